This design comes from an exercise in tuning for small area and a short achievable clock period on the open sky130 flow, not from production work. The RTL was checked by simulation tests, not by an equivalence proof against the original design. Runs are listed by start time; runs that overlapped did not see each other's results, and the first one shown may already differ from the original design. The series may have gaps, and a smaller design here may also do less where the tests do not look. The clock port is modelled as an ideal driver; clocking choices that lean on that would not hold on a real chip. Power is estimated from default activity; no workload was simulated.

`flow/config.mk`:
```
export PLATFORM = sky130hd
export DESIGN_NAME = mem_gate
export DESIGN_NICKNAME = mem_gate
export VERILOG_FILES = /design/flow/design.v
export SDC_FILE = /design/flow/constraint.sdc
export NUM_CORES = 4
export LEC_CHECK = 0
export CAP_MARGIN = 20
export CORE_MARGIN = 2
export CORE_UTILIZATION = 30
export PLACE_DENSITY = 0.5
export SLEW_MARGIN = 20
```
`flow/constraint.sdc`:
```
create_clock -name core_clock -period 6.5 [get_ports {clk}]
set_input_delay 1.3000 -clock core_clock [delete_from_list [all_inputs] [get_ports {clk}]]
set_output_delay 1.3000 -clock core_clock [all_outputs]
set_load 0.01 [all_outputs]
```
`flow/design.v`:
```
`timescale 1ns/100ps
package mem_gate_pkg;
  typedef enum logic [1:0] {
    SEG_CODE  = 2'd0,
    SEG_DATA  = 2'd1,
    SEG_STACK = 2'd2
  } seg_e;
  typedef enum logic [1:0] {
    ERR_OKAY    = 2'd0,
    ERR_PROTERR = 2'd1      
  } err_e;
  typedef enum logic [1:0] {
    TBL_NOP   = 2'd0,
    TBL_WRITE = 2'd1,
    TBL_READ  = 2'd2
  } tbl_op_e;
  typedef enum logic [2:0] {
    LK_NONE   = 3'd0,
    LK_REQ    = 3'd1,
    LK_SWEEP  = 3'd2,
    LK_TBL_WR = 3'd3,
    LK_TBL_RD = 3'd4
  } lookup_e;
  typedef struct packed {
    logic                 code;    
    logic [23-1:0] key;
    logic [8-1:0]  pl;
    logic                 refd;    
    logic [27-1:0] cnt;
  } page_entry_t;
endpackage
`timescale 1ns/100ps
module page_table_ram
(
  input  logic                  clk,
  input  logic [6-1:0] rd_idx_i,     
  input  logic                  wr_en_i,      
  input  logic [6-1:0] wr_idx_i,
  input  mem_gate_pkg::page_entry_t           wr_entry_i,
  output mem_gate_pkg::page_entry_t           rd_entry_o    
);
  logic [23+8+27+1:0] mem [0:64-1];    
  logic bypass;    
  always_ff @(posedge clk) begin
    if (wr_en_i)
      mem[wr_idx_i] <= wr_entry_i;
  end
  assign bypass = wr_en_i && (wr_idx_i == rd_idx_i);
  always_ff @(posedge clk) begin
    if (bypass)
      rd_entry_o <= wr_entry_i;
    else
      rd_entry_o <= mem[rd_idx_i];
  end
endmodule
`timescale 1ns/100ps
module page_table_regs
(
  input  logic                  clk,
  input  logic                  rst,
  input  logic                  age_i,         
  input  logic                  req_valid_i,
  input  logic [6-1:0] req_page_i,
  input  mem_gate_pkg::tbl_op_e               tbl_op_i,
  input  logic [6-1:0] tbl_idx_i,
  input  logic                  tbl_code_i,
  input  logic [23-1:0]  tbl_key_i,
  input  logic [8-1:0]   tbl_pl_i,
  output logic [6-1:0] rd_idx_o,      
  output mem_gate_pkg::lookup_e               lk_kind_o,     
  output logic [6-1:0] lk_idx_o,      
  output mem_gate_pkg::page_entry_t           lk_new_o,      
  input  mem_gate_pkg::page_entry_t           rd_entry_i,    
  output logic                  tbl_rvalid_o,
  output logic                  tbl_code_o,
  output logic [23-1:0]  tbl_key_o,
  output logic [8-1:0]   tbl_pl_o,
  output logic                  tbl_ref_o,
  output logic [27-1:0]  tbl_cnt_o
);
  logic [6:0] sweep_ptr;    
  logic                sweep_run;
  mem_gate_pkg::lookup_e             kind_nxt;
  assign sweep_run = (sweep_ptr < (6+1)'(64));
  always_comb begin
    kind_nxt = mem_gate_pkg::LK_NONE;
    rd_idx_o = sweep_ptr[6-1:0];    
    case (tbl_op_i)
      mem_gate_pkg::TBL_WRITE: begin
        kind_nxt = mem_gate_pkg::LK_TBL_WR;
        rd_idx_o = tbl_idx_i;
      end
      mem_gate_pkg::TBL_READ: begin
        kind_nxt = mem_gate_pkg::LK_TBL_RD;
        rd_idx_o = tbl_idx_i;
      end
      default: begin
        if (req_valid_i) begin
          kind_nxt = mem_gate_pkg::LK_REQ;
          rd_idx_o = req_page_i;
        end else if (sweep_run) begin
          kind_nxt = mem_gate_pkg::LK_SWEEP;               
        end
      end
    endcase
  end
  always_ff @(posedge clk) begin
    if (rst)
      sweep_ptr <= (6+1)'(64);
    else if (age_i)
      sweep_ptr <= '0;
    else if (kind_nxt == mem_gate_pkg::LK_SWEEP)
      sweep_ptr <= sweep_ptr + 1'b1;
  end
  always_ff @(posedge clk) begin
    if (rst)
      lk_kind_o <= mem_gate_pkg::LK_NONE;
    else
      lk_kind_o <= kind_nxt;
  end
  always_ff @(posedge clk) begin
    lk_idx_o <= rd_idx_o;
    if (tbl_op_i == mem_gate_pkg::TBL_WRITE)
      lk_new_o <= {tbl_code_i, tbl_key_i, tbl_pl_i, 1'b0, {27{1'b0}}};    
  end
  always_ff @(posedge clk) begin
    if (rst)
      tbl_rvalid_o <= 1'b0;
    else
      tbl_rvalid_o <= (lk_kind_o == mem_gate_pkg::LK_TBL_RD);
  end
  always_ff @(posedge clk) begin
    if (lk_kind_o == mem_gate_pkg::LK_TBL_RD) begin
      tbl_code_o <= rd_entry_i.code;
      tbl_key_o  <= rd_entry_i.key;
      tbl_pl_o   <= rd_entry_i.pl;
      tbl_ref_o  <= rd_entry_i.refd;
      tbl_cnt_o  <= rd_entry_i.cnt;
    end
  end
endmodule
`timescale 1ns/100ps
module access_checker
(
  input  logic                  clk,
  input  logic                  rst,
  input  logic                  req_valid_i,
  input  logic [32-1:0] req_adr_i,
  input  logic                  req_we_i,
  input  logic [8-1:0]   req_pl_i,
  input  logic [23-1:0]  req_key_i,
  input  mem_gate_pkg::seg_e                  req_seg_i,
  input  logic [8-1:0]  req_tid_i,
  input  logic [32-1:0] req_dat_i,
  input  mem_gate_pkg::lookup_e               lk_kind_i,
  input  logic [6-1:0] lk_idx_i,
  input  mem_gate_pkg::page_entry_t           lk_new_i,
  input  mem_gate_pkg::page_entry_t           rd_entry_i,
  output logic                  wr_en_o,
  output logic [6-1:0] wr_idx_o,
  output mem_gate_pkg::page_entry_t           wr_entry_o,
  output logic                  fwd_valid_o,
  output logic [32-1:0] fwd_adr_o,
  output logic                  fwd_we_o,
  output logic [8-1:0]  fwd_tid_o,
  output logic [32-1:0] fwd_dat_o,
  output logic                  err_valid_o,
  output logic [8-1:0]  err_tid_o,
  output logic [32-1:0] err_adr_o,
  output mem_gate_pkg::err_e                  err_code_o
);
  logic [32-1:0] s1_adr;
  logic                  s1_we;
  logic [8-1:0]   s1_pl;
  logic [23-1:0]  s1_key;
  mem_gate_pkg::seg_e                  s1_seg;
  logic [8-1:0]  s1_tid;
  logic [32-1:0] s1_dat;
  logic                  s1_req;      
  logic                  key_ok;
  logic                  pl_open;     
  logic                  priv_ok;
  logic                  pass;
  logic [27-1:0]  cnt_inc;     
  always_ff @(posedge clk) begin
    if (req_valid_i) begin
      s1_adr <= req_adr_i;
      s1_we  <= req_we_i;
      s1_pl  <= req_pl_i;
      s1_key <= req_key_i;
      s1_seg <= req_seg_i;
      s1_tid <= req_tid_i;
      s1_dat <= req_dat_i;
    end
  end
  assign s1_req = (lk_kind_i == mem_gate_pkg::LK_REQ);
  assign key_ok  = (s1_key == rd_entry_i.key);
  assign pl_open = (rd_entry_i.pl == '0);
  always_comb begin
    if (rd_entry_i.code)    
      priv_ok = (pl_open || rd_entry_i.pl == s1_pl) && (s1_seg == mem_gate_pkg::SEG_CODE);
    else                    
      priv_ok = (pl_open || rd_entry_i.pl <= s1_pl) && (s1_seg != mem_gate_pkg::SEG_CODE);
  end
  assign pass = key_ok && priv_ok;
  assign cnt_inc = (&rd_entry_i.cnt) ? rd_entry_i.cnt : rd_entry_i.cnt + 1'b1;
  always_comb begin
    wr_en_o    = 1'b0;
    wr_entry_o = rd_entry_i;
    case (lk_kind_i)
      mem_gate_pkg::LK_REQ: begin                      
        wr_en_o         = 1'b1;
        wr_entry_o.refd = 1'b1;
        wr_entry_o.cnt  = cnt_inc;
      end
      mem_gate_pkg::LK_SWEEP: begin
        wr_en_o        = 1'b1;
        wr_entry_o.cnt = rd_entry_i.cnt >> 1;    
      end
      mem_gate_pkg::LK_TBL_WR: begin
        wr_en_o    = 1'b1;
        wr_entry_o = lk_new_i;           
      end
      default: ;
    endcase
  end
  assign wr_idx_o = lk_idx_i;
  always_ff @(posedge clk) begin
    if (rst) begin
      fwd_valid_o <= 1'b0;
      err_valid_o <= 1'b0;
    end else begin
      fwd_valid_o <= s1_req && pass;
      err_valid_o <= s1_req && !pass;
    end
  end
  always_ff @(posedge clk) begin
    if (s1_req) begin
      fwd_adr_o  <= s1_adr;
      fwd_we_o   <= s1_we;
      fwd_tid_o  <= s1_tid;
      fwd_dat_o  <= s1_dat;
      err_tid_o  <= s1_tid;
      err_adr_o  <= s1_adr;
      err_code_o <= pass ? mem_gate_pkg::ERR_OKAY : mem_gate_pkg::ERR_PROTERR;
    end
  end
endmodule
`timescale 1ns/100ps
module mem_gate
(
  input  logic                  clk,
  input  logic                  rst,
  input  logic                  age_i,
  input  logic                  req_valid_i,
  input  logic [32-1:0] req_adr_i,
  input  logic                  req_we_i,
  input  logic [8-1:0]   req_pl_i,
  input  logic [23-1:0]  req_key_i,
  input  logic [1:0]            req_seg_i,     
  input  logic [8-1:0]  req_tid_i,
  input  logic [32-1:0] req_dat_i,
  input  logic [1:0]            tbl_op_i,      
  input  logic [6-1:0] tbl_idx_i,
  input  logic                  tbl_code_i,
  input  logic [23-1:0]  tbl_key_i,
  input  logic [8-1:0]   tbl_pl_i,
  output logic                  tbl_rvalid_o,
  output logic                  tbl_code_o,
  output logic [23-1:0]  tbl_key_o,
  output logic [8-1:0]   tbl_pl_o,
  output logic                  tbl_ref_o,
  output logic [27-1:0]  tbl_cnt_o,
  output logic                  fwd_valid_o,
  output logic [32-1:0] fwd_adr_o,
  output logic                  fwd_we_o,
  output logic [8-1:0]  fwd_tid_o,
  output logic [32-1:0] fwd_dat_o,
  output logic                  err_valid_o,
  output logic [8-1:0]  err_tid_o,
  output logic [32-1:0] err_adr_o,
  output logic [1:0]            err_code_o     
);
  logic [6-1:0] rd_idx;
  mem_gate_pkg::lookup_e               lk_kind;
  logic [6-1:0] lk_idx;
  mem_gate_pkg::page_entry_t           lk_new;
  mem_gate_pkg::page_entry_t           rd_entry;    
  logic                  wr_en;
  logic [6-1:0] wr_idx;
  mem_gate_pkg::page_entry_t           wr_entry;
  page_table_ram u_ram (
    .clk        (clk),
    .rd_idx_i   (rd_idx),
    .wr_en_i    (wr_en),
    .wr_idx_i   (wr_idx),
    .wr_entry_i (wr_entry),
    .rd_entry_o (rd_entry)
  );
  page_table_regs u_regs (
    .clk          (clk),
    .rst          (rst),
    .age_i        (age_i),
    .req_valid_i  (req_valid_i),
    .req_page_i   (req_adr_i[16 +: 6]),    
    .tbl_op_i     (tbl_op_i),
    .tbl_idx_i    (tbl_idx_i),
    .tbl_code_i   (tbl_code_i),
    .tbl_key_i    (tbl_key_i),
    .tbl_pl_i     (tbl_pl_i),
    .rd_idx_o     (rd_idx),
    .lk_kind_o    (lk_kind),
    .lk_idx_o     (lk_idx),
    .lk_new_o     (lk_new),
    .rd_entry_i   (rd_entry),
    .tbl_rvalid_o (tbl_rvalid_o),
    .tbl_code_o   (tbl_code_o),
    .tbl_key_o    (tbl_key_o),
    .tbl_pl_o     (tbl_pl_o),
    .tbl_ref_o    (tbl_ref_o),
    .tbl_cnt_o    (tbl_cnt_o)
  );
  access_checker u_chk (
    .clk         (clk),
    .rst         (rst),
    .req_valid_i (req_valid_i),
    .req_adr_i   (req_adr_i),
    .req_we_i    (req_we_i),
    .req_pl_i    (req_pl_i),
    .req_key_i   (req_key_i),
    .req_seg_i   (req_seg_i),
    .req_tid_i   (req_tid_i),
    .req_dat_i   (req_dat_i),
    .lk_kind_i   (lk_kind),
    .lk_idx_i    (lk_idx),
    .lk_new_i    (lk_new),
    .rd_entry_i  (rd_entry),
    .wr_en_o     (wr_en),
    .wr_idx_o    (wr_idx),
    .wr_entry_o  (wr_entry),
    .fwd_valid_o (fwd_valid_o),
    .fwd_adr_o   (fwd_adr_o),
    .fwd_we_o    (fwd_we_o),
    .fwd_tid_o   (fwd_tid_o),
    .fwd_dat_o   (fwd_dat_o),
    .err_valid_o (err_valid_o),
    .err_tid_o   (err_tid_o),
    .err_adr_o   (err_adr_o),
    .err_code_o  (err_code_o)
  );
endmodule
```
`flow/run.sh`:
```
#!/bin/bash
# synth_recipe.tcl (not shown) runs the flow's synth.tcl, then flattens the netlist and writes it again
# the make line also repeats each setting of config.mk as NAME=value (left out here)
make -C /OpenROAD-flow-scripts/flow DESIGN_CONFIG=/design/flow/config.mk WORK_HOME=/design/flow/orfs CLKGATE_MAP_FILE= SYNTH_SCRIPT=/design/flow/synth_recipe.tcl finish
```
==> impl_metrics.json, run 1 <==
{
  "power.total_mw": 67.5,
  "max-slew-margin-rel_pct": 17.7,
  "startpoint_type": "flop",
  "async_reset_ff_share_pct": 0,
  "synth_comb_area_leader": "multiplexers",
  "synth_seq_area_share_pct": 77.6,
  "cts.path.max_buffers": 4,
  "cts_root_buf": "clkbuf_16",
  "cp-end-kind": "flop",
  "syn_to_final_growth_pct": 18.2,
  "min_path_cells": 0,
  "finClkSkew_ns": 0.0833,
  "port_buffers": 326,
  "post_cts_buffers": 0,
  "routedWlPerCell_um": 39.2,
  "synth_area_mm2": 0.160,
  "status": "complete, no violations",
  "worstMarginPinSlew_ns": 1.23,
  "hp-class": "flop to flop",
  "fmaxAchievable_ghz": 0.165,
  "critical-path-max-stage-delay_ns": 0.82,
  "mostFrequentLayoutCells": "edfxtp_1 (4112), mux2i_1 (436), clkbuf_16 (429), buf_4 (375), a221oi_1 (346)",
  "synthFlopType": "edfxtp_1",
  "drc_errors": 0,
  "endpoint": "u_chk.err_code_o[0]$_DFFE_PP_",
  "cts_tree": "done",
  "fill_cells": 49000,
  "critPathMostFrequentCell": "o21a_1",
  "grtUsageTotal_pct": 22.9,
  "muxShareOfSynthArea_pct": 9.55,
  "cp_cell_sequence": "buf_12, mux4_2, nand2_1, o21ai_0, o21a_1, nor4_2, buf_4, inv_1, ha_1, nor2b_1, o21a_1, o21a_1, o21a_1, o21ai_0, a21oi_1, a211oi_1, o21bai_1, a2111oi_4, inv_1",
  "cts_resized": 0,
  "mostFrequentLayoutCell": "edfxtp_1",
  "die_w_um": 733,
  "syn_nets": 8504,
  "chipHeight_um": 733,
  "grt_pass1_wl_mm": 843,
  "synthXorXnorAreaFrac_pct": 0.209,
  "ant_nets": 0,
  "final_util_pct": 35.6,
  "numCtsBuffers": 424,
  "totalWireLength_mm": 641,
  "drv_slew": 0,
  "fin_nets": 9158,
  "required_ns": 7.26,
  "yosys.area_share.simple_pct": 2.55,
  "clock_sinks": 4131,
  "drv_cap": 0,
  "rsz0062_at_grt": "false",
  "ios": 328,
  "ys_ff_latch": 4131,
  "grt_pass1_vias": 90500,
  "arrival_ns": 6.81,
  "gp_congestion": 0.850,
  "min_from": "u_chk.s1_dat[17]$_DFFE_PP_",
  "num_rows": 267,
  "vias": 95300,
  "hpwl_mm": 348,
  "htree_num_levels": 5,
  "synthCells": 8342,
  "drtIter0Drc": 16300,
  "antenna_found_initial": 30,
  "p_leak_nw": 59.6,
  "dr.pass1.iters": 7,
  "critical_path_class": "flop to flop",
  "cellPowerDensity_mw_per_mm2": 358,
  "crit_start": "u_regs.lk_idx_o[0]$_DFF_P_",
  "reg2regPathDepth": 19,
  "synth_edf_count": 4112,
  "synth-compound-area-share_pct": 7.67,
  "finalCritPeriodShare_pct": 93.0,
  "die_area_mm2": 0.538,
  "clk_pin_slew_worst_paths_ns": 0.06,
  "hold_violations": 0,
  "setup_viol": 0,
  "critical_path.slowest_cell": "nor4_2",
  "syn_area_per_cell_um2": 19.1,
  "ys.warnings.count": 3,
  "grt_max_degree": 93,
  "peakVddDrop_v": 0.000226,
  "start_util_pct": 30.1,
  "r2r-end": "u_chk.err_code_o[0]$_DFFE_PP_",
  "cp_max_fo": 57,
  "reg2reg_from": "u_regs.lk_idx_o[0]$_DFF_P_",
  "period_needed_ns": 6.05,
  "synth_cell_type_count": 94,
  "rrSetupSlack_ns": 0.45,
  "via_per_inst": 5.83,
  "coreArea_mm2": 0.529,
  "clock_latency_ns": 1.07,
  "yosys.area_share.adder_pct": 0.0941,
  "grt_overflow_total": 0,
  "holdBufCountCts": 0,
  "drive_above_1_share_pct": 20.6
}
per-layer routing:
layer	global-route usage, %	wire length (µm)	part of all wire, %	up-vias
li1	-	-	-	36000
met1	30.8	248000	39	51500
met3	4.18	64400	10	1240
met2	36.8	299000	47	6577
met5	0	41	0.0064	-
met4	9.17	29300	4.6	6
critical path: cells and delay by family, from the launching register on:
kind	cells	cell delay, ns
fa+ha+maj	1	0.32
flops	1	0.71
compound gates	10	2.09
mux	1	0.59
simple gates	3	1.05
buf+inv	4	0.84
flip-flops by register name, summed over array words and instances (netlist names), 2 cells and up:
signal            flops
u_regs.sweep_ptr      7
u_chk.s1_tid          8
u_regs.tbl_key_o     23
u_chk.s1_adr         32
u_chk.fwd_tid_o       8
u_chk.s1_pl           8
u_chk.fwd_dat_o      32
u_regs.tbl_pl_o       8
u_chk.fwd_adr_o      32
u_regs.tbl_cnt_o     27
u_chk.s1_dat         32
u_regs.lk_new_o      32
u_ram.mem          3840
u_regs.lk_kind_o      3
u_regs.lk_idx_o       6
u_chk.s1_seg          2
u_chk.s1_key         23
synthesized netlist by cell type, types with 20 or more instances:
library cell  instances  area share, %
nand3b_1             27           0.13
and3_1               23          0.090
edfxtp_1           4112             77
buf_4               119           0.56
o22ai_1             158           0.62
inv_1                32          0.075
o22a_1               49           0.27
nor2_1              192           0.45
mux2i_1             436            2.7
mux2_2              332            2.3
nand3_1              38           0.12
buf_6                52           0.37
and3b_1              28           0.15
o21ai_0             129           0.40
nand4_1              35           0.14
mux4_2              299            4.2
a22o_1               51           0.28
xor2_1               21           0.12
o211ai_1             25           0.12
a211oi_1             25           0.12
a22oi_1             329            1.5
a221o_1              96           0.60
a31oi_1              22          0.086
a21oi_1             175           0.55
clkbuf_1            179           0.42
buf_2               189           0.59
a221oi_1            346            1.9
nand2_1             277           0.65
o221ai_1             35           0.19
a222oi_1             20           0.13
nand2b_1             53           0.21
o2bb2ai_1            53           0.29
buf_1                60           0.14
kinds of logic (layout without fill, tap and decap cells):
kind of cell / after synthesis / after routing
other: 1 / 19
adders and majority gates: 12 / 12
buffers and inverters: 643 / 1641
muxes: 1091 / 1091
xor gates and xnor gates: 38 / 38
AOI/OAI and AO/OA: 1616 / 1616
DFF: 4131 / 4131
and+or+nand+nor: 810 / 810
cell type report:
class | count | area (µm²) | share of cell area [%]
clock buffers | 503 | 11100 | 5.86
inverters | 33 | 149 | 0.0790
multi-input cells | 3568 | 33100 | 17.6
flip-flops and latches | 4131 | 124000 | 65.7
diodes | 18 | 45.0 | 0.0239
repair buffers | 838 | 8850 | 4.70
clock inverters | 267 | 2640 | 1.40
well taps | 6994 | 8750 | 4.64
worst min path at each step:
stage	to
final	u_chk.fwd_dat_o[17]$_DFFE_PP_
after global routing	u_chk.fwd_dat_o[3]$_DFFE_PP_
after CTS	u_chk.fwd_dat_o[17]$_DFFE_PP_
after detailed placement	u_chk.fwd_adr_o[18]$_DFFE_PP_
after global placement	u_chk.fwd_dat_o[30]$_DFFE_PP_
after floorplan	u_chk.fwd_adr_o[0]$_DFFE_PP_
metrics by stage:
step | setup TNS, ns | hold slack (ns) | instances | instance area [µm²] | worst slack, ns
floorplan | -12.06 | 0.400 | 8342 | 160000 | -0.188
global placement | 0 | 0.400 | 15600 | 175000 | 0.110
detailed placement | 0 | 0.405 | 15600 | 175000 | 0.526
CTS | 0 | 0.408 | 16300 | 188000 | 0.555
global route | 0 | 0.423 | 16300 | 188000 | 0.343
finish | 0 | 0.404 | 16400 | 189000 | 0.452
report_power, final:
group	total [mW]	internal (mW)	switching (mW)
registers	32.5	32.3	0.136
clock network	24.5	13.8	10.7
logic	10.5	2.82	7.67
total	67.5	49.0	18.5
==> inputs of run 2 (changes only) <==
==> flow/design.v (replaced) <==
`timescale 1ns/100ps
package mem_gate_pkg;
  typedef enum logic [1:0] {
    SEG_CODE  = 2'd0,
    SEG_DATA  = 2'd1,
    SEG_STACK = 2'd2
  } seg_e;
  typedef enum logic [1:0] {
    ERR_OKAY    = 2'd0,
    ERR_PROTERR = 2'd1      
  } err_e;
  typedef enum logic [1:0] {
    TBL_NOP   = 2'd0,
    TBL_WRITE = 2'd1,
    TBL_READ  = 2'd2
  } tbl_op_e;
  typedef enum logic [2:0] {
    LK_NONE   = 3'd0,
    LK_REQ    = 3'd1,
    LK_SWEEP  = 3'd2,
    LK_TBL_WR = 3'd3,
    LK_TBL_RD = 3'd4
  } lookup_e;
  typedef struct packed {
    logic                 code;    
    logic [23-1:0] key;
    logic [8-1:0]  pl;
    logic                 refd;    
    logic [27-1:0] cnt;
  } page_entry_t;
endpackage
`timescale 1ns/100ps
module mg_ao8
(
  input  logic [7:0] sel_i,
  input  logic [7:0] d_i,
  output logic       y_o
);
  assign y_o = |(sel_i & d_i);
endmodule
module mg_nor2 (input logic a, b, output logic y);
  assign y = ~(a | b);
endmodule
module mg_nand4 (input logic a, b, c, d, output logic y);
  assign y = ~(a & b & c & d);
endmodule
module mg_or8
(
  input  logic [7:0] a_i,
  output logic       y_o
);
  logic [3:0] n;
  genvar i;
  generate
    for (i = 0; i < 4; i++) begin : g_n
      mg_nor2 u (.a(a_i[2*i]), .b(a_i[2*i+1]), .y(n[i]));
    end
  endgenerate
  mg_nand4 u_y (.a(n[0]), .b(n[1]), .c(n[2]), .d(n[3]), .y(y_o));
endmodule
module mg_rd_bit
(
  input  logic [64-1:0] sel_i,
  input  logic [64-1:0] d_i,
  output logic                 q_o
);
  logic [7:0] p;    
  genvar i;
  generate
    for (i = 0; i < 8; i++) begin : g_l1
      mg_ao8 u (.sel_i(sel_i[8*i +: 8]), .d_i(d_i[8*i +: 8]), .y_o(p[i]));
    end
  endgenerate
  mg_or8 u_or (.a_i(p), .y_o(q_o));
endmodule
module page_table_ram
(
  input  logic                                clk,
  input  logic [64-1:0]                wk_sel_i,     
  input  logic [23+8:0]         wk_dat_i,     
  input  logic [64-1:0]                wc_sel_i,     
  input  logic [27:0]                  wc_dat_i,     
  input  logic [64-1:0]                ra_sel_i,     
  output logic [8:0]                   ra_dat_o,     
  input  logic [64-1:0]                rb_sel_i,     
  output logic [23+27:0]        rb_dat_o      
);
  localparam int KW = 23 + 8 + 1;
  localparam int CW = 27 + 1;
  localparam int AW = 8 + 1;
  localparam int BW = 23 + CW;
  logic [64-1:0][KW-1:0] kmem;    
  logic [64-1:0][CW-1:0] cmem;    
  logic [AW-1:0][64-1:0] col_a;   
  logic [BW-1:0][64-1:0] col_b;   
  genvar e, b;
  generate
    for (e = 0; e < 64; e++) begin : g_ent
      always_ff @(posedge clk) begin
        if (wk_sel_i[e])
          kmem[e] <= wk_dat_i;
        if (wc_sel_i[e])
          cmem[e] <= wc_dat_i;
      end
      for (b = 0; b < 8; b++) begin : g_pl
        assign col_a[b][e] = kmem[e][b];
      end
      assign col_a[8][e] = kmem[e][KW-1];
      for (b = 0; b < CW; b++) begin : g_rc
        assign col_b[b][e] = cmem[e][b];
      end
      for (b = 0; b < 23; b++) begin : g_key
        assign col_b[CW+b][e] = kmem[e][8+b];
      end
    end
    for (b = 0; b < AW; b++) begin : g_ra
      mg_rd_bit u_bit (.sel_i(ra_sel_i), .d_i(col_a[b]), .q_o(ra_dat_o[b]));
    end
    for (b = 0; b < BW; b++) begin : g_rb
      mg_rd_bit u_bit (.sel_i(rb_sel_i), .d_i(col_b[b]), .q_o(rb_dat_o[b]));
    end
  endgenerate
endmodule
`timescale 1ns/100ps
module page_table_regs
(
  input  logic                  clk,
  input  logic                  rst,
  input  logic                  age_i,         
  input  logic                  req_valid_i,
  input  logic [6-1:0] req_page_i,
  input  logic [1:0]            tbl_op_i,
  input  logic [6-1:0] tbl_idx_i,
  output logic                  op_wr_o,       
  output logic                  op_rd_o,       
  output logic                  op_req_o,      
  output logic                  op_sweep_o,    
  output logic [6-1:0] op_idx_o       
);
  logic [6:0] sweep_ptr;    
  logic                tbl_any;
  assign tbl_any    = (tbl_op_i == 2'd1) || (tbl_op_i == 2'd2);
  assign op_wr_o    = (tbl_op_i == 2'd1);
  assign op_rd_o    = (tbl_op_i == 2'd2);
  assign op_req_o   = !tbl_any && req_valid_i;
  assign op_sweep_o = !tbl_any && !req_valid_i && !sweep_ptr[6];
  assign op_idx_o   = tbl_any ? tbl_idx_i :
                      req_valid_i ? req_page_i : sweep_ptr[6-1:0];
  always_ff @(posedge clk) begin
    if (rst)
      sweep_ptr <= (6+1)'(64);
    else if (age_i)
      sweep_ptr <= '0;
    else if (op_sweep_o)
      sweep_ptr <= sweep_ptr + 1'b1;
  end
endmodule
module mg_inv (input logic a, output logic y);
  assign y = ~a;
endmodule
module mg_dec3n
(
  input  logic [2:0] a_i,
  output logic [7:0] y_n_o
);
  logic [2:0] a_n;
  genvar i;
  generate
    for (i = 0; i < 3; i++) begin : g_inv
      mg_inv u (.a(a_i[i]), .y(a_n[i]));
    end
    for (i = 0; i < 8; i++) begin : g_y
      mg_nand3 u (.a((i & 1) ? a_i[0] : a_n[0]),
                  .b((i & 2) ? a_i[1] : a_n[1]),
                  .c((i & 4) ? a_i[2] : a_n[2]),
                  .y(y_n_o[i]));
    end
  endgenerate
endmodule
module mg_dec6
(
  input  logic [5:0]  a_i,
  output logic [63:0] y_o
);
  logic [7:0] hi_n, lo_n;
  mg_dec3n u_hi (.a_i(a_i[5:3]), .y_n_o(hi_n));
  mg_dec3n u_lo (.a_i(a_i[2:0]), .y_n_o(lo_n));
  genvar i;
  generate
    for (i = 0; i < 64; i++) begin : g_y
      mg_nor2 u (.a(hi_n[i/8]), .b(lo_n[i%8]), .y(y_o[i]));
    end
  endgenerate
endmodule
`timescale 1ns/100ps
module mg_xnor2 (input logic a, b, output logic y);
  assign y = ~(a ^ b);
endmodule
module mg_nand3 (input logic a, b, c, output logic y);
  assign y = ~(a & b & c);
endmodule
module mg_nor3 (input logic a, b, c, output logic y);
  assign y = ~(a | b | c);
endmodule
module mg_key_eq
(
  input  logic [23-1:0] a_i,
  input  logic [23-1:0] b_i,
  output logic [1:0]           eq_o
);
  logic [23:0] x;    
  logic [5:0]  n;    
  genvar i;
  generate
    for (i = 0; i < 23; i++) begin : g_x
      mg_xnor2 u (.a(a_i[i]), .b(b_i[i]), .y(x[i]));
    end
    for (i = 0; i < 5; i++) begin : g_n
      mg_nand4 u (.a(x[4*i]), .b(x[4*i+1]), .c(x[4*i+2]), .d(x[4*i+3]), .y(n[i]));
    end
  endgenerate
  assign x[23] = 1'b1;
  mg_nand3 u_n5 (.a(x[20]), .b(x[21]), .c(x[22]), .y(n[5]));
  mg_nor3  u_e0 (.a(n[0]), .b(n[1]), .c(n[2]), .y(eq_o[0]));
  mg_nor3  u_e1 (.a(n[3]), .b(n[4]), .c(n[5]), .y(eq_o[1]));
endmodule
module mg_and2 (input logic a, b, output logic y);
  assign y = a & b;
endmodule
module mg_and3 (input logic a, b, c, output logic y);
  assign y = a & b & c;
endmodule
module access_checker
(
  input  logic                  go_i,          
  input  logic [23-1:0]  req_key_i,
  input  logic [8-1:0]   req_pl_i,
  input  logic                  req_code_i,    
  input  logic                  ent_code_i,
  input  logic [23-1:0]  ent_key_i,
  input  logic [8-1:0]   ent_pl_i,
  output logic                  fwd_o,         
  output logic                  err_o          
);
  logic [1:0] key_eq;    
  logic       pl_open;   
  logic       priv_ok;
  logic       go_priv;   
  logic       fail_n;    
  mg_key_eq u_key (.a_i(req_key_i), .b_i(ent_key_i), .eq_o(key_eq));
  assign pl_open = (ent_pl_i == '0);
  always_comb begin
    if (ent_code_i)    
      priv_ok = (pl_open || ent_pl_i == req_pl_i) && req_code_i;
    else               
      priv_ok = (pl_open || ent_pl_i <= req_pl_i) && !req_code_i;
  end
  assign go_priv = go_i && priv_ok;
  mg_and3  u_fwd  (.a(key_eq[0]), .b(key_eq[1]), .c(go_priv), .y(fwd_o));
  mg_nand3 u_fail (.a(key_eq[0]), .b(key_eq[1]), .c(priv_ok), .y(fail_n));
  mg_and2  u_err  (.a(go_i), .b(fail_n), .y(err_o));
endmodule
`timescale 1ns/100ps
module mem_gate
(
  input  logic                  clk,
  input  logic                  rst,
  input  logic                  age_i,
  input  logic                  req_valid_i,
  input  logic [32-1:0] req_adr_i,
  input  logic                  req_we_i,
  input  logic [8-1:0]   req_pl_i,
  input  logic [23-1:0]  req_key_i,
  input  logic [1:0]            req_seg_i,     
  input  logic [8-1:0]  req_tid_i,
  input  logic [32-1:0] req_dat_i,
  input  logic [1:0]            tbl_op_i,      
  input  logic [6-1:0] tbl_idx_i,
  input  logic                  tbl_code_i,
  input  logic [23-1:0]  tbl_key_i,
  input  logic [8-1:0]   tbl_pl_i,
  output logic                  tbl_rvalid_o,
  output logic                  tbl_code_o,
  output logic [23-1:0]  tbl_key_o,
  output logic [8-1:0]   tbl_pl_o,
  output logic                  tbl_ref_o,
  output logic [27-1:0]  tbl_cnt_o,
  output logic                  fwd_valid_o,
  output logic [32-1:0] fwd_adr_o,
  output logic                  fwd_we_o,
  output logic [8-1:0]  fwd_tid_o,
  output logic [32-1:0] fwd_dat_o,
  output logic                  err_valid_o,
  output logic [8-1:0]  err_tid_o,
  output logic [32-1:0] err_adr_o,
  output logic [1:0]            err_code_o     
);
  logic                  op_wr, op_rd, op_req, op_sweep;
  logic [6-1:0] op_idx;
  page_table_regs u_regs (
    .clk         (clk),
    .rst         (rst),
    .age_i       (age_i),
    .req_valid_i (req_valid_i),
    .req_page_i  (req_adr_i[16 +: 6]),    
    .tbl_op_i    (tbl_op_i),
    .tbl_idx_i   (tbl_idx_i),
    .op_wr_o     (op_wr),
    .op_rd_o     (op_rd),
    .op_req_o    (op_req),
    .op_sweep_o  (op_sweep),
    .op_idx_o    (op_idx)
  );
  logic                  s1_req, s1_sweep, s1_rd;
  logic [64-1:0]  s1_sel;     
  logic [32-1:0] s1_adr;
  logic                  s1_we;
  logic [8-1:0]  s1_tid;
  logic [32-1:0] s1_dat;
  logic [23-1:0]  s1_key;
  logic                  e1_code;    
  logic [8-1:0]   e1_pl;
  always_ff @(posedge clk) begin
    if (rst) begin
      s1_req   <= 1'b0;
      s1_sweep <= 1'b0;
      s1_wr    <= 1'b0;
      s1_rd    <= 1'b0;
    end else begin
      s1_req   <= op_req;
      s1_sweep <= op_sweep;
      s1_wr    <= op_wr;
      s1_rd    <= op_rd;
    end
  end
  logic [6-1:0] ra_idx;
  logic [64-1:0]  ra_sel;
  logic [8:0]     ra_dat;     
  logic [8:0]     ra_now;     
  logic                  s1_wr, s1_code;
  logic [6-1:0] s1_idx;
  logic [8-1:0]   s1_pl;
  assign ra_idx = (tbl_op_i == 2'd2) ? tbl_idx_i : req_adr_i[16 +: 6];
  mg_dec6 u_ra_dec (.a_i(ra_idx), .y_o(ra_sel));
  logic [64-1:0] op_sel;    
  mg_dec6 u_op_dec (.a_i(op_idx), .y_o(op_sel));
  assign ra_now = (s1_wr && s1_idx == ra_idx) ? {s1_code, s1_pl} : ra_dat;
  always_ff @(posedge clk) begin
    s1_idx  <= op_idx;
    s1_sel  <= op_sel;
    s1_adr  <= req_adr_i;
    s1_we   <= req_we_i;
    s1_tid  <= req_tid_i;
    s1_dat  <= req_dat_i;
    s1_key  <= op_wr ? tbl_key_i  : req_key_i;
    s1_pl   <= op_wr ? tbl_pl_i   : req_pl_i;
    s1_code <= op_wr ? tbl_code_i : (req_seg_i == 2'd0);
    {e1_code, e1_pl} <= ra_now;
  end
  logic [64-1:0] wk_sel;
  assign wk_sel = s1_wr ? s1_sel : '0;
  logic [23-1:0]      e_key;      
  logic [27:0]        rc_dat;     
  logic                      fwd_d, err_d;    
  logic [64-1:0]      wc_sel;
  logic [27:0]        wc_dat;     
  logic                      s2_req, s2_sweep, s2_wr;
  logic [6-1:0]     s2_idx;
  logic [27:0]        s2_rc;      
  logic                      s2_w;       
  logic [64-1:0]      s2_sel;     
  logic                      hit;        
  logic [27:0]        rc_now;     
  page_table_ram u_ram (
    .clk        (clk),
    .wk_sel_i   (wk_sel),
    .wk_dat_i   ({s1_code, s1_key, s1_pl}),
    .wc_sel_i   (wc_sel),
    .wc_dat_i   (wc_dat),
    .ra_sel_i   (ra_sel),
    .ra_dat_o   (ra_dat),
    .rb_sel_i   (s1_sel),
    .rb_dat_o   ({e_key, rc_dat})
  );
  access_checker u_chk (
    .go_i       (s1_req && !rst),
    .req_key_i  (s1_key),
    .req_pl_i   (s1_pl),
    .req_code_i (s1_code),
    .ent_code_i (e1_code),
    .ent_key_i  (e_key),
    .ent_pl_i   (e1_pl),
    .fwd_o      (fwd_d),
    .err_o      (err_d)
  );
  assign hit    = s2_w && (s2_idx == s1_idx);
  assign rc_now = hit ? wc_dat : rc_dat;
  always_ff @(posedge clk) begin
    s2_req   <= s1_req;
    s2_sweep <= s1_sweep;
    s2_wr    <= s1_wr;
    s2_w     <= s1_req || s1_sweep || s1_wr;
    s2_sel   <= (s1_req || s1_sweep || s1_wr) ? s1_sel : '0;
    s2_idx   <= s1_idx;
    s2_rc    <= rc_now;
  end
  logic [27-1:0] cnt_inc;    
  assign cnt_inc = (&s2_rc[27-1:0]) ? s2_rc[27-1:0] : s2_rc[27-1:0] + 1'b1;
  always_comb begin
    if (s2_req)                          
      wc_dat = {1'b1, cnt_inc};
    else if (s2_sweep)                   
      wc_dat = {s2_rc[27], 1'b0, s2_rc[27-1:1]};
    else                                 
      wc_dat = '0;
  end
  assign wc_sel = s2_sel;
  logic [32-1:0] out_adr;
  logic [8-1:0]  out_tid;
  always_ff @(posedge clk) begin
    if (rst)
      tbl_rvalid_o <= 1'b0;
    else
      tbl_rvalid_o <= s1_rd;
  end
  always_ff @(posedge clk) begin
    fwd_valid_o <= fwd_d;
    err_valid_o <= err_d;
  end
  always_ff @(posedge clk) begin
    out_adr    <= s1_adr;
    fwd_we_o   <= s1_we;
    out_tid    <= s1_tid;
    fwd_dat_o  <= s1_dat;
    tbl_code_o <= e1_code;
    tbl_key_o  <= e_key;
    tbl_pl_o   <= e1_pl;
  end
  assign tbl_ref_o  = s2_rc[27];   
  assign tbl_cnt_o  = s2_rc[27-1:0];
  assign fwd_adr_o  = out_adr;
  assign err_adr_o  = out_adr;
  assign fwd_tid_o  = out_tid;
  assign err_tid_o  = out_tid;
  assign err_code_o = 2'd1;               
endmodule
==> flow/config.mk (replaced) <==
export PLATFORM = sky130hd
export DESIGN_NAME = mem_gate
export DESIGN_NICKNAME = mem_gate
export VERILOG_FILES = /design/flow/design.v
export SDC_FILE = /design/flow/constraint.sdc
export NUM_CORES = 4
export LEC_CHECK = 0
export CAP_MARGIN = 10
export CORE_MARGIN = 2
export CORE_UTILIZATION = 50
export CTS_CLUSTER_DIAMETER = 80
export CTS_CLUSTER_SIZE = 24
export PLACE_DENSITY = 0.65
export SETUP_SLACK_MARGIN = 3.65
export SLEW_MARGIN = 10
export SYNTH_HIERARCHICAL = 1
==> run 2 against run 1 <==
- critical path depth is 8 lower
- sequential power is 4% lower
- synthesized area is 7.8% lower
- die area is 45% lower
- still clean on timing, DRC and antenna
- register-to-register slack better by 3.1 ns
- global-route usage is 5.7 points higher
- clock power is about 40% lower
==> impl_metrics.json, run 2 <==
{
  "ios": 328,
  "htree_num_levels": 4,
  "hp-class": "flop to flop",
  "grtUsageTotal_pct": 28.6,
  "syn_area_per_cell_um2": 19.0,
  "cp_max_fo": 24,
  "drv_slew": 0,
  "fin_nets": 8818,
  "syn_nets": 7895,
  "clk_pin_slew_worst_paths_ns": 0.10,
  "drc_errors": 0,
  "ys.warnings.count": 10,
  "die_w_um": 546,
  "hold_violations": 0,
  "min_path_cells": 0,
  "mostFrequentLayoutCell": "edfxtp_1",
  "vias": 83500,
  "totalWireLength_mm": 443,
  "cellPowerDensity_mw_per_mm2": 300,
  "rrSetupSlack_ns": 3.54,
  "rsz0062_at_grt": "true",
  "mostFrequentLayoutCells": "edfxtp_1 (3840), a22oi_1 (1792), nand4_1 (555), buf_4 (305), nor2_1 (248)",
  "grt_max_degree": 67,
  "top_register": "u_ram.kmem",
  "fmaxAchievable_ghz": 0.338,
  "reg2reg_from": "s1_sel[56]$_DFF_P_",
  "reg_top3": "u_ram.kmem: 2048 flops, u_ram.cmem: 1792 flops",
  "setup_viol": 0,
  "via_per_inst": 6.54,
  "dr.pass1.iters": 7,
  "finalCritPeriodShare_pct": 45.5,
  "async_reset_ff_share_pct": 0,
  "ant_nets": 0,
  "synth_commonest_cells": "edfxtp_1 (3840), a22oi_1 (1922), nand4_1 (555)",
  "tns_ns": 0,
  "drv_cap": 0,
  "hpwl_mm": 255,
  "synthCells": 7733,
  "drtIter0Drc": 11100,
  "r2r-end": "err_valid_o$_DFF_P_",
  "coreArea_mm2": 0.293,
  "antenna_found_initial": 24,
  "startpoint_type": "flop",
  "yosys.area.top_type": "edfxtp_1",
  "period_needed_ns": 2.96,
  "hold_end": "fwd_dat_o[22]$_DFF_P_",
  "cts_root_buf": "clkbuf_16",
  "synth_area_mm2": 0.147,
  "arrival_ns": 3.78,
  "reg2regPathDepth": 11,
  "min_from": "s1_dat[22]$_DFF_P_",
  "num_rows": 199,
  "synthFlopType": "edfxtp_1",
  "multi_input_area_mm2": 0.0257,
  "die_area_mm2": 0.298,
  "cts.path.max_buffers": 4,
  "synth_cell_type_count": 65,
  "synth.top_cell.area_share_pct": 78.4,
  "synth.area.top_cells": "edfxtp_1 (78%), a22oi_1 (9.8%), dfxtp_1 (5.5%), nand4_1 (2.4%), nor2_1 (1.0%)",
  "grt_pass1_vias": 78200,
  "grt_pass1_wl_mm": 604,
  "required_ns": 7.32,
  "clock_latency_ns": 0.94,
  "max-slew-margin-rel_pct": 20.8,
  "synth_edf_count": 3840,
  "ys_ff_latch": 4244,
  "port_buffers": 325,
  "status": "complete, no violations",
  "finClkSkew_ns": 0.0497,
  "largest_reg_flops": 2048,
  "peakVddDrop_v": 0.000274,
  "syn_to_final_growth_pct": 14.5,
  "synth_seq_area_share_pct": 83.9,
  "cts_tree": "done",
  "routedWlPerCell_um": 34.7,
  "start_util_pct": 50.1,
  "chipHeight_um": 546,
  "fill_cells": 21700,
  "critical_path_class": "flop to flop",
  "gp_congestion": 0.924,
  "worstMarginPinSlew_ns": 1.19,
  "regArea_mm2": 0.124,
  "p_leak_nw": 51.6,
  "synth_most_common_cell": "edfxtp_1",
  "clock_sinks": 4244,
  "cp-end-kind": "flop",
  "drive_above_1_share_pct": 17.1,
  "final_util_pct": 57.4,
  "numCtsBuffers": 210,
  "grt_overflow_total": 0
}
run 2: cell types whose count changed after synthesis, sizes merged, moves of 221 or more:
cell,previous run,this run
nand4,35,558
a22oi,329,1922
dfxtp,19,404
mux2,348,58
mux2i,436,8
buf,431,47
a221oi,346,0
mux4,307,0
nand2,277,56
edfxtp,4112,3840
run 2: Yosys stat by module (local to each module, per instance), excerpt:
module	flip-flops and latches	cell area [µm²]
mg_and2	0	6.26
mg_and3	0	6.26
mg_nand3	0	5.00
page_table_ram	3840	115000
page_table_regs	7	514
mem_gate	397	11300
mg_ao8	0	36.3
mg_inv	0	3.75
mg_xnor2	0	8.76
access_checker	0	249
mg_nand4	0	6.26
run 2: worst max path at each step:
stage / cells past startpoint / end / start / slack, ns
CTS: 1 / tbl_cnt_o[0] / s2_rc[0]$_DFF_P_ / 3.56
detailed placement: 11 / e1_pl[1]$_DFF_P_ / tbl_op_i[1] / 1.51
global placement: 11 / e1_pl[2]$_DFF_P_ / tbl_op_i[1] / 1.54
finish: 11 / err_valid_o$_DFF_P_ / s1_sel[56]$_DFF_P_ / 3.54
floorplan: 11 / e1_code$_DFF_P_ / tbl_op_i[0] / 3.35
global route: 11 / err_valid_o$_DFF_P_ / s1_sel[56]$_DFF_P_ / 3.43
run 2: cells by family (layout without fill, tap and decap cells):
logic type               after synthesis  count (layout)  synth area share (%)
flip-flops                          4244            4244                  83.9
other                                  2              14               0.00511
XOR/XNOR                              55              55                 0.328
AO/OA/AOI/OAI                       2020            2038                  10.2
buffers and inverters                107            1165                 0.395
multiplexers                          66              66                 0.501
adder cells (fa/ha/maj)               12              12                 0.102
AND/OR/NAND/NOR                     1227            1244                  4.49
run 2: area by class of cell:
| class | count | area share, % |
|---|---|---|
| Inverter | 31 | 0.0907 |
| Tap cell | 3919 | 2.91 |
| Timing Repair Buffer | 752 | 4.40 |
| Sequential cell | 4244 | 73.5 |
| Multi-Input combinational cell | 3417 | 15.3 |
| Clock inverter | 37 | 0.301 |
| Clock buffer | 345 | 3.48 |
| Antenna cell | 12 | 0.0178 |
run 2: metal layers:
layer	vias to the layer above	global-route usage, %	share of wire [%]	routed length (µm)
met5	-	0	0.010	45
met4	6	13.7	6.0	26600
met3	902	4.06	8.6	38300
met2	4855	47.1	49	215000
met1	43200	37.7	37	163000
li1	34500	-	-	-
run 2: repair_timing:
item | in CTS | in global routing
gates resized for setup | 1057 | 255
setup buffers | 131 | 40
endpoints found under the hold margin | 0 | 0
setup endpoints to repair | 2077 | 1067
gates cloned | 26 | 21
hold buffers | 0 | 0
pin swaps | 87 | 188
run 2: worst max-delay path, stage by stage, from the launching register on:
cell	delay, ns
dfxtp_4	0.38
buf_12	0.17
a22oi_2	0.22
nand4_1	0.53
nor2_1	0.24
nand4_1	0.21
xnor2_1	0.26
nand4_1	0.20
nor3_4	0.24
buf_12	0.16
nand3_1	0.06
and2_1	0.14
run 2: through the flow:
| stage | setup slack [ns] | cell area (µm²) | hold slack (ns) | std cells | total power, mW |
|---|---|---|---|---|---|
| 2_1_floorplan | 3.35 | 147000 | 0.310 | 7733 | 32.8 |
| 3_3_place_gp | 1.54 | 157000 | 0.310 | 12100 | 35.1 |
| 3_5_place_dp | 1.51 | 157000 | 0.312 | 12100 | 35.2 |
| 4_1_cts | 3.56 | 167000 | 0.329 | 12700 | 50.3 |
| 5_1_grt | 3.43 | 168000 | 0.334 | 12700 | 51.7 |
| 6_report | 3.54 | 168000 | 0.323 | 12800 | 50.5 |
run 2: power breakdown:
| group | internal [mW] | switching (mW) | total, mW |
|---|---|---|---|
| clock | 6.45 | 8.38 | 14.8 |
| combinational | 1.51 | 3.08 | 4.60 |
| sequential | 30.5 | 0.581 | 31.1 |
==> inputs of run 3 (changes only) <==
==> flow/flow/run.sh (new file) <==
#!/bin/bash
# Layout flow: the standard ORFS flow (standard.sh) with two changes:
#  - clock tree synthesis without dummy loads (they only balance the tree and
#    take area), keeping ORFS's other clock_tree_synthesis arguments and the
#    cluster settings from config.mk;
#  - ports buffered with buf_2 instead of the delay cell buffer_ports picks.
# The make output goes to flow_make.log; each ORFS step keeps its own log
# under orfs/logs.
set -euo pipefail
export CTS_ARGS="-sink_clustering_enable -repair_clock_nets -dont_use_dummy_load -sink_clustering_size 24 -sink_clustering_max_diameter 80"
export BUFFER_PORTS_ARGS="-buffer_cell sky130_fd_sc_hd__buf_2"
bash standard.sh finish > flow_make.log 2>&1
==> flow/standard.sh (new file) <==
#!/bin/bash
# synth_recipe.tcl (not shown) runs the flow's synth.tcl, then flattens the netlist and writes it again
# the make line also repeats each setting of config.mk as NAME=value (left out here)
make -C /OpenROAD-flow-scripts/flow DESIGN_CONFIG=/design/flow/config.mk WORK_HOME=/design/flow/orfs CLKGATE_MAP_FILE= SYNTH_SCRIPT=/design/flow/synth_recipe.tcl "${@:-finish}"
removed: flow/run.sh
==> run 3 against run 2 <==
- still clean on timing, DRC and antenna
- via count down 0.95%
- total power down 3.2%
- wire length shrank 0.98%
- largest cell class unchanged
==> impl_metrics.json, run 3 <==
{
  "hpwl_mm": 252,
  "worstMarginPinSlew_ns": 1.20,
  "clock_sinks": 4244,
  "cts_tree": "done",
  "gp_congestion": 0.915,
  "max-slew-margin-rel_pct": 19.7,
  "synth.area.top_cells": "edfxtp_1 (78%), a22oi_1 (9.8%), dfxtp_1 (5.5%), nand4_1 (2.4%), nor2_1 (1.0%)",
  "largest_reg_flops": 2048,
  "peakVddDrop_v": 0.000333,
  "required_ns": 7.27,
  "synth_cell_type_count": 65,
  "synth_area_mm2": 0.147,
  "start_util_pct": 50.1,
  "ios": 328,
  "clk_pin_slew_worst_paths_ns": 0.09,
  "status": "complete, no violations",
  "async_reset_ff_share_pct": 0,
  "tns_ns": 0,
  "synth_most_common_cell": "edfxtp_1",
  "finClkSkew_ns": 0.0901,
  "hp-class": "flop to flop",
  "syn_to_final_growth_pct": 12.1,
  "die_w_um": 546,
  "arrival_ns": 3.79,
  "grt_overflow_total": 0,
  "grt_max_degree": 67,
  "muxShareOfSynthArea_pct": 0.501,
  "min_from": "s1_dat[22]$_DFF_P_",
  "dp_cells": 12100,
  "yosys.area_share.simple_pct": 4.49,
  "drv_slew": 0,
  "drc_errors": 0,
  "port_buffers": 325,
  "hold_violations": 0,
  "reg2regPathDepth": 11,
  "vias": 82700,
  "rrSetupSlack_ns": 3.52,
  "syn_area_per_cell_um2": 19.0,
  "top_register": "u_ram.kmem",
  "synth_comb_area_leader": "compound AO/OA/AOI/OAI gates",
  "period_needed_ns": 3.01,
  "yosys.area_share.adder_pct": 0.102,
  "ys.warnings.count": 10,
  "chipHeight_um": 546,
  "fin_nets": 8771,
  "startpoint_type": "input pin",
  "critical_path_class": "input pin to flop",
  "antenna_found_initial": 16,
  "setup_viol": 0,
  "mostFrequentLayoutCells": "edfxtp_1 (3840), a22oi_1 (1856), nand4_1 (555), buf_2 (314), buf_4 (302)",
  "yosys.area.top_type": "edfxtp_1",
  "power.total_mw": 48.9,
  "numCtsBuffers": 209,
  "reg_top3": "u_ram.kmem: 2048 flops, u_ram.cmem: 1792 flops",
  "synthCells": 7733,
  "synth_seq_area_share_pct": 83.9,
  "coreArea_mm2": 0.293,
  "layout.cells.non_filler": 12500,
  "drtIter0Drc": 11400,
  "clock_latency_ns": 0.93,
  "syn_nets": 7895,
  "dr.pass1.iters": 6,
  "ys_ff_latch": 4244,
  "synthFlopType": "edfxtp_1",
  "die_area_mm2": 0.298,
  "finalCritPeriodShare_pct": 46.4,
  "via_per_inst": 6.59,
  "min_path_cells": 0,
  "hold_end": "fwd_dat_o[22]$_DFF_P_",
  "grt_pass1_vias": 78400,
  "synth_commonest_cells": "edfxtp_1 (3840), a22oi_1 (1922), nand4_1 (555)",
  "drv_cap": 0,
  "num_rows": 199,
  "rsz0062_at_grt": "true",
  "reg2reg_from": "s1_sel[58]$_DFF_P_",
  "grt_pass1_wl_mm": 602,
  "fmaxAchievable_ghz": 0.332,
  "cp-end-kind": "flop",
  "cp_max_fo": 8,
  "totalWireLength_mm": 439,
  "p_leak_nw": 50.8,
  "synth_edf_count": 3840,
  "ant_nets": 0,
  "mostFrequentLayoutCell": "edfxtp_1",
  "drive_above_1_share_pct": 17.6,
  "synthXorXnorAreaFrac_pct": 0.328,
  "synth.top_cell.area_share_pct": 78.4,
  "grtUsageTotal_pct": 28.4,
  "synth-compound-area-share_pct": 10.2,
  "routedWlPerCell_um": 35.0,
  "cellPowerDensity_mw_per_mm2": 297,
  "r2r-end": "err_valid_o$_DFF_P_"
}
[run 3: cell counts after synthesis]
Identical to the previous run, type by type.
[run 3: layer usage]
metal	global-route usage, %	wire (µm)	up-vias
met4	13.6	24300	10
met5	0	71	-
met1	37.5	163000	43000
li1	-	-	34200
met2	46.7	214000	4715
met3	4.11	38200	770
[run 3: logic make-up after synthesis]
group / count (synthesis)
buf+inv: 107
compound gates: 2020
fa+ha+maj: 12
mux: 66
other cells: 2
simple gates: 1227
xor+xnor: 55
flops: 4244
[run 3: worst max-delay path, cell delays in order]
cell and delay (ns):
buf_8 0.10, nand2b_4 0.18, buf_6 0.15, o21ai_4 0.14, buf_12 0.16, clkinvlp_4 0.21
nand3_4 0.28, nor2_4 0.11, buf_6 0.14, a22oi_2 0.18, nand4_1 0.25, nor2_2 0.21
nand4_1 0.09, mux2_4 0.27
[run 3: area by class of cell]
class                   instances  area (µm²)
multi-input cells            3401       25200
clock buffers                 209        5230
repair buffers                722        5580
flip-flops and latches       4244      124000
fillers                     22100      128000
well taps                    3919        4900
inverters                      31         140
diodes                         13        32.5
[run 3: worst max path at each step]
stage	slack, ns	cells after the start	from	to
floorplan	3.35	11	tbl_op_i[0]	e1_code$_DFF_P_
detailed placement	1.65	10	tbl_op_i[0]	e1_code$_DFF_P_
finish	3.49	14	tbl_op_i[0]	e1_pl[4]$_DFF_P_
global route	3.47	13	tbl_op_i[0]	e1_code$_DFF_P_
CTS	3.53	12	tbl_op_i[0]	e1_pl[3]$_DFF_P_
global placement	1.70	10	tbl_op_i[0]	e1_code$_DFF_P_
[run 3: metrics by stage]
stage	worst slack (ns)	util (%)	cell area, µm²	hold slack [ns]
finish	3.49	56.2	165000	0.309
floorplan	3.35	-	147000	0.310
detailed placement	1.65	52.9	155000	0.312
CTS	3.53	55.8	164000	0.313
global placement	1.70	52.9	155000	0.309
global route	3.47	56.2	165000	0.320
[run 3: what timing repair did]
item	4_1_cts	5_1_grt
resized for setup	458	153
gates cloned	12	11
pin swaps	111	97
setup buffers	121	47
hold buffers	0	0
setup endpoints to repair	1467	538
[run 3: power by group]
part	switching [mW]	leakage, nW	internal [mW]
registers	0.591	38.3	30.5
clock network	7.89	2.58	5.72
logic	2.96	9.85	1.25
total	11.4	50.8	37.4
[run 3: Yosys stat by module (local to each module, per instance), a selection]
| module | copies in the design | cells |
|---|---|---|
| mg_nand3 | 34 | 1 |
| mg_nand4 | 65 | 1 |
| mg_xnor2 | 23 | 1 |
| mg_inv | 12 | 1 |
| mg_and3 | 1 | 1 |
| mg_ao8 | 480 | 5 |
| access_checker | 1 | 34 |
| page_table_regs | 1 | 60 |
| mg_nor3 | 2 | 1 |
| page_table_ram | 1 | 3840 |
==> inputs of run 4 (changes only) <==
--- a/flow/config.mk
+++ b/flow/config.mk
@@ -14,3 +14,4 @@
 export SETUP_SLACK_MARGIN = 3.65
 export SLEW_MARGIN = 10
 export SYNTH_HIERARCHICAL = 1
+export TNS_END_PERCENT = 10
==> run 4 against run 3 <==
- core utilization decreased by 0.55 points
- combinational power decreased by 14%
- wire length decreased by 4.2%
- sequential power about the same
- non-clock buffer count decreased by 89
- clock skew about the same
- worst setup slack improved by 0.019 ns
- critical endpoint is now tbl_cnt_o[26]
- count of clock-buffer cells in the layout decreased by 3
- still clean on timing, DRC and antenna
- synthesized area unchanged
- first-iteration DRC count decreased by 0.77%
- die area unchanged
==> impl_metrics.json, run 4 <==
{
  "status": "complete, no violations",
  "synth.area.top_cells": "edfxtp_1 (78%), a22oi_1 (9.8%), dfxtp_1 (5.5%), nand4_1 (2.4%), nor2_1 (1.0%)",
  "clock_sinks": 4244,
  "synth_commonest_cells": "edfxtp_1 (3840), a22oi_1 (1922), nand4_1 (555)",
  "setup_slack_ns": 3.51,
  "ios": 328,
  "antenna_found_initial": 18,
  "critical_path.slowest_cell": "dfxtp_1",
  "cellPowerDensity_mw_per_mm2": 295,
  "synth_area_mm2": 0.147,
  "hold_violations": 0,
  "synth_edf_count": 3840,
  "hp-class": "flop to flop",
  "grt_pass1_wl_mm": 580,
  "critical-path-max-stage-delay_ns": 0.57,
  "die_area_mm2": 0.298,
  "holdBufCountCts": 0,
  "rrSetupSlack_ns": 3.53,
  "synthCells": 7733,
  "drive_above_1_share_pct": 15.7,
  "numCtsBuffers": 206,
  "multi_input_area_mm2": 0.0249,
  "fmaxAchievable_ghz": 0.334,
  "r2r-end": "s2_rc[23]$_DFF_P_",
  "drv_cap": 0,
  "critical_path_class": "flop to primary output",
  "cts_tree": "done",
  "via_per_inst": 6.59,
  "totalWireLength_mm": 421,
  "synthFlopType": "edfxtp_1",
  "mostFrequentLayoutCells": "edfxtp_1 (3840), a22oi_1 (1909), nand4_1 (555), buf_2 (324), dfxtp_1 (280)",
  "grt_overflow_total": 0,
  "startpoint_type": "flop",
  "largest_reg_flops": 2048,
  "routedWlPerCell_um": 33.8,
  "cp_cell_sequence": "buf_2",
  "synth.top_cell.area_share_pct": 78.4,
  "die_w_um": 546,
  "hpwl_mm": 237,
  "grtUsageTotal_pct": 27.1,
  "tns_ns": 0,
  "finalCritPeriodShare_pct": 46.1,
  "yosys.area.top_type": "edfxtp_1",
  "top_register": "u_ram.kmem",
  "synth_cell_type_count": 65,
  "reg2reg_from": "s1_sel[48]$_DFF_P_",
  "ys.warnings.count": 10,
  "vias": 81900,
  "cp-end-kind": "primary output",
  "grt_pass1_vias": 78000,
  "mostFrequentLayoutCell": "edfxtp_1",
  "clk_pin_slew_worst_paths_ns": 0.10,
  "port_buffers": 325,
  "worstMarginPinSlew_ns": 1.32,
  "chipHeight_um": 546,
  "syn_to_final_growth_pct": 11.0,
  "fill_cells": 22300,
  "hold_end": "out_tid[4]$_DFF_P_",
  "synth_seq_area_share_pct": 83.9,
  "setup_viol": 0,
  "crit_family": "flip-flops",
  "arrival_ns": 1.69,
  "rsz0062_at_grt": "true",
  "fin_nets": 8680,
  "drv_slew": 0,
  "drc_errors": 0,
  "grt_max_degree": 67,
  "cp_max_fo": 6,
  "coreArea_mm2": 0.293,
  "period_needed_ns": 2.99,
  "min_path_cells": 0,
  "p_leak_nw": 50.1,
  "syn_nets": 7895,
  "peakVddDrop_v": 0.000280,
  "gp_congestion": 0.913,
  "reg_top3": "u_ram.kmem: 2048 flops, u_ram.cmem: 1792 flops",
  "synth_most_common_cell": "edfxtp_1",
  "ys_ff_latch": 4244,
  "async_reset_ff_share_pct": 0,
  "finClkSkew_ns": 0.0897,
  "dr.pass1.iters": 6,
  "num_rows": 199,
  "syn_area_per_cell_um2": 19.0,
  "drtIter0Drc": 11400,
  "pre_cts_slack_ns": 1.87,
  "ant_nets": 0,
  "regArea_mm2": 0.124,
  "start_util_pct": 50.1,
  "cp.buffers_inverters": 1,
  "clock_latency_ns": 0.95,
  "required_ns": 5.20,
  "reg2regPathDepth": 8,
  "min_from": "s1_tid[4]$_DFF_P_",
  "max-slew-margin-rel_pct": 12.0
}
==> run 4: kinds of logic after synthesis <==
family,after synthesis,share of synthesized area (%)
DFF,4244,83.9
AOI/OAI and AO/OA,2020,10.2
and+or+nand+nor,1227,4.49
buffers and inverters,107,0.395
muxes,66,0.501
xor gates and xnor gates,55,0.328
adders and majority gates,12,0.102
other,2,0.00511
==> run 4: metal layers <==
metal | track usage, % | share of wire (%)
met1 | 37.5 | 38
met2 | 42.9 | 47
met3 | 4.10 | 9.4
met4 | 11.9 | 5.2
met5 | 0 | 0
==> run 4: area by class of cell <==
type	count	share of cell area, %
timing repair buffer	633	2.75
tap	3919	3.00
inverter	31	0.0843
sequential	4244	75.7
multi-input combinational	3402	15.3
antenna	8	0.0123
clock buffer	206	3.16
==> run 4: worst max-delay path by stage <==
| stage | startpoint | endpoint | slack (ns) | depth (start not counted) |
|---|---|---|---|---|
| final | s2_rc[26]$_DFF_P_ | tbl_cnt_o[26] | 3.51 | 1 |
| after floorplan | s2_rc[1]$_DFF_P_ | u_ram.cmem[1002]$_DFFE_PP_ | 2.89 | 7 |
| after global routing | s1_sel[60]$_DFF_P_ | err_valid_o$_DFF_P_ | 3.45 | 12 |
| after detailed placement | tbl_op_i[0] | e1_pl[2]$_DFF_P_ | 1.87 | 11 |
| after CTS | tbl_key_o[7]$_DFF_P_ | tbl_key_o[7] | 3.48 | 1 |
| after global placement | tbl_op_i[0] | e1_pl[7]$_DFF_P_ | 1.87 | 11 |
==> run 4: Yosys stat by module (local to each module, per instance), excerpt <==
module	cells inside	cell area (µm²)
access_checker	34	249
mem_gate	893	11300
mg_and3	1	6.26
mg_ao8	5	36.3
mg_inv	1	3.75
mg_nand3	1	5.00
mg_nand4	1	6.26
mg_nor2	1	3.75
==> run 4: timing repair <==
item                                    4_1_cts  5_1_grt
setup buffers                                41       41
gates cloned                                  9       16
gates resized for setup                     330      115
pin swaps                                    36       33
endpoints found under the setup margin     1509     1679
==> run 4: per-stage QoR <==
step | power, mW | area, µm² | util [%] | hold WS [ns] | cells
final | 48.2 | 163000 | 55.7 | 0.276 | 12400
after global routing | 49.4 | 163000 | 55.6 | 0.293 | 12400
after floorplan | 32.8 | 147000 | - | 0.310 | 7733
after global placement | 34.7 | 155000 | 52.9 | 0.310 | 12100
after detailed placement | 34.8 | 155000 | 52.9 | 0.312 | 12100
after CTS | 48.2 | 162000 | 55.3 | 0.291 | 12400
==> run 4: where the power goes <==
| group | internal [mW] | switching, mW | total [mW] |
|---|---|---|---|
| logic | 0.988 | 2.65 | 3.64 |
| registers | 30.4 | 0.621 | 31.0 |
| clock network | 5.65 | 7.85 | 13.5 |
| total | 37.1 | 11.1 | 48.2 |
==> inputs of run 5 (changes only) <==
==> flow/run.sh (new file) <==
#!/bin/bash
# synth_recipe.tcl (not shown) runs the flow's synth.tcl, then flattens the netlist and writes it again
# the make line also repeats each setting of config.mk as NAME=value (left out here)
make -C /OpenROAD-flow-scripts/flow DESIGN_CONFIG=/design/flow/config.mk WORK_HOME=/design/flow/orfs CLKGATE_MAP_FILE= SYNTH_SCRIPT=/design/flow/synth_recipe.tcl finish
removed: flow/flow/run.sh
removed: flow/standard.sh
==> run 5 against run 4 <==
- largest cell class unchanged
- synthesized cell count did not move
- cell count is 1.5% higher
- sequential cell count is the same
- wire length fell by 0.60%
- via count grew 0.24%
- worst setup slack got worse by 0.098 ns
==> impl_metrics.json, run 5 <==
{
  "ant_nets": 0,
  "synth_seq_area_share_pct": 83.9,
  "cellPowerDensity_mw_per_mm2": 299,
  "die_area_mm2": 0.298,
  "ys.warnings.count": 10,
  "status": "complete, no violations",
  "path_depth": 6,
  "dp_cells": 12100,
  "sequentialPowerShare_pct": 62.7,
  "cp_cell_sequence": "nand3_1, nor4_2, nand3_1, xor2_1, a31oi_2, mux2_2",
  "synthFlopType": "edfxtp_1",
  "synth_commonest_cells": "edfxtp_1 (3840), a22oi_1 (1922), nand4_1 (555)",
  "switchingPower_mw": 11.5,
  "holdBufCountCts": 0,
  "dr.pass1.iters": 7,
  "layout.cells.non_filler": 12600,
  "numCtsBuffers": 208,
  "reg2reg_from": "s2_rc[7]$_DFF_P_",
  "synth.top_cell.area_share_pct": 78.4,
  "setup_viol": 0,
  "coreArea_mm2": 0.293,
  "start_util_pct": 50.1,
  "worstMarginPinSlew_ns": 1.26,
  "synth_area_mm2": 0.147,
  "synth.area.top_cells": "edfxtp_1 (78%), a22oi_1 (9.8%), dfxtp_1 (5.5%), nand4_1 (2.4%), nor2_1 (1.0%)",
  "min_from": "s1_adr[22]$_DFF_P_",
  "clk_pin_slew_worst_paths_ns": 0.10,
  "via_per_inst": 6.51,
  "critical_path_class": "flop to flop",
  "cts_root_buf": "clkbuf_16",
  "rrSetupSlack_ns": 3.41,
  "endpoint": "s2_rc[25]$_DFF_P_",
  "mostFrequentLayoutCells": "edfxtp_1 (3840), a22oi_1 (1915), nand4_1 (555), dfxtp_1 (270), nor2_1 (264)",
  "num_rows": 199,
  "clkPwrFrac_pct": 29.6,
  "period_needed_ns": 3.09,
  "gp_congestion": 0.922,
  "hpwl_mm": 243,
  "p_int_mw": 37.9,
  "clock_sinks": 4244,
  "finClkSkew_ns": 0.0621,
  "chipHeight_um": 546,
  "crit_start": "s2_rc[7]$_DFF_P_",
  "grt_overflow_total": 0,
  "grt_max_degree": 67,
  "htree_num_levels": 4,
  "synth_cell_type_count": 65,
  "fmaxAchievable_ghz": 0.323,
  "p_leak_nw": 50.8,
  "antenna_found_initial": 19,
  "drive_above_1_share_pct": 12.1,
  "syn_area_per_cell_um2": 19.0,
  "grt_pass1_wl_mm": 583,
  "peakVddDrop_v": 0.000259,
  "cp_max_fo": 17,
  "grt_pass1_vias": 78800,
  "reg_top3": "u_ram.kmem: 2048 flops, u_ram.cmem: 1792 flops",
  "yosys.area.top_type": "edfxtp_1",
  "cts_tree": "done",
  "critical_path.slowest_cell": "a31oi_2",
  "vias": 82100,
  "synth_edf_count": 3840,
  "cts.path.max_buffers": 4,
  "totalWireLength_mm": 418,
  "reg2regPathDepth": 6,
  "critical-path-max-stage-delay_ns": 0.58,
  "ys_ff_latch": 4244,
  "r2r-end": "s2_rc[25]$_DFF_P_",
  "ios": 328,
  "top_register": "u_ram.kmem",
  "hold_violations": 0,
  "routedWlPerCell_um": 33.1,
  "crit_family": "simple AND/OR/NAND/NOR gates",
  "cp.buffers_inverters": 0,
  "mostFrequentLayoutCell": "edfxtp_1",
  "die_w_um": 546,
  "grtUsageTotal_pct": 27.1,
  "combPwrFrac_pct": 7.7,
  "fin_nets": 8684,
  "hp-class": "flop to flop",
  "drc_errors": 0,
  "drtIter0Drc": 10900,
  "rsz0062_at_grt": "true",
  "finalCritPeriodShare_pct": 47.6,
  "tns_ns": 0,
  "port_buffers": 325,
  "clock_latency_ns": 0.94,
  "drv_cap": 0,
  "syn_to_final_growth_pct": 12.6,
  "startpoint_type": "flop",
  "critPathMostFrequentCell": "nand3_1",
  "drv_slew": 0,
  "async_reset_ff_share_pct": 0,
  "largest_reg_flops": 2048,
  "arrival_ns": 3.94,
  "max-slew-margin-rel_pct": 16.0,
  "syn_nets": 7895,
  "required_ns": 7.34,
  "cp-end-kind": "flop",
  "synthCells": 7733,
  "switching_share_pct": 23.3,
  "synth_most_common_cell": "edfxtp_1"
}
## run 5: cell counts after synthesis
No cell type changed its count.
## run 5: repair_timing
| action | 4_1_cts | 5_1_grt |
|---|---|---|
| setup buffers | 67 | 14 |
| pin swaps | 71 | 8 |
| hold endpoints to repair | 0 | 0 |
| endpoints found under the setup margin | 1831 | 1767 |
| cloned | 16 | 1 |
| resized for setup | 604 | 21 |
## run 5: cell type report
| cell class | instances | area, µm² |
|---|---|---|
| clock inverter | 29 | 352 |
| tap | 3919 | 4900 |
| fill | 22400 | 128000 |
| antenna | 10 | 25.0 |
| clock buffer | 355 | 5910 |
| sequential | 4244 | 124000 |
| inverter | 31 | 134 |
| timing repair buffer | 638 | 5890 |
| multi-input combinational | 3399 | 24600 |
## run 5: per-module statistics from Yosys (local to each module, per instance), excerpt
module           copies in the design  flops+latches  cells inside
page_table_regs                     1              7            60
mg_nor2                           368              0             1
mg_nand3                           34              0             1
mg_and3                             1              0             1
mg_nand4                           65              0             1
mg_nor3                             2              0             1
mg_and2                             1              0             1
page_table_ram                      1           3840          3840
access_checker                      1              0            34
mem_gate                            1            397           893
mg_ao8                            480              0             5
mg_inv                             12              0             1
mg_xnor2                           23              0             1
## run 5: stage by stage
step	setup slack (ns)	utilization [%]	area [µm²]	hold WS (ns)	total power [mW]
4_1_cts	3.38	56.3	165000	0.332	49.6
5_1_grt	3.38	56.4	166000	0.336	50.7
6_report	3.41	56.4	166000	0.330	49.5
3_3_place_gp	1.56	53.5	157000	0.310	35.0
3_5_place_dp	1.55	53.5	157000	0.312	35.0
2_1_floorplan	2.89	-	147000	0.310	32.8
## run 5: metal layers
layer  GRT usage [%]  share of wire (%)  up-vias
met2            44.2                 48     4654
met4            12.3                5.3        8
met5               0              0.013        -
met3            4.11                8.8      726
li1                -                  -    34200
met1            36.4                 38    42600
## run 5: kinds of logic (layout without fill, tap and decap cells)
family,after synthesis,in the layout,share of synthesized area (%)
other,2,12,0.00511
adders and majority gates,12,12,0.102
buffers and inverters,107,1053,0.395
muxes,66,66,0.501
and+or+nand+nor,1227,1235,4.49
DFF,4244,4244,83.9
xor gates and xnor gates,55,55,0.328
AOI/OAI and AO/OA,2020,2029,10.2
## run 5: worst min-delay path by stage
stage,to,cells after the start
3_5_place_dp,fwd_dat_o[1]$_DFF_P_,0
3_3_place_gp,fwd_dat_o[19]$_DFF_P_,0
6_report,out_adr[22]$_DFF_P_,0
5_1_grt,fwd_dat_o[2]$_DFF_P_,0
2_1_floorplan,fwd_dat_o[0]$_DFF_P_,0
4_1_cts,out_adr[22]$_DFF_P_,0
## run 5: power groups by stage
| stage | sequential (mW) | combinational [mW] | clock (mW) |
|---|---|---|---|
| 6_report | 31.0 | 3.79 | 14.7 |
| 5_1_grt | 31.0 | 3.94 | 15.8 |
| 4_1_cts | 31.0 | 3.71 | 14.9 |
| 3_5_place_dp | 31.6 | 3.48 | 0 |
| 3_3_place_gp | 31.6 | 3.40 | 0 |
| 2_1_floorplan | 31.6 | 1.18 | 0 |

==> afterwards: timing with drivers on the ports <==
The flow's constraints put no driver on any port. The routed layouts listed below were extracted and timed again, unchanged, in two steps. Step 1, drivers: a clkbuf_16 drives clk and a buf_2 each remaining input, both assumed. Step 2 adds t to the input delays and takes it off the output delays; t is the mean of the earliest and latest rising clock arrival at the registers after step 1. Input paths then give back, and output paths get back, about the clock's delay inside the block. a / b / c = ideal ports / drivers / drivers and shift; a / b = the first two.
| run | shift t [ns] | setup WS [ns] | hold WS [ns] | slew at the worst register clock pin (ns) |
|---|---|---|---|---|
| run 1 | 1.147 | 0.452 / 0.452 / 0.452 | 0.404 / 0.404 / 0.404 | 0.07 / 0.07 |
| run 2 | 1.010 | 3.541 / 3.528 / 2.586 | 0.323 / 0.323 / 0.323 | 0.10 / 0.10 |
| run 3 | 0.984 | 3.487 / 3.517 / 2.556 | 0.309 / 0.309 / 0.309 | 0.10 / 0.10 |
| run 4 | 0.993 | 3.506 / 3.408 / 2.649 | 0.276 / 0.276 / 0.276 | 0.10 / 0.10 |
| run 5 | 1.022 | 3.407 / 3.316 / 2.504 | 0.330 / 0.330 / 0.330 | 0.10 / 0.10 |
After both steps setup and hold are still met in every run listed. The setup slack of run 2, which loses most, moves by -0.013 ns with the drivers and by -0.955 ns with both steps.
